This design comes from an exercise in tuning for small area on the open sky130 flow, not from production work.
RTL that was checked went through simulation tests only; none was proved equivalent to the original.
Runs are listed by start time; runs that overlapped did not see each other's results, and the first one shown may already differ from the original design.
The series may have gaps, and a smaller design here may also do less where the tests do not look.
The RTL of run 2 was laid out without a check of its function.
Power figures rest on the tool's default switching activity, not on a simulated workload.

`design/flow/config.mk`:
```
export PLATFORM = sky130hd
export DESIGN_NAME = wrsp_bank_top
export DESIGN_NICKNAME = wrsp_bank_top
export VERILOG_FILES = /design/flow/design.v
export SDC_FILE = /design/flow/constraint.sdc
export NUM_CORES = 8
export LEC_CHECK = 0
export CAP_MARGIN = 20
export CORE_MARGIN = 2
export CORE_UTILIZATION = 20
export PLACE_DENSITY = 0.35
export SLEW_MARGIN = 20
```
`design/flow/constraint.sdc`:
```
create_clock -name core_clock -period 9.0 [get_ports {clk_i}]
set_input_delay 1.8000 -clock core_clock [delete_from_list [all_inputs] [get_ports {clk_i}]]
set_output_delay 1.8000 -clock core_clock [all_outputs]
set_load 0.01 [all_outputs]
```
`design/flow/design.v`:
```
`timescale 1ns/1ps
package wrsp_bank_pkg;
  localparam int MsgWidth = 32;
  localparam int IdWidth = 4;
  localparam int NumIds = 2 ** IdWidth;
  localparam int Capacity = 64;
  localparam int AddrWidth = $clog2(Capacity);
  typedef logic [MsgWidth-1:0] msg_t;
  typedef logic [IdWidth-1:0] id_t;
  typedef logic [AddrWidth-1:0] slot_addr_t;
  typedef logic [Capacity-1:0] slot_mask_t;
  typedef logic [AddrWidth:0] count_t;
endpackage
`timescale 1ns/1ps
module wrsp_slot_allocator (
  input  logic                     clk_i,
  input  logic                     rst_ni,
  input  logic                     take_i,
  output wrsp_bank_pkg::slot_addr_t take_addr_o,
  input  logic                     give_back_i,
  input  wrsp_bank_pkg::slot_addr_t give_back_addr_i,
  output logic                     res_valid_o,
  output wrsp_bank_pkg::slot_mask_t address_released_onehot_o
);
  localparam int Capacity = wrsp_bank_pkg::Capacity;
  wrsp_bank_pkg::slot_mask_t occ_q;
  wrsp_bank_pkg::slot_mask_t occ_d;
  wrsp_bank_pkg::slot_addr_t free_addr;
  always_comb begin
    free_addr = '0;
    for (int i = Capacity - 1; i >= 0; i--) begin
      if (!occ_q[i]) begin
        free_addr = wrsp_bank_pkg::slot_addr_t'(i);
      end
    end
  end
  assign take_addr_o = free_addr;
  assign res_valid_o = ~&occ_q;
  always_comb begin
    occ_d = occ_q;
    if (take_i) begin
      occ_d[take_addr_o] = 1'b1;
    end
    if (give_back_i) begin
      occ_d[give_back_addr_i] = 1'b0;
    end
  end
  always_ff @(posedge clk_i or negedge rst_ni) begin
    if (!rst_ni) begin
      occ_q <= '0;
    end else begin
      occ_q <= occ_d;
    end
  end
  always_comb begin
    address_released_onehot_o = '0;
    if (give_back_i) begin
      address_released_onehot_o[give_back_addr_i] = 1'b1;
    end
  end
endmodule
`timescale 1ns/1ps
module wrsp_list_ctrl (
  input  logic                      clk_i,
  input  logic                      rst_ni,
  input  logic                      res_ready_i,
  input  logic                      res_valid_i,
  input  wrsp_bank_pkg::id_t        res_id_i,
  input  wrsp_bank_pkg::msg_t       data_i,
  input  logic                      in_valid_i,
  output logic                      in_ready_o,
  input  wrsp_bank_pkg::slot_mask_t release_en_i,
  input  logic                      accept_i,
  output logic                      take_o,
  input  wrsp_bank_pkg::slot_addr_t take_addr_i,
  output logic                      wr_en_o,
  output wrsp_bank_pkg::slot_addr_t wr_addr_o,
  output wrsp_bank_pkg::msg_t       wr_data_o,
  output logic                      rd_en_o,
  output wrsp_bank_pkg::slot_addr_t rd_addr_o
);
  localparam int IdWidth  = wrsp_bank_pkg::IdWidth;
  localparam int NumIds   = wrsp_bank_pkg::NumIds;
  localparam int Capacity = wrsp_bank_pkg::Capacity;
  wrsp_bank_pkg::slot_addr_t head_a [NumIds];
  wrsp_bank_pkg::slot_addr_t fill_a [NumIds];
  wrsp_bank_pkg::slot_addr_t tail_a [NumIds];
  logic [NumIds-1:0] listed;
  logic [NumIds-1:0] unfilled_nz;
  logic [NumIds-1:0] eligible;
  wrsp_bank_pkg::slot_addr_t next_q [Capacity];
  wrsp_bank_pkg::id_t in_id;
  wrsp_bank_pkg::id_t sel_id;
  logic sel_valid;
  logic take;
  logic wr_en;
  logic rd_en;
  assign in_id = data_i[IdWidth-1:0];
  assign take   = res_valid_i && res_ready_i;
  assign take_o = take;
  assign in_ready_o = in_valid_i && unfilled_nz[in_id];
  assign wr_en      = in_ready_o;
  assign wr_en_o    = wr_en;
  assign wr_addr_o  = fill_a[in_id];
  assign wr_data_o  = data_i;
  always_comb begin
    sel_valid = 1'b0;
    sel_id    = '0;
    for (int i = NumIds - 1; i >= 0; i--) begin
      if (eligible[i]) begin
        sel_valid = 1'b1;
        sel_id    = wrsp_bank_pkg::id_t'(i);
      end
    end
  end
  assign rd_en     = sel_valid && accept_i;
  assign rd_en_o   = rd_en;
  assign rd_addr_o = head_a[sel_id];
  always_ff @(posedge clk_i) begin
    if (take && listed[res_id_i]) begin
      next_q[tail_a[res_id_i]] <= take_addr_i;
    end
  end
  for (genvar g = 0; g < NumIds; g++) begin : g_id
    wrsp_bank_pkg::slot_addr_t head_q;
    wrsp_bank_pkg::slot_addr_t fill_q;
    wrsp_bank_pkg::slot_addr_t tail_q;
    wrsp_bank_pkg::count_t     unfilled_q;
    wrsp_bank_pkg::count_t     filled_q;
    wrsp_bank_pkg::count_t     total;
    logic       do_res;
    logic       do_fill;
    logic       do_rel;
    assign do_res  = take && (res_id_i == wrsp_bank_pkg::id_t'(g));
    assign do_fill = wr_en && (in_id == wrsp_bank_pkg::id_t'(g));
    assign do_rel  = rd_en && (sel_id == wrsp_bank_pkg::id_t'(g));
    assign total   = unfilled_q + filled_q;
    assign head_a[g]      = head_q;
    assign fill_a[g]      = fill_q;
    assign tail_a[g]      = tail_q;
    assign listed[g]      = (total != '0);
    assign unfilled_nz[g] = (unfilled_q != '0);
    assign eligible[g]    = (filled_q != '0) && release_en_i[head_q];
    always_ff @(posedge clk_i or negedge rst_ni) begin
      if (!rst_ni) begin
        head_q     <= '0;
        fill_q     <= '0;
        tail_q     <= '0;
        unfilled_q <= '0;
        filled_q   <= '0;
      end else begin
        if (do_res) begin
          tail_q <= take_addr_i;
        end
        if (do_res && total == '0) begin
          head_q <= take_addr_i;
        end else if (do_rel) begin
          head_q <= (do_res && total == wrsp_bank_pkg::count_t'(1)) ? take_addr_i : next_q[head_q];
        end
        if (do_res && (unfilled_q == '0 || (do_fill && unfilled_q == wrsp_bank_pkg::count_t'(1)))) begin
          fill_q <= take_addr_i;
        end else if (do_fill) begin
          fill_q <= next_q[fill_q];
        end
        unfilled_q <= unfilled_q + wrsp_bank_pkg::count_t'(do_res) - wrsp_bank_pkg::count_t'(do_fill);
        filled_q   <= filled_q + wrsp_bank_pkg::count_t'(do_fill) - wrsp_bank_pkg::count_t'(do_rel);
      end
    end
  end
endmodule
`timescale 1ns/1ps
module wrsp_msg_ram (
  input  logic                      clk_i,
  input  logic                      wr_en_i,
  input  wrsp_bank_pkg::slot_addr_t wr_addr_i,
  input  wrsp_bank_pkg::msg_t       wr_data_i,
  input  logic                      rd_en_i,
  input  wrsp_bank_pkg::slot_addr_t rd_addr_i,
  output wrsp_bank_pkg::msg_t       rd_data_o
);
  localparam int Capacity = wrsp_bank_pkg::Capacity;
  wrsp_bank_pkg::msg_t mem_q [Capacity];
  wrsp_bank_pkg::msg_t rd_data_q;
  always_ff @(posedge clk_i) begin
    if (wr_en_i) begin
      mem_q[wr_addr_i] <= wr_data_i;
    end
  end
  always_ff @(posedge clk_i) begin
    if (rd_en_i) begin
      rd_data_q <= mem_q[rd_addr_i];
    end
  end
  assign rd_data_o = rd_data_q;
endmodule
`timescale 1ns/1ps
module wrsp_out_stage (
  input  logic                      clk_i,
  input  logic                      rst_ni,
  input  logic                      rd_en_i,
  input  wrsp_bank_pkg::slot_addr_t rd_addr_i,
  input  wrsp_bank_pkg::msg_t       rd_data_i,
  input  logic                      out_ready_i,
  output logic                      out_valid_o,
  output wrsp_bank_pkg::msg_t       data_o,
  output logic                      accept_o,
  output logic                      give_back_o,
  output wrsp_bank_pkg::slot_addr_t give_back_addr_o
);
  logic                      rd_pend_q;
  wrsp_bank_pkg::slot_addr_t rd_slot_q;
  logic                      hold_valid_q;
  wrsp_bank_pkg::msg_t       hold_data_q;
  wrsp_bank_pkg::slot_addr_t hold_slot_q;
  logic                      taken;
  assign out_valid_o = rd_pend_q || hold_valid_q;
  assign data_o      = hold_valid_q ? hold_data_q : rd_data_i;
  assign taken       = out_valid_o && out_ready_i;
  assign accept_o    = !out_valid_o || out_ready_i;
  assign give_back_o      = taken;
  assign give_back_addr_o = hold_valid_q ? hold_slot_q : rd_slot_q;
  always_ff @(posedge clk_i or negedge rst_ni) begin
    if (!rst_ni) begin
      rd_pend_q    <= 1'b0;
      hold_valid_q <= 1'b0;
    end else begin
      rd_pend_q    <= rd_en_i;
      hold_valid_q <= out_valid_o && !out_ready_i;
    end
  end
  always_ff @(posedge clk_i) begin
    if (rd_en_i) begin
      rd_slot_q <= rd_addr_i;
    end
    if (rd_pend_q && !out_ready_i) begin
      hold_data_q <= rd_data_i;
      hold_slot_q <= rd_slot_q;
    end
  end
endmodule
`timescale 1ns/1ps
module wrsp_bank_top (
  input  logic                      clk_i,
  input  logic                      rst_ni,
  input  wrsp_bank_pkg::id_t        reservation_request_id_i,
  output wrsp_bank_pkg::slot_addr_t new_reserved_address_o,
  input  logic                      reservation_request_ready_i,
  output logic                      reservation_request_valid_o,
  input  wrsp_bank_pkg::msg_t       data_i,
  output wrsp_bank_pkg::msg_t       data_o,
  input  wrsp_bank_pkg::slot_mask_t release_en_i,
  output wrsp_bank_pkg::slot_mask_t address_released_onehot_o,
  input  logic                      in_valid_i,
  output logic                      in_ready_o,
  input  logic                      out_ready_i,
  output logic                      out_valid_o
);
  logic                      take;
  wrsp_bank_pkg::slot_addr_t take_addr;
  logic                      give_back;
  wrsp_bank_pkg::slot_addr_t give_back_addr;
  logic                      wr_en;
  wrsp_bank_pkg::slot_addr_t wr_addr;
  wrsp_bank_pkg::msg_t       wr_data;
  logic                      rd_en;
  wrsp_bank_pkg::slot_addr_t rd_addr;
  wrsp_bank_pkg::msg_t       rd_data;
  logic accept;
  assign new_reserved_address_o = take_addr;
  wrsp_slot_allocator u_slot_allocator (
    .clk_i                     (clk_i),
    .rst_ni                    (rst_ni),
    .take_i                    (take),
    .take_addr_o               (take_addr),
    .give_back_i               (give_back),
    .give_back_addr_i          (give_back_addr),
    .res_valid_o               (reservation_request_valid_o),
    .address_released_onehot_o (address_released_onehot_o)
  );
  wrsp_list_ctrl u_list_ctrl (
    .clk_i        (clk_i),
    .rst_ni       (rst_ni),
    .res_ready_i  (reservation_request_ready_i),
    .res_valid_i  (reservation_request_valid_o),
    .res_id_i     (reservation_request_id_i),
    .data_i       (data_i),
    .in_valid_i   (in_valid_i),
    .in_ready_o   (in_ready_o),
    .release_en_i (release_en_i),
    .accept_i     (accept),
    .take_o       (take),
    .take_addr_i  (take_addr),
    .wr_en_o      (wr_en),
    .wr_addr_o    (wr_addr),
    .wr_data_o    (wr_data),
    .rd_en_o      (rd_en),
    .rd_addr_o    (rd_addr)
  );
  wrsp_msg_ram u_msg_ram (
    .clk_i     (clk_i),
    .wr_en_i   (wr_en),
    .wr_addr_i (wr_addr),
    .wr_data_i (wr_data),
    .rd_en_i   (rd_en),
    .rd_addr_i (rd_addr),
    .rd_data_o (rd_data)
  );
  wrsp_out_stage u_out_stage (
    .clk_i            (clk_i),
    .rst_ni           (rst_ni),
    .rd_en_i          (rd_en),
    .rd_addr_i        (rd_addr),
    .rd_data_i        (rd_data),
    .out_ready_i      (out_ready_i),
    .out_valid_o      (out_valid_o),
    .data_o           (data_o),
    .accept_o         (accept),
    .give_back_o      (give_back),
    .give_back_addr_o (give_back_addr)
  );
endmodule
```
`design/flow/run.sh`:
```
#!/bin/bash
# synth_recipe.tcl (not shown) runs the flow's synth.tcl, then flattens the netlist and writes it again
# the make line also repeats each setting of config.mk as NAME=value (left out here)
make -C /OpenROAD-flow-scripts/flow DESIGN_CONFIG=/design/flow/config.mk WORK_HOME=/design/flow/orfs CLKGATE_MAP_FILE= SYNTH_SCRIPT=/design/flow/synth_recipe.tcl finish
```
==> results of run 1 <==
worst max-delay path, delay by kind of cell:
kind	cells	cell delay [ns]
multiplexers	1	0.40
adder cells (fa/ha/maj)	3	0.83
buffers and inverters	7	1.68
XOR/XNOR	1	0.12
AND/OR/NAND/NOR	8	2.88
AO/OA/AOI/OAI	6	1.78
routing by layer:
metal  up-vias  GRT usage [%]  wire (µm)  part of all wire [%]
met4        78           15.7     119000                   8.1
met3      3200           7.55     158000                    11
li1      70500              -          -                     -
met2     14500           34.3     636000                    43
met5         -          0.367       1030                 0.070
met1    106000           28.4     549000                    38
state kept, by name, indices dropped and copies added, names as in the netlist:
register                     cells
u_list_ctrl.g_id.fill_q         96
u_list_ctrl.g_id.filled_q      112
u_list_ctrl.g_id.head_q         96
u_list_ctrl.g_id.tail_q         96
u_list_ctrl.g_id.unfilled_q    112
u_list_ctrl.next_q             384
u_msg_ram.mem_q               2048
u_msg_ram.rd_data_q             32
u_out_stage.hold_data_q         32
u_out_stage.hold_slot_q          6
u_out_stage.hold_valid_q         1
u_out_stage.rd_pend_q            1
u_out_stage.rd_slot_q            6
u_slot_allocator.occ_q          64
layout make-up:
class | count | area [µm²] | area share [%]
Tap cell | 16100 | 20100 | 7.19
Timing Repair Buffer | 1520 | 13700 | 4.88
Clock buffer | 468 | 10000 | 3.58
Antenna cell | 176 | 440 | 0.157
Multi-Input combinational cell | 11500 | 142000 | 50.6
Clock inverter | 186 | 1700 | 0.607
Inverter | 569 | 2170 | 0.777
Sequential cell | 3086 | 90200 | 32.2
layout by cell type, fill, tap and decap left out, types with 55 or more instances in the layout:
cell type | Yosys | final
sky130_fd_sc_hd__a22oi_1 | 103 | 103
sky130_fd_sc_hd__dfrtp_4 | 0 | 95
sky130_fd_sc_hd__inv_1 | 552 | 547
sky130_fd_sc_hd__a21o_1 | 76 | 74
sky130_fd_sc_hd__buf_4 | 14 | 1174
sky130_fd_sc_hd__xor2_1 | 99 | 99
sky130_fd_sc_hd__nor3_1 | 81 | 75
sky130_fd_sc_hd__o21ai_0 | 322 | 322
sky130_fd_sc_hd__nor2_1 | 653 | 563
sky130_fd_sc_hd__clkinv_1 | 10 | 79
sky130_fd_sc_hd__nand3_1 | 823 | 819
sky130_fd_sc_hd__dfrtp_1 | 578 | 434
sky130_fd_sc_hd__nor2_4 | 1 | 72
sky130_fd_sc_hd__o21bai_1 | 59 | 58
sky130_fd_sc_hd__mux2i_1 | 483 | 482
sky130_fd_sc_hd__edfxtp_1 | 2508 | 2508
sky130_fd_sc_hd__clkinv_2 | 1 | 55
sky130_fd_sc_hd__nand4_1 | 94 | 94
sky130_fd_sc_hd__diode_2 | 0 | 176
sky130_fd_sc_hd__ha_1 | 389 | 389
sky130_fd_sc_hd__o22ai_1 | 125 | 124
sky130_fd_sc_hd__and3_1 | 91 | 89
sky130_fd_sc_hd__clkbuf_16 | 0 | 382
sky130_fd_sc_hd__and2_1 | 58 | 55
sky130_fd_sc_hd__a31oi_1 | 149 | 145
sky130_fd_sc_hd__clkbuf_1 | 2065 | 72
sky130_fd_sc_hd__nor2b_1 | 67 | 64
sky130_fd_sc_hd__nand2_1 | 1846 | 1838
sky130_fd_sc_hd__o211ai_1 | 101 | 101
sky130_fd_sc_hd__buf_12 | 0 | 147
sky130_fd_sc_hd__a21oi_1 | 660 | 648
sky130_fd_sc_hd__xnor2_1 | 192 | 191
sky130_fd_sc_hd__mux2_2 | 103 | 103
sky130_fd_sc_hd__mux4_2 | 4248 | 4248
sky130_fd_sc_hd__clkdlybuf4s50_1 | 0 | 172
cells by family (layout without fill, tap and decap cells):
kind of cell | count (synthesis) | in the layout | synth area share [%]
XOR/XNOR | 291 | 291 | 1.05
buffers and inverters | 3367 | 2743 | 5.35
flip-flops | 3086 | 3086 | 36.9
multiplexers | 4834 | 4834 | 41.8
AND/OR/NAND/NOR | 3928 | 3928 | 7.16
adder cells (fa/ha/maj) | 437 | 437 | 2.40
AO/OA/AOI/OAI | 2029 | 2029 | 5.34
other | 0 | 176 | 0
through the flow:
stage               area [µm²]  instances  hold slack (ns)
global placement        267000      32800            0.457
global route            280000      33500            0.499
finish                  280000      33600            0.477
floorplan               243000      18000            0.422
CTS                     279000      33400            0.482
detailed placement      268000      32800            0.466
path summary, 6_finish.rpt:
kind                                                 from                                  to  slack [ns]
hold reg to reg            u_list_ctrl.g_id[11].tail_q[1]      u_list_ctrl.g_id[11].tail_q[1]        0.48
setup reg to reg            u_list_ctrl.g_id[7].head_q[2]    u_list_ctrl.g_id[14].filled_q[6]        0.89
max in group asynchronous                          rst_ni  u_list_ctrl.g_id[14].unfilled_q[5]        6.90
setup / recovery                         release_en_i[18]    u_list_ctrl.g_id[14].filled_q[6]        0.38
hold / removal             u_list_ctrl.g_id[11].tail_q[1]      u_list_ctrl.g_id[11].tail_q[1]        0.48
min in group asynchronous                          rst_ni       u_list_ctrl.g_id[7].fill_q[1]        0.72
==> flow_metrics.env, run 1 <==
export IMPL_clkSinkCount=3086
export IMPL_number_of_global_route_vias_before_repair=184000
export IMPL_maxCapViolations=0
export IMPL_routed_wl_um=1460000
export IMPL_critical_path_startpoint_type="input port"
export IMPL_cts_buffers=374
export IMPL_yosysTopAreaCellShare_pct=39.3
export IMPL_worstPathMaxFanout=16
export IMPL_final_setup_viol_count=0
export IMPL_finalSetupTns_ns=0
export IMPL_grt_start_max_net_pins=119
export IMPL_io_pins=210
export IMPL_worst_slew_pin_transition_ns=1.32
export IMPL_synth_largest_area_cell="sky130_fd_sc_hd__mux4_2"
export IMPL_synth_yosys_seq_area_share_pct=36.9
export IMPL_timing_setup_critical_path_class="in -> reg"
export IMPL_grt_first_pass_wirelength_um=1910000
export IMPL_detailed_place_hpwl_um=908000
export IMPL_track_usage_pct=23.1
export IMPL_worst_r2r_path_depth=25
export IMPL_insertion_delay_ns=1.10
export IMPL_floorplan_die_width_um=1110
export IMPL_post_cts_buffers=0
export IMPL_place_port_buffers=209
export IMPL_finalWorstPathRequiredPeriod_ns=8.62
export IMPL_layout_drive_gt1_share_pct=37.9
export IMPL_floorplan_die_area_um2=1230000
export IMPL_status="complete, no violations"
export IMPL_final_hold_violation_count=0
export IMPL_final_max_slew_viol_count=0
export IMPL_synth_area_um2=243000
export IMPL_finish_utilization_pct=23.0
export IMPL_synth_ff_type="sky130_fd_sc_hd__edfxtp_1"
export IMPL_drt_pass1_iter_count=8
export IMPL_initialDrtViolationCount=29400
export IMPL_number_of_enable_flip_flop_cells_after_synthesis=2508
export IMPL_hold_class="reg -> reg"
export IMPL_avgViaCountPerCell=5.77
export IMPL_postSynthCellCount=18000
export IMPL_cp_end_kind="flop"
export IMPL_synth_top_cells_by_area="sky130_fd_sc_hd__mux4_2 39%, sky130_fd_sc_hd__edfxtp_1 31%, sky130_fd_sc_hd__dfrtp_1 5.9%"
export IMPL_worst_hold_path_num_cells=2
export IMPL_maximum_frequency_from_static_timing_analysis_mhz=116
export IMPL_required_time_of_the_critical_path_ns=9.89
export IMPL_synth_net_count=18500
export IMPL_rsz0062_at_grt="false"
export IMPL_floorplan_rows=405
export IMPL_yosysWarningCount=7
export IMPL_async_reset_ff_share_pct=18.7
export IMPL_worst_path_most_repeated_cell="sky130_fd_sc_hd__inv_1"
export IMPL_cts_resized=0
export IMPL_cts_max_path_buffers=5
export IMPL_htreeDepth=5
export IMPL_number_of_antenna_violations_at_the_first_check_in_global_routing=156
export IMPL_vias=194000
export IMPL_final_fill_count=127000
export IMPL_floorplan_core_area_um2=1210000
export IMPL_final_setup_skew_ns=0.109
export IMPL_clkSlewWorstSetupHoldPaths_ns=0.06
export IMPL_final_period_utilization_pct=95.8
export IMPL_route_detailed_wl_per_inst_um=43.6
export IMPL_gp_congestion=0.934
export IMPL_drc=0
export IMPL_signed_area_change_from_the_synthesized_netlist_to_the_final_layout_pct=15.0
export IMPL_final_nets=17600
export IMPL_setup_ws_ns=0.381
export IMPL_grt_ovfl_total=0
export IMPL_die_height_um=1110
export IMPL_initial_core_util_pct=20.0
export IMPL_post_placement_worst_setup_slack_ns=-0.225
export IMPL_clock_tree_root_cell="sky130_fd_sc_hd__clkbuf_16"
export IMPL_cts_hold_buffers_added=0
export IMPL_post_synth_cell_area_avg_um2=13.5
export IMPL_distinct_cell_type_count_of_the_synthesized_netlist=93
export IMPL_ranking_of_synthesized_cells_by_instance_count="4248 x sky130_fd_sc_hd__mux4_2, 2508 x sky130_fd_sc_hd__edfxtp_1, 2065 x sky130_fd_sc_hd__clkbuf_1"
export IMPL_yosys_register_bits=3086
export IMPL_tritoncts="built"
export IMPL_max_slew_margin_pct=12.0
export IMPL_critPathMaxStageDelay_ns=0.94
export IMPL_crit_path_top_delay_cell="sky130_fd_sc_hd__nor3_1"
export IMPL_most_instantiated_library_cell_after_synthesis="sky130_fd_sc_hd__mux4_2"
export IMPL_ant_nets=0
export IMPL_worstPathArrival_ns=9.51
Power of run 1 is not shown: default switching activity piles up to over one toggle a cycle in this logic, so the estimate is an artifact.
==> run 2: changes to the inputs <==
==> design/flow/design.v (replaced) <==
`timescale 1ns/1ps
package wrsp_bank_pkg;
  localparam int MsgWidth = 32;
  localparam int IdWidth = 4;
  localparam int NumIds = 2 ** IdWidth;
  localparam int Capacity = 64;
  localparam int AddrWidth = $clog2(Capacity);
  typedef logic [MsgWidth-1:0] msg_t;
  typedef logic [IdWidth-1:0] id_t;
  typedef logic [AddrWidth-1:0] slot_addr_t;
  typedef logic [Capacity-1:0] slot_mask_t;
  typedef logic [AddrWidth:0] count_t;
endpackage
`timescale 1ns/1ps
module wrsp_slot_allocator (
  input  logic                     clk_i,
  input  logic                     rst_ni,
  input  logic                     take_i,
  output wrsp_bank_pkg::slot_addr_t take_addr_o,
  input  logic                     give_back_i,
  input  wrsp_bank_pkg::slot_addr_t give_back_addr_i,
  output logic                     res_valid_o,
  output wrsp_bank_pkg::slot_mask_t address_released_onehot_o
);
  localparam int Capacity = wrsp_bank_pkg::Capacity;
  wrsp_bank_pkg::slot_mask_t occ_q;
  wrsp_bank_pkg::slot_addr_t free_addr;
  always_comb begin
    free_addr = '0;
    for (int i = Capacity - 1; i >= 0; i--) begin
      if (!occ_q[i]) begin
        free_addr = wrsp_bank_pkg::slot_addr_t'(i);
      end
    end
  end
  assign take_addr_o = free_addr;
  assign res_valid_o = ~&occ_q;
  always_comb begin
    address_released_onehot_o = '0;
    if (give_back_i) begin
      address_released_onehot_o[give_back_addr_i] = 1'b1;
    end
  end
  always_ff @(posedge clk_i or negedge rst_ni) begin
    if (!rst_ni) begin
      occ_q <= '0;
    end else begin
      for (int i = 0; i < Capacity; i++) begin
        if (take_i && free_addr == wrsp_bank_pkg::slot_addr_t'(i)) begin
          occ_q[i] <= 1'b1;
        end else if (address_released_onehot_o[i]) begin
          occ_q[i] <= 1'b0;
        end
      end
    end
  end
endmodule
`timescale 1ns/1ps
module wrsp_list_ctrl (
  input  logic                      clk_i,
  input  logic                      rst_ni,
  input  logic                      res_ready_i,
  input  logic                      res_valid_i,
  input  wrsp_bank_pkg::id_t        res_id_i,
  input  wrsp_bank_pkg::id_t        in_id_i,
  input  logic                      in_valid_i,
  output logic                      in_ready_o,
  input  wrsp_bank_pkg::slot_mask_t release_en_i,
  input  logic                      accept_i,
  output logic                      take_o,
  input  wrsp_bank_pkg::slot_addr_t take_addr_i,
  output logic                      wr_en_o,
  output wrsp_bank_pkg::slot_addr_t wr_addr_o,
  output logic                      rd_en_o,
  output wrsp_bank_pkg::slot_addr_t rd_addr_o,
  output wrsp_bank_pkg::id_t        rd_id_o
);
  localparam int NumIds   = wrsp_bank_pkg::NumIds;
  localparam int Capacity = wrsp_bank_pkg::Capacity;
  wrsp_bank_pkg::slot_addr_t head_q [NumIds];
  wrsp_bank_pkg::slot_addr_t fill_q [NumIds];
  wrsp_bank_pkg::slot_addr_t tail_q [NumIds];
  logic [NumIds-1:0] nonempty_q;
  logic [NumIds-1:0] unfilled_q;
  logic [NumIds-1:0] eligible;
  wrsp_bank_pkg::slot_addr_t next_q [Capacity];
  wrsp_bank_pkg::id_t        sel_id;
  logic                      sel_valid;
  logic                      take;
  wrsp_bank_pkg::slot_addr_t fill_in;
  wrsp_bank_pkg::slot_addr_t head_sel;
  wrsp_bank_pkg::slot_addr_t next_fill;
  wrsp_bank_pkg::slot_addr_t next_head;
  logic                      fill_last;
  logic                      head_last;
  assign take   = res_valid_i && res_ready_i;
  assign take_o = take;
  assign in_ready_o = in_valid_i && unfilled_q[in_id_i];
  assign wr_en_o    = in_ready_o;
  assign fill_in    = fill_q[in_id_i];
  assign wr_addr_o  = fill_in;
  assign fill_last  = (fill_in == tail_q[in_id_i]);
  assign next_fill  = next_q[fill_in];
  for (genvar g = 0; g < NumIds; g++) begin : g_elig
    assign eligible[g] = nonempty_q[g] && (!unfilled_q[g] || head_q[g] != fill_q[g])
                         && release_en_i[head_q[g]];
  end
  always_comb begin
    sel_valid = 1'b0;
    sel_id    = '0;
    for (int i = NumIds - 1; i >= 0; i--) begin
      if (eligible[i]) begin
        sel_valid = 1'b1;
        sel_id    = wrsp_bank_pkg::id_t'(i);
      end
    end
  end
  assign rd_en_o   = sel_valid && accept_i;
  assign head_sel  = head_q[sel_id];
  assign rd_addr_o = head_sel;
  assign rd_id_o   = sel_id;
  assign head_last = (head_sel == tail_q[sel_id]);
  assign next_head = next_q[head_sel];
  always_ff @(posedge clk_i) begin
    if (take && nonempty_q[res_id_i]) begin
      next_q[tail_q[res_id_i]] <= take_addr_i;
    end
  end
  for (genvar g = 0; g < NumIds; g++) begin : g_id
    logic do_res;
    logic do_fill;
    logic do_rel;
    assign do_res  = take && (res_id_i == wrsp_bank_pkg::id_t'(g));
    assign do_fill = in_ready_o && (in_id_i == wrsp_bank_pkg::id_t'(g));
    assign do_rel  = rd_en_o && (sel_id == wrsp_bank_pkg::id_t'(g));
    always_ff @(posedge clk_i or negedge rst_ni) begin
      if (!rst_ni) begin
        nonempty_q[g] <= 1'b0;
        unfilled_q[g] <= 1'b0;
      end else begin
        nonempty_q[g] <= do_res || (nonempty_q[g] && !(do_rel && head_last));
        unfilled_q[g] <= do_res || (unfilled_q[g] && !(do_fill && fill_last));
      end
    end
    always_ff @(posedge clk_i) begin
      if (do_res) begin
        tail_q[g] <= take_addr_i;
      end
      if (do_res && (!nonempty_q[g] || (do_rel && head_last))) begin
        head_q[g] <= take_addr_i;
      end else if (do_rel) begin
        head_q[g] <= next_head;
      end
      if (do_res && (!unfilled_q[g] || (do_fill && fill_last))) begin
        fill_q[g] <= take_addr_i;
      end else if (do_fill) begin
        fill_q[g] <= next_fill;
      end
    end
  end
endmodule
`timescale 1ns/1ps
module wrsp_msg_ram (
  input  logic                      clk_i,
  input  logic                      wr_en_i,
  input  wrsp_bank_pkg::slot_addr_t wr_addr_i,
  input  logic [27:0]               wr_data_i,
  input  wrsp_bank_pkg::slot_addr_t rd_addr_i,
  output logic [27:0]               rd_data_o
);
  localparam int Capacity = wrsp_bank_pkg::Capacity;
  logic [27:0] mem_q [Capacity];
  logic [Capacity-1:0] rd_sel;
  always_ff @(posedge clk_i) begin
    if (wr_en_i) begin
      mem_q[wr_addr_i] <= wr_data_i;
    end
  end
  always_comb begin
    rd_sel = '0;
    rd_sel[rd_addr_i] = 1'b1;
  end
  always_comb begin
    rd_data_o = '0;
    for (int i = 0; i < Capacity; i++) begin
      rd_data_o = rd_data_o | (mem_q[i] & {28{rd_sel[i]}});
    end
  end
endmodule
`timescale 1ns/1ps
module wrsp_out_stage (
  input  logic                      clk_i,
  input  logic                      rst_ni,
  input  logic                      rd_en_i,
  input  wrsp_bank_pkg::slot_addr_t rd_addr_i,
  input  wrsp_bank_pkg::id_t        rd_id_i,
  input  logic                      out_ready_i,
  output logic                      out_valid_o,
  output logic                      accept_o,
  output logic                      taken_o,
  output wrsp_bank_pkg::slot_addr_t slot_o,
  output wrsp_bank_pkg::id_t        id_o
);
  logic valid_q;
  assign out_valid_o = valid_q;
  assign taken_o     = valid_q && out_ready_i;
  assign accept_o    = !valid_q || out_ready_i;
  always_ff @(posedge clk_i or negedge rst_ni) begin
    if (!rst_ni) begin
      valid_q <= 1'b0;
    end else begin
      valid_q <= rd_en_i || (valid_q && !out_ready_i);
    end
  end
  always_ff @(posedge clk_i) begin
    if (rd_en_i) begin
      slot_o <= rd_addr_i;
      id_o   <= rd_id_i;
    end
  end
endmodule
`timescale 1ns/1ps
module wrsp_bank_top (
  input  logic                      clk_i,
  input  logic                      rst_ni,
  input  wrsp_bank_pkg::id_t        reservation_request_id_i,
  output wrsp_bank_pkg::slot_addr_t new_reserved_address_o,
  input  logic                      reservation_request_ready_i,
  output logic                      reservation_request_valid_o,
  input  wrsp_bank_pkg::msg_t       data_i,
  output wrsp_bank_pkg::msg_t       data_o,
  input  wrsp_bank_pkg::slot_mask_t release_en_i,
  output wrsp_bank_pkg::slot_mask_t address_released_onehot_o,
  input  logic                      in_valid_i,
  output logic                      in_ready_o,
  input  logic                      out_ready_i,
  output logic                      out_valid_o
);
  localparam int IdWidth  = wrsp_bank_pkg::IdWidth;
  localparam int MsgWidth = wrsp_bank_pkg::MsgWidth;
  logic                      take;
  wrsp_bank_pkg::slot_addr_t take_addr;
  logic                      give_back;
  wrsp_bank_pkg::slot_addr_t out_slot;
  logic                      wr_en;
  wrsp_bank_pkg::slot_addr_t wr_addr;
  logic                      rd_en;
  wrsp_bank_pkg::slot_addr_t rd_addr;
  wrsp_bank_pkg::id_t        rd_id;
  wrsp_bank_pkg::id_t        out_id;
  logic [MsgWidth-1:IdWidth] out_payload;
  logic accept;
  assign new_reserved_address_o = take_addr;
  wrsp_slot_allocator u_slot_allocator (
    .clk_i                     (clk_i),
    .rst_ni                    (rst_ni),
    .take_i                    (take),
    .take_addr_o               (take_addr),
    .give_back_i               (give_back),
    .give_back_addr_i          (out_slot),
    .res_valid_o               (reservation_request_valid_o),
    .address_released_onehot_o (address_released_onehot_o)
  );
  wrsp_list_ctrl u_list_ctrl (
    .clk_i        (clk_i),
    .rst_ni       (rst_ni),
    .res_ready_i  (reservation_request_ready_i),
    .res_valid_i  (reservation_request_valid_o),
    .res_id_i     (reservation_request_id_i),
    .in_id_i      (data_i[IdWidth-1:0]),
    .in_valid_i   (in_valid_i),
    .in_ready_o   (in_ready_o),
    .release_en_i (release_en_i),
    .accept_i     (accept),
    .take_o       (take),
    .take_addr_i  (take_addr),
    .wr_en_o      (wr_en),
    .wr_addr_o    (wr_addr),
    .rd_en_o      (rd_en),
    .rd_addr_o    (rd_addr),
    .rd_id_o      (rd_id)
  );
  wrsp_msg_ram u_msg_ram (
    .clk_i     (clk_i),
    .wr_en_i   (wr_en),
    .wr_addr_i (wr_addr),
    .wr_data_i (data_i[MsgWidth-1:IdWidth]),
    .rd_addr_i (out_slot),
    .rd_data_o (out_payload)
  );
  wrsp_out_stage u_out_stage (
    .clk_i       (clk_i),
    .rst_ni      (rst_ni),
    .rd_en_i     (rd_en),
    .rd_addr_i   (rd_addr),
    .rd_id_i     (rd_id),
    .out_ready_i (out_ready_i),
    .out_valid_o (out_valid_o),
    .accept_o    (accept),
    .taken_o     (give_back),
    .slot_o      (out_slot),
    .id_o        (out_id)
  );
  assign data_o = {out_payload, out_id};
endmodule
--- a/design/flow/config.mk
+++ b/design/flow/config.mk
@@ -9,4 +9,5 @@
 export CORE_MARGIN = 2
-export CORE_UTILIZATION = 20
-export PLACE_DENSITY = 0.35
+export CORE_UTILIZATION = 55
+export CTS_BUF_LIST = sky130_fd_sc_hd__clkbuf_4 sky130_fd_sc_hd__clkbuf_8
+export PLACE_DENSITY = 0.65
 export SLEW_MARGIN = 20
==> run 2 against run 1 <==
Effect of this change:
- now fails the layout checks on setup timing
- utilization up 41 points
- synthesized cell count down 57%
- non-clock buffer count shrank 653
- via count fell by 54%
==> flow_metrics.env, run 2 <==
export IMPL_worstPathArrival_ns=7.32
export IMPL_gp_congestion=1.07
export IMPL_cts_buffers=415
export IMPL_grtUsageMet2_pct=64.6
export IMPL_layout_drive_gt1_share_pct=21.7
export IMPL_ranking_of_synthesized_cells_by_instance_count="2474 x sky130_fd_sc_hd__edfxtp_1, 658 x sky130_fd_sc_hd__a22oi_1, 490 x sky130_fd_sc_hd__nand2_1"
export IMPL_synth_ff_type="sky130_fd_sc_hd__edfxtp_1"
export IMPL_place_port_buffers=209
export IMPL_htreeDepth=5
export IMPL_number_of_global_route_vias_before_repair=81900
export IMPL_worst_r2r_path_depth=18
export IMPL_timing_setup_critical_path_class="reg -> out"
export IMPL_number_of_antenna_violations_at_the_first_check_in_global_routing=43
export IMPL_synth_area_um2=115000
export IMPL_synth_yosys_seq_area_share_pct=67.0
export IMPL_die_height_um=460
export IMPL_route_detailed_wl_per_inst_um=44.1
export IMPL_status="complete, but fails checks"
export IMPL_synth_net_count=7908
export IMPL_number_of_enable_flip_flop_cells_after_synthesis=2474
export IMPL_distinct_cell_type_count_of_the_synthesized_netlist=113
export IMPL_tritoncts="built"
export IMPL_grt_ovfl_total=0
export IMPL_floorplan_rows=167
export IMPL_critical_path_startpoint_type="flop"
export IMPL_rr_startpoint="u_list_ctrl.head_q[6][0]"
export IMPL_final_nets=8658
export IMPL_vias=89100
export IMPL_avgViaCountPerCell=7.64
export IMPL_reg2reg_to="u_list_ctrl.head_q[1][4]"
export IMPL_clock_tree_root_cell="sky130_fd_sc_hd__clkbuf_8"
export IMPL_groute_layer_met3_usage_pct=19.6
export IMPL_largest_register="u_msg_ram.mem_q"
export IMPL_floorplan_core_area_um2=207000
export IMPL_cp_end_kind="primary output"
export IMPL_finalWorstPathRequiredPeriod_ns=9.12
export IMPL_worst_setup_path_endpoint="data_o[24]"
export IMPL_grt_start_max_net_pins=117
export IMPL_gr_max_usage_layer="met1"
export IMPL_drc=0
export IMPL_post_synth_cell_area_avg_um2=14.7
export IMPL_design_area_um2=133000
export IMPL_flip_flop_count_of_the_largest_register_all_copies_and_words_added=1792
export IMPL_ant_nets=0
export IMPL_synth_largest_area_cell="sky130_fd_sc_hd__edfxtp_1"
export IMPL_insertion_delay_ns=1.14
export IMPL_drt_pass1_iter_count=10
export IMPL_max_slew_margin_pct=12.3
export IMPL_hold_class="reg -> reg"
export IMPL_placed_cell_area_um2=125000
export IMPL_critPathMaxStageDelay_ns=1.08
export IMPL_floorplan_die_width_um=460
export IMPL_yosysTopAreaCellShare_pct=64.9
export IMPL_most_instantiated_library_cell_after_synthesis="sky130_fd_sc_hd__edfxtp_1"
export IMPL_check_faults="setup timing"
export IMPL_groute_layer_met1_usage_pct=65.8
export IMPL_yosys_register_bits=2571
export IMPL_floorplan_die_area_um2=212000
export IMPL_detailed_place_hpwl_um=335000
export IMPL_synth_top_cells_by_area="sky130_fd_sc_hd__edfxtp_1 65%, sky130_fd_sc_hd__a22oi_1 4.3%, sky130_fd_sc_hd__mux4_2 3.8%"
export IMPL_cts_max_path_buffers=4
export IMPL_worstPathMaxFanout=18
export IMPL_layout_common_cells="2474 x sky130_fd_sc_hd__edfxtp_1, 658 x sky130_fd_sc_hd__a22oi_1, 611 x sky130_fd_sc_hd__buf_4, 483 x sky130_fd_sc_hd__nand2_1, 428 x sky130_fd_sc_hd__mux2i_1"
export IMPL_track_usage_pct=47.7
export IMPL_clkSlewWorstSetupHoldPaths_ns=0.07
export IMPL_postSynthCellCount=7799
export IMPL_required_time_of_the_critical_path_ns=7.20
export IMPL_final_fill_count=15200
export IMPL_post_cts_buffers=0
export IMPL_rsz0062_at_grt="false"
export IMPL_crit_chain="nor3_1 > nand3_1 > xnor2_2 > nand2_1 > nor2_4 > buf_4 > a22o_1 > a221oi_1 > nand4_1 > nor4_2 > buf_4 > nand2_1 > clkdlybuf4s50_1"
export IMPL_io_pins=210
export IMPL_final_max_slew_viol_count=0
export IMPL_worst_slew_pin_transition_ns=1.31
export IMPL_rrSetupSlack_ns=1.05
export IMPL_maxCapViolations=0
export IMPL_layout_commonest_cell="sky130_fd_sc_hd__edfxtp_1"
export IMPL_final_period_utilization_pct=101
export IMPL_grt_first_pass_wirelength_um=687000
export IMPL_cts_hold_buffers_added=0
export IMPL_initialDrtViolationCount=18600
export IMPL_setup_ws_ns=-0.118
export IMPL_signed_area_change_from_the_synthesized_netlist_to_the_final_layout_pct=15.8
export IMPL_startpoint="u_out_stage.slot_o[2]"
export IMPL_routed_wl_um=514000
export IMPL_maximum_frequency_from_static_timing_analysis_mhz=110
export IMPL_yosysWarningCount=7
export IMPL_crit_path_top_delay_cell="sky130_fd_sc_hd__nor2_4"
export IMPL_final_setup_skew_ns=0.106
export IMPL_initial_core_util_pct=55.3
export IMPL_final_hold_violation_count=0
export IMPL_finalSetupTns_ns=-0.177
export IMPL_async_reset_ff_share_pct=3.77
export IMPL_final_setup_viol_count=3
export IMPL_clkSinkCount=2571
==> run 2: worst min-delay path by stage <==
stage                     slack (ns)  cells after the start                 startpoint                   endpoint
final                           0.54                      1  u_slot_allocator.occ_q[3]  u_slot_allocator.occ_q[3]
after global routing            0.55                      1  u_slot_allocator.occ_q[3]  u_slot_allocator.occ_q[3]
after CTS                       0.53                      1  u_slot_allocator.occ_q[3]  u_slot_allocator.occ_q[3]
after detailed placement        0.52                      1  u_slot_allocator.occ_q[3]  u_slot_allocator.occ_q[3]
after global placement          0.52                      1  u_slot_allocator.occ_q[3]  u_slot_allocator.occ_q[3]
after floorplan                 0.49                      1  u_slot_allocator.occ_q[3]  u_slot_allocator.occ_q[3]
==> run 2: repair_timing <==
action / in CTS / in global routing
hold endpoints to repair: 0 / 0
endpoints found under the setup margin: 11 / 15
pin swaps: 0 / 1
gates resized for setup: 8 / 7
==> run 2: cell families (layout without fill, tap and decap cells) <==
group,Yosys count,in the layout,share of synthesized area [%]
buffers and inverters,629,1684,2.37
other,0,24,0
adder cells (fa/ha/maj),4,4,0.0437
flip-flops,2571,2571,67.0
AND/OR/NAND/NOR,1688,1688,7.09
AO/OA/AOI/OAI,1986,1986,13.2
XOR/XNOR,115,115,0.880
multiplexers,806,806,9.38
==> run 2: area by class of cell <==
| cell class | count | area [µm²] | share of cell area, % |
|---|---|---|---|
| multi-input cells | 4599 | 36500 | 27.5 |
| diodes | 24 | 60.1 | 0.0453 |
| inverters | 95 | 365 | 0.276 |
| repair buffers | 867 | 7730 | 5.83 |
| flip-flops and latches | 2571 | 76700 | 57.9 |
| clock buffers | 549 | 6770 | 5.11 |
| clock inverters | 173 | 983 | 0.742 |
| well taps | 2788 | 3490 | 2.63 |
==> run 2: per-layer routing <==
layer  vias to the layer above  wire [µm]
li1                      33500          -
met1                     44300     182000
met2                      9379     207000
met3                      1831      91600
met4                        54      33100
met5                         -        654
==> run 2: metrics by stage <==
stage	worst slack, ns	instances	utilization, %	hold slack [ns]
5_1_grt	0.00899	11700	64.0	0.553
2_1_floorplan	2.24	7799	-	0.488
6_report	-0.118	11700	64.0	0.538
3_3_place_gp	0.0271	10900	60.1	0.516
4_1_cts	0.0341	11600	63.9	0.534
3_5_place_dp	-0.0173	10900	60.2	0.523
==> run 2: worst max-delay path, delay by kind of cell (launching register included) <==
| family | cells | cell delay (ns) |
|---|---|---|
| and+or+nand+nor | 7 | 3.26 |
| DFF | 1 | 0.65 |
| buffers and inverters | 3 | 1.26 |
| AOI/OAI and AO/OA | 2 | 0.26 |
| xor gates and xnor gates | 1 | 0.77 |
Power of run 2 is not shown: the default activity estimate is doubtful for this run.
==> run 3: changes to the inputs <==
--- a/design/flow/design.v
+++ b/design/flow/design.v
@@ -75,3 +75,5 @@
   output wrsp_bank_pkg::slot_addr_t rd_addr_o,
-  output wrsp_bank_pkg::id_t        rd_id_o
+  output wrsp_bank_pkg::id_t        rd_id_o,
+  input  wrsp_bank_pkg::slot_addr_t last_slot_i,
+  input  wrsp_bank_pkg::id_t        last_id_i
 );
@@ -82,6 +84,14 @@
   wrsp_bank_pkg::slot_addr_t tail_q [NumIds];
-  logic [NumIds-1:0] nonempty_q;
-  logic [NumIds-1:0] unfilled_q;
-  logic [NumIds-1:0] eligible;
+  logic [NumIds-1:0]         nonempty_q;
+  logic [NumIds-1:0]         unfilled_q;
+  logic [NumIds-1:0]         head_filled_q;
   wrsp_bank_pkg::slot_addr_t next_q [Capacity];
+  logic                      adv_q;
+  wrsp_bank_pkg::slot_addr_t adv_head;
+  logic                      adv_empty;
+  logic                      adv_fill_ne;
+  logic [NumIds-1:0]         adv_here;
+  logic [NumIds-1:0]         nonempty;
+  logic [NumIds-1:0]         head_filled;
+  logic [NumIds-1:0]         eligible;
   wrsp_bank_pkg::id_t        sel_id;
@@ -90,7 +100,4 @@
   wrsp_bank_pkg::slot_addr_t fill_in;
-  wrsp_bank_pkg::slot_addr_t head_sel;
   wrsp_bank_pkg::slot_addr_t next_fill;
-  wrsp_bank_pkg::slot_addr_t next_head;
   logic                      fill_last;
-  logic                      head_last;
   assign take   = res_valid_i && res_ready_i;
@@ -101,27 +108,45 @@
   assign wr_addr_o  = fill_in;
-  assign fill_last  = (fill_in == tail_q[in_id_i]);
   assign next_fill  = next_q[fill_in];
+  assign fill_last  = (next_fill == fill_in);
+  assign adv_head    = next_q[last_slot_i];
+  assign adv_empty   = (adv_head == last_slot_i);
+  assign adv_fill_ne = (adv_head != fill_q[last_id_i]);
   for (genvar g = 0; g < NumIds; g++) begin : g_elig
-    assign eligible[g] = nonempty_q[g] && (!unfilled_q[g] || head_q[g] != fill_q[g])
-                         && release_en_i[head_q[g]];
+    assign adv_here[g] = adv_q && last_id_i == wrsp_bank_pkg::id_t'(g);
+    assign nonempty[g] = nonempty_q[g] && !(adv_here[g] && adv_empty);
+    assign head_filled[g] = adv_here[g] ? (!unfilled_q[g] || adv_fill_ne) : head_filled_q[g];
+    assign eligible[g] = nonempty[g] && head_filled[g] &&
+        (adv_here[g] ? release_en_i[adv_head] : release_en_i[head_q[g]]);
   end
+  logic [NumIds-1:0]         first;
+  wrsp_bank_pkg::slot_addr_t head_first;
   always_comb begin
-    sel_valid = 1'b0;
-    sel_id    = '0;
-    for (int i = NumIds - 1; i >= 0; i--) begin
-      if (eligible[i]) begin
-        sel_valid = 1'b1;
-        sel_id    = wrsp_bank_pkg::id_t'(i);
-      end
+    logic seen;
+    seen       = 1'b0;
+    sel_id     = '0;
+    head_first = '0;
+    for (int i = 0; i < NumIds; i++) begin
+      first[i]   = eligible[i] && !seen;
+      seen       = seen || eligible[i];
+      sel_id     = sel_id | ({wrsp_bank_pkg::IdWidth{first[i]}} & wrsp_bank_pkg::id_t'(i));
+      head_first = head_first | ({wrsp_bank_pkg::AddrWidth{first[i]}} & head_q[i]);
     end
+    sel_valid = seen;
   end
   assign rd_en_o   = sel_valid && accept_i;
-  assign head_sel  = head_q[sel_id];
-  assign rd_addr_o = head_sel;
+  assign rd_addr_o = |(first & adv_here) ? adv_head : head_first;
   assign rd_id_o   = sel_id;
-  assign head_last = (head_sel == tail_q[sel_id]);
-  assign next_head = next_q[head_sel];
-  always_ff @(posedge clk_i) begin
-    if (take && nonempty_q[res_id_i]) begin
-      next_q[tail_q[res_id_i]] <= take_addr_i;
+  for (genvar s = 0; s < Capacity; s++) begin : g_link
+    always_ff @(posedge clk_i) begin
+      if (take && ((nonempty_q[res_id_i] && tail_q[res_id_i] == wrsp_bank_pkg::slot_addr_t'(s))
+                   || take_addr_i == wrsp_bank_pkg::slot_addr_t'(s))) begin
+        next_q[s] <= take_addr_i;
+      end
+    end
+  end
+  always_ff @(posedge clk_i or negedge rst_ni) begin
+    if (!rst_ni) begin
+      adv_q <= 1'b0;
+    end else begin
+      adv_q <= rd_en_o;
     end
@@ -131,6 +156,4 @@
     logic do_fill;
-    logic do_rel;
     assign do_res  = take && (res_id_i == wrsp_bank_pkg::id_t'(g));
     assign do_fill = in_ready_o && (in_id_i == wrsp_bank_pkg::id_t'(g));
-    assign do_rel  = rd_en_o && (sel_id == wrsp_bank_pkg::id_t'(g));
     always_ff @(posedge clk_i or negedge rst_ni) begin
@@ -140,3 +163,3 @@
       end else begin
-        nonempty_q[g] <= do_res || (nonempty_q[g] && !(do_rel && head_last));
+        nonempty_q[g] <= do_res || nonempty[g];
         unfilled_q[g] <= do_res || (unfilled_q[g] && !(do_fill && fill_last));
@@ -148,6 +171,13 @@
       end
-      if (do_res && (!nonempty_q[g] || (do_rel && head_last))) begin
+      if (do_res && !nonempty[g]) begin
+        head_filled_q[g] <= 1'b0;
+      end else if (do_fill) begin
+        head_filled_q[g] <= 1'b1;
+      end else begin
+        head_filled_q[g] <= head_filled[g];
+      end
+      if (do_res && !nonempty[g]) begin
         head_q[g] <= take_addr_i;
-      end else if (do_rel) begin
-        head_q[g] <= next_head;
+      end else if (adv_here[g]) begin
+        head_q[g] <= adv_head;
       end
@@ -280,3 +310,5 @@
     .rd_addr_o    (rd_addr),
-    .rd_id_o      (rd_id)
+    .rd_id_o      (rd_id),
+    .last_slot_i  (out_slot),
+    .last_id_i    (out_id)
   );
==> design/flow/flow/run.sh (new file) <==
#!/bin/bash
# Layout flow: the standard ORFS flow (standard.sh, standard synthesis
# script) with three changes:
#  - ABC maps the logic with flow/abc.script, which recovers area, in place
#    of ORFS's delay-driven abc_speed.script (registers are untouched: they
#    are mapped by dfflibmap before ABC runs);
#  - the ports are buffered with buf_2 instead of a delay cell;
#  - the clock tree is built from clkbuf_4/clkbuf_8 in clusters of up to 15
#    sinks, without dummy loads.
# Every tool's output goes to the logs under orfs/logs and to standard.log.
set -uo pipefail
WORK="$PWD"
rm -rf "$WORK/scripts_x"
cp -r "$FLOW_HOME/scripts" "$WORK/scripts_x"
cp "$WORK/flow/abc.script" "$WORK/scripts_x/abc_speed.script"
export SCRIPTS_DIR="$WORK/scripts_x"
export BUFFER_PORTS_ARGS="-buffer_cell sky130_fd_sc_hd__buf_2"
export CTS_ARGS="-sink_clustering_enable -repair_clock_nets -dont_use_dummy_load -buf_list {sky130_fd_sc_hd__clkbuf_4 sky130_fd_sc_hd__clkbuf_8} -sink_clustering_size 15 -sink_clustering_max_diameter 50"
bash standard.sh > "$WORK/standard.log" 2>&1
==> design/flow/flow/abc.script (new file) <==
&get -n
&st
&syn2
&dch
&nf
&put
==> design/flow/standard.sh (new file) <==
#!/bin/bash
# synth_recipe.tcl (not shown) runs the flow's synth.tcl, then flattens the netlist and writes it again
# the make line also repeats each setting of config.mk as NAME=value (left out here)
make -C /OpenROAD-flow-scripts/flow DESIGN_CONFIG=/design/flow/config.mk WORK_HOME=/design/flow/orfs CLKGATE_MAP_FILE= SYNTH_SCRIPT=/design/flow/synth_recipe.tcl "${@:-finish}"
--- a/design/flow/config.mk
+++ b/design/flow/config.mk
@@ -7,7 +7,6 @@
 export LEC_CHECK = 0
-export CAP_MARGIN = 20
+export CAP_MARGIN = 5
 export CORE_MARGIN = 2
 export CORE_UTILIZATION = 55
-export CTS_BUF_LIST = sky130_fd_sc_hd__clkbuf_4 sky130_fd_sc_hd__clkbuf_8
 export PLACE_DENSITY = 0.65
-export SLEW_MARGIN = 20
+export SLEW_MARGIN = 5
removed: design/flow/run.sh
==> run 3 against run 2 <==
Effect of this change:
- now clean on timing, DRC and antenna
- critical path type unchanged
- count of clock-buffer cells in the layout down 317
- clock skew grew 0.022 ns
- worst setup slack gained 0.51 ns
- cell count is 11% lower
==> flow_metrics.env, run 3 <==
export IMPL_status="complete, no violations"
export IMPL_hold_class="reg -> reg"
export IMPL_power_leakage_uw=0.0380
export IMPL_signed_area_change_from_the_synthesized_netlist_to_the_final_layout_pct=10.4
export IMPL_htreeDepth=4
export IMPL_layout_commonest_cell="sky130_fd_sc_hd__edfxtp_1"
export IMPL_io_pins=210
export IMPL_timing_setup_critical_path_class="reg -> out"
export IMPL_share_of_the_synthesized_area_in_compound_gates_ao_oa_aoi_oai_pct=13.7
export IMPL_worstPathArrival_ns=6.81
export IMPL_routed_wl_um=429000
export IMPL_crit_chain="buf_4 > nor3_1 > xor2_1 > clkinv_1 > or2_0 > nor2_1 > and2_1 > buf_4 > a22oi_1 > nand4_1 > or4_1 > nor3_1 > nand4_1 > buf_2"
export IMPL_combPwrFrac_pct=39.2
export IMPL_final_max_slew_viol_count=0
export IMPL_seq_pwr_share_pct=43.8
export IMPL_hold_worst_slack_ns=0.560
export IMPL_avgViaCountPerCell=7.57
export IMPL_internal_power_uw=21100
export IMPL_clock_tree_root_cell="sky130_fd_sc_hd__clkbuf_8"
export IMPL_vdd_drop_max_mv=0.407
export IMPL_p_sw_uw=13900
export IMPL_synth_largest_area_cell="sky130_fd_sc_hd__edfxtp_1"
export IMPL_grt_ovfl_total=0
export IMPL_critical_path_startpoint_type="flop"
export IMPL_number_of_enable_flip_flop_cells_after_synthesis=2474
export IMPL_yosys_area_share_adder_pct=0.0463
export IMPL_track_usage_pct=42.3
export IMPL_worst_slew_pin_transition_ns=1.33
export IMPL_floorplan_core_area_um2=195000
export IMPL_finalWorstPathRequiredPeriod_ns=8.61
export IMPL_yosysWarningCount=8
export IMPL_maxCapViolations=0
export IMPL_clkSlewWorstSetupHoldPaths_ns=0.09
export IMPL_ant_nets=0
export IMPL_route_detailed_wl_per_inst_um=41.2
export IMPL_yosysTopAreaCellShare_pct=68.8
export IMPL_postSynthCellCount=6917
export IMPL_clkSinkCount=2588
export IMPL_grt_start_max_net_pins=83
export IMPL_initial_core_util_pct=55.4
export IMPL_detailed_place_hpwl_um=289000
export IMPL_worst_hold_path_num_cells=2
export IMPL_synth_ff_type="sky130_fd_sc_hd__edfxtp_1"
export IMPL_final_period_utilization_pct=95.7
export IMPL_cts_max_path_buffers=3
export IMPL_distinct_cell_type_count_of_the_synthesized_netlist=52
export IMPL_insertion_delay_ns=1.07
export IMPL_grt_first_pass_wirelength_um=584000
export IMPL_final_setup_viol_count=0
export IMPL_yosys_register_bits=2588
export IMPL_cts_hold_buffers_added=0
export IMPL_die_height_um=447
export IMPL_required_time_of_the_critical_path_ns=7.20
export IMPL_share_clk_of_total_power_pct=16.9
export IMPL_tritoncts="built"
export IMPL_final_setup_skew_ns=0.128
export IMPL_final_fill_count=14600
export IMPL_worst_r2r_path_depth=31
export IMPL_gp_congestion=1.09
export IMPL_final_nets=7875
export IMPL_synth_top_cells_by_area="sky130_fd_sc_hd__edfxtp_1 69%, sky130_fd_sc_hd__mux4_2 5.3%, sky130_fd_sc_hd__a22oi_1 3.7%"
export IMPL_number_of_antenna_violations_at_the_first_check_in_global_routing=26
export IMPL_hold_start="u_slot_allocator.occ_q[41]"
export IMPL_post_synth_and_or_nand_nor_area_fraction_pct=8.05
export IMPL_number_of_global_route_vias_before_repair=72900
export IMPL_drc=0
export IMPL_flip_flop_count_of_the_largest_register_all_copies_and_words_added=1792
export IMPL_synthMuxAreaShare_pct=6.31
export IMPL_min_to="u_slot_allocator.occ_q[41]"
export IMPL_synth_yosys_seq_area_share_pct=71.4
export IMPL_synth_comb_area_leader="compound AO/OA/AOI/OAI gates"
export IMPL_floorplan_rows=162
export IMPL_layout_drive_gt1_share_pct=15.5
export IMPL_floorplan_die_area_um2=200000
export IMPL_finish_utilization_pct=61.2
export IMPL_p_per_area_nw_per_um2=294
export IMPL_finalSetupTns_ns=0
export IMPL_synthXorXnorAreaFrac_pct=0.178
export IMPL_place_port_buffers=209
export IMPL_rr_startpoint="u_out_stage.slot_o[2]"
export IMPL_post_synth_cell_area_avg_um2=15.6
export IMPL_drt_pass1_iter_count=14
export IMPL_synth_net_count=7026
export IMPL_worstPathMaxFanout=21
export IMPL_layout_common_cells="2474 x sky130_fd_sc_hd__edfxtp_1, 601 x sky130_fd_sc_hd__nand2_1, 534 x sky130_fd_sc_hd__a22oi_1, 410 x sky130_fd_sc_hd__nor2_1, 400 x sky130_fd_sc_hd__buf_4"
export IMPL_synth_area_um2=108000
export IMPL_cp_end_kind="primary output"
export IMPL_initialDrtViolationCount=16600
export IMPL_vias=78700
export IMPL_maximum_frequency_from_static_timing_analysis_mhz=116
export IMPL_crit_path_top_delay_cell="sky130_fd_sc_hd__nor2_1"
export IMPL_ranking_of_synthesized_cells_by_instance_count="2474 x sky130_fd_sc_hd__edfxtp_1, 602 x sky130_fd_sc_hd__nand2_1, 534 x sky130_fd_sc_hd__a22oi_1"
export IMPL_largest_register="u_msg_ram.mem_q"
export IMPL_critPathMaxStageDelay_ns=0.89
export IMPL_final_hold_violation_count=0
export IMPL_rrSetupSlack_ns=0.55
export IMPL_cts_buffers=232
export IMPL_reg2reg_to="u_out_stage.slot_o[2]"
export IMPL_p_sw_share_pct=39.7
export IMPL_floorplan_die_width_um=447
export IMPL_async_reset_ff_share_pct=3.79
export IMPL_most_instantiated_library_cell_after_synthesis="sky130_fd_sc_hd__edfxtp_1"
export IMPL_rsz0062_at_grt="false"
export IMPL_max_slew_margin_pct=10.5
## run 3: cell types whose count changed after synthesis, moves of 124 or more
cell	delta
sky130_fd_sc_hd__mux2_2	-150
sky130_fd_sc_hd__a22oi_1	-124
sky130_fd_sc_hd__clkbuf_1	-376
sky130_fd_sc_hd__mux2i_1	-360
sky130_fd_sc_hd__o21ai_0	+124
sky130_fd_sc_hd__a222oi_1	+328
## run 3: what timing repair did
| item | 4_1_cts | 5_1_grt |
|---|---|---|
| hold endpoints to repair | 0 | 0 |
| gates resized for setup | 0 | 5 |
| setup buffers | 0 | 0 |
| endpoints found under the setup margin | 0 | 1 |
## run 3: area by class of cell
type                       instances  area (µm²)  area share (%)
sequential                      2588       77100            64.6
multi-input combinational       4242       31200            26.1
timing repair buffer             615        4180            3.51
tap                             2624        3280            2.75
clock buffer                     232        3190            2.68
inverter                          87         353           0.296
antenna                           15        37.5          0.0315
## run 3: worst max-delay path by stage
stage	start	endpoint	slack, ns	cells past startpoint
6_report	u_out_stage.slot_o[2]	data_o[5]	0.39	14
5_1_grt	u_slot_allocator.occ_q[62]	new_reserved_address_o[0]	0.03	35
4_1_cts	u_slot_allocator.occ_q[62]	new_reserved_address_o[0]	0.33	35
3_5_place_dp	data_i[0]	u_list_ctrl.fill_q[13][1]	0.06	25
3_3_place_gp	data_i[0]	u_list_ctrl.fill_q[7][3]	0.12	25
2_1_floorplan	u_out_stage.slot_o[0]	u_out_stage.slot_o[3]	0.04	26
## run 3: power by group through the flow
stage | combinational [µW] | clock (µW) | sequential (µW)
5_1_grt | 14200 | 6360 | 15400
2_1_floorplan | 6290 | 0 | 15400
6_report | 13800 | 5940 | 15400
4_1_cts | 13300 | 5950 | 15300
3_3_place_gp | 13100 | 0 | 15600
3_5_place_dp | 13200 | 0 | 15600
## run 3: worst max-delay path: cells and delay by family, from the launching register on
kind,cells,cell delay [ns]
and+or+nand+nor,8,3.24
buffers and inverters,4,1.11
xor gates and xnor gates,1,0.60
DFF,1,0.70
AOI/OAI and AO/OA,1,0.16
## run 3: per-stage QoR
stage	power [µW]	cells	setup slack (ns)	area, µm²
detailed placement	28800	10200	0.0559	116000
global route	35900	10400	0.0304	119000
finish	35100	10400	0.389	119000
global placement	28600	10200	0.123	116000
CTS	34500	10400	0.333	119000
floorplan	21700	6917	0.0382	108000
## run 3: logic make-up after synthesis
kind of cell             after synthesis
flip-flops                          2588
AO/OA/AOI/OAI                       1996
AND/OR/NAND/NOR                     1863
multiplexers                         357
buffers and inverters                 87
XOR/XNOR                              22
adder cells (fa/ha/maj)                4
## run 3: routing by layer
layer	share of wire (%)	routed length [µm]	global-route usage, %
met5	0.014	62	0
met4	6.3	27200	21.8
met3	14	59000	10.3
met2	44	189000	62.7
met1	36	154000	58.7
==> run 4: changes to the inputs <==
--- a/design/flow/design.v
+++ b/design/flow/design.v
@@ -114,10 +114,13 @@
   for (genvar g = 0; g < NumIds; g++) begin : g_elig
-    assign adv_here[g] = adv_q && last_id_i == wrsp_bank_pkg::id_t'(g);
-    assign nonempty[g] = nonempty_q[g] && !(adv_here[g] && adv_empty);
+    assign adv_here[g]    = adv_q && last_id_i == wrsp_bank_pkg::id_t'(g);
+    assign nonempty[g]    = nonempty_q[g] && !(adv_here[g] && adv_empty);
     assign head_filled[g] = adv_here[g] ? (!unfilled_q[g] || adv_fill_ne) : head_filled_q[g];
-    assign eligible[g] = nonempty[g] && head_filled[g] &&
-        (adv_here[g] ? release_en_i[adv_head] : release_en_i[head_q[g]]);
+    assign eligible[g]    = !adv_here[g] && nonempty_q[g] && head_filled_q[g] && release_en_i[head_q[g]];
   end
+  logic adv_eligible;
+  assign adv_eligible = adv_q && nonempty[last_id_i] && head_filled[last_id_i] && release_en_i[adv_head];
   logic [NumIds-1:0]         first;
-  wrsp_bank_pkg::slot_addr_t head_first;
+  logic                      other_valid;
+  wrsp_bank_pkg::id_t        other_id;
+  wrsp_bank_pkg::slot_addr_t other_head;
   always_comb begin
@@ -125,4 +128,4 @@
     seen       = 1'b0;
-    sel_id     = '0;
-    head_first = '0;
+    other_id   = '0;
+    other_head = '0;
     for (int i = 0; i < NumIds; i++) begin
@@ -130,9 +133,13 @@
       seen       = seen || eligible[i];
-      sel_id     = sel_id | ({wrsp_bank_pkg::IdWidth{first[i]}} & wrsp_bank_pkg::id_t'(i));
-      head_first = head_first | ({wrsp_bank_pkg::AddrWidth{first[i]}} & head_q[i]);
+      other_id   = other_id | ({wrsp_bank_pkg::IdWidth{first[i]}} & wrsp_bank_pkg::id_t'(i));
+      other_head = other_head | ({wrsp_bank_pkg::AddrWidth{first[i]}} & head_q[i]);
     end
-    sel_valid = seen;
+    other_valid = seen;
   end
+  logic adv_wins;
+  assign adv_wins  = adv_eligible && (!other_valid || last_id_i < other_id);
+  assign sel_valid = other_valid || adv_eligible;
+  assign sel_id    = adv_wins ? last_id_i : other_id;
   assign rd_en_o   = sel_valid && accept_i;
-  assign rd_addr_o = |(first & adv_here) ? adv_head : head_first;
+  assign rd_addr_o = adv_wins ? adv_head : other_head;
   assign rd_id_o   = sel_id;
--- a/design/flow/flow/run.sh
+++ b/design/flow/flow/run.sh
@@ -6,3 +6,3 @@
 #    are mapped by dfflibmap before ABC runs);
-#  - the ports are buffered with buf_2 instead of a delay cell;
+#  - the ports are buffered with buf_1 instead of a delay cell;
 #  - the clock tree is built from clkbuf_4/clkbuf_8 in clusters of up to 15
@@ -16,3 +16,3 @@
 export SCRIPTS_DIR="$WORK/scripts_x"
-export BUFFER_PORTS_ARGS="-buffer_cell sky130_fd_sc_hd__buf_2"
+export BUFFER_PORTS_ARGS="-buffer_cell sky130_fd_sc_hd__buf_1"
 export CTS_ARGS="-sink_clustering_enable -repair_clock_nets -dont_use_dummy_load -buf_list {sky130_fd_sc_hd__clkbuf_4 sky130_fd_sc_hd__clkbuf_8} -sink_clustering_size 15 -sink_clustering_max_diameter 50"
==> run 4 against run 3 <==
Effect of this change:
- register-to-register slack better by 0.41 ns
- first-iteration DRC count is 0.81% lower
- clock skew up 0.036 ns
- worst setup slack better by 0.072 ns
- cell area fell by 0.49%
- flip-flop and latch count unchanged
- clock power is 2% lower
- worst hold slack got worse by 0.011 ns
- area after synthesis shrank 0.33%
==> flow_metrics.env, run 4 <==
export IMPL_layout_drive_gt1_share_pct=15.1
export IMPL_largest_register="u_msg_ram.mem_q"
export IMPL_clkSinkCount=2588
export IMPL_p_per_area_nw_per_um2=290
export IMPL_final_hold_violation_count=0
export IMPL_htreeDepth=4
export IMPL_final_setup_skew_ns=0.164
export IMPL_distinct_cell_type_count_of_the_synthesized_netlist=51
export IMPL_route_detailed_wl_per_inst_um=43.4
export IMPL_worstPathMaxFanout=19
export IMPL_timing_setup_critical_path_class="reg -> out"
export IMPL_floorplan_core_area_um2=195000
export IMPL_final_nets=7622
export IMPL_final_max_slew_viol_count=0
export IMPL_final_period_utilization_pct=94.9
export IMPL_synth_yosys_seq_area_share_pct=71.6
export IMPL_grt_start_max_net_pins=97
export IMPL_required_time_of_the_critical_path_ns=7.20
export IMPL_grt_ovfl_total=0
export IMPL_cts_max_path_buffers=3
export IMPL_drc=0
export IMPL_hold_class="reg -> reg"
export IMPL_critical_path_startpoint_type="flop"
export IMPL_tritoncts="built"
export IMPL_layout_cells_non_filler=10200
export IMPL_status="complete, no violations"
export IMPL_synth_top_cells_by_area="sky130_fd_sc_hd__edfxtp_1 69%, sky130_fd_sc_hd__mux4_2 7.0%, sky130_fd_sc_hd__a222oi_1 3.6%"
export IMPL_async_reset_ff_share_pct=3.79
export IMPL_detailed_place_hpwl_um=301000
export IMPL_die_height_um=446
export IMPL_yosys_register_bits=2588
export IMPL_placedCellCount=9908
export IMPL_ranking_of_synthesized_cells_by_instance_count="2474 x sky130_fd_sc_hd__edfxtp_1, 555 x sky130_fd_sc_hd__nand2_1, 497 x sky130_fd_sc_hd__a22oi_1"
export IMPL_finalWorstPathRequiredPeriod_ns=8.54
export IMPL_flip_flop_count_of_the_largest_register_all_copies_and_words_added=1792
export IMPL_place_port_buffers=209
export IMPL_most_instantiated_library_cell_after_synthesis="sky130_fd_sc_hd__edfxtp_1"
export IMPL_yosysWarningCount=8
export IMPL_track_usage_pct=43.7
export IMPL_gp_congestion=1.18
export IMPL_number_of_global_route_vias_before_repair=71800
export IMPL_worst_slew_pin_transition_ns=1.45
export IMPL_number_of_antenna_violations_at_the_first_check_in_global_routing=34
export IMPL_synth_ff_type="sky130_fd_sc_hd__edfxtp_1"
export IMPL_synth_net_count=6753
export IMPL_maximum_frequency_from_static_timing_analysis_mhz=117
export IMPL_yosysTopAreaCellShare_pct=69.0
export IMPL_number_of_enable_flip_flop_cells_after_synthesis=2474
export IMPL_grt_first_pass_wirelength_um=595000
export IMPL_synth_area_um2=108000
export IMPL_drt_pass1_iter_count=12
export IMPL_initial_core_util_pct=55.3
export IMPL_signed_area_change_from_the_synthesized_netlist_to_the_final_layout_pct=10.3
export IMPL_synth_largest_area_cell="sky130_fd_sc_hd__edfxtp_1"
export IMPL_clock_tree_root_cell="sky130_fd_sc_hd__clkbuf_8"
export IMPL_layout_common_cells="2474 x sky130_fd_sc_hd__edfxtp_1, 554 x sky130_fd_sc_hd__nand2_1, 497 x sky130_fd_sc_hd__a22oi_1, 433 x sky130_fd_sc_hd__buf_4, 385 x sky130_fd_sc_hd__a222oi_1"
export IMPL_layout_commonest_cell="sky130_fd_sc_hd__edfxtp_1"
export IMPL_avgViaCountPerCell=7.71
export IMPL_rr_startpoint="u_out_stage.slot_o[0]"
export IMPL_cts_buffers=222
export IMPL_maxCapViolations=0
export IMPL_finalSetupTns_ns=0
export IMPL_post_synth_cell_area_avg_um2=16.2
export IMPL_io_pins=210
export IMPL_hold_start="u_slot_allocator.occ_q[24]"
export IMPL_floorplan_die_width_um=446
export IMPL_floorplan_rows=162
export IMPL_postSynthCellCount=6641
export IMPL_power_leakage_uw=0.0373
export IMPL_initialDrtViolationCount=16400
export IMPL_cp_end_kind="primary output"
export IMPL_floorplan_die_area_um2=199000
export IMPL_startpoint="u_out_stage.slot_o[5]"
export IMPL_clkSlewWorstSetupHoldPaths_ns=0.07
export IMPL_final_setup_viol_count=0
export IMPL_insertion_delay_ns=1.06
export IMPL_vdd_drop_max_mv=0.469
export IMPL_rsz0062_at_grt="false"
export IMPL_vias=78300
export IMPL_routed_wl_um=441000
export IMPL_worstPathArrival_ns=6.74
export IMPL_max_slew_margin_pct=3.14
export IMPL_ant_nets=0
[run 4: cell types whose count changed after synthesis, moves of 24 or more]
cell / delta
sky130_fd_sc_hd__a21oi_1: -77
sky130_fd_sc_hd__mux4_2: +80
sky130_fd_sc_hd__o22ai_1: -32
sky130_fd_sc_hd__nor2_1: -24
sky130_fd_sc_hd__mux2_1: -32
sky130_fd_sc_hd__a22oi_1: -37
sky130_fd_sc_hd__nand2_1: -47
[run 4: critical path: stages (launching register included)]
cell	delay (ns)
sky130_fd_sc_hd__edfxtp_1	0.76
sky130_fd_sc_hd__nand2_1	0.67
sky130_fd_sc_hd__nand3_1	0.31
sky130_fd_sc_hd__nand2_1	0.14
sky130_fd_sc_hd__nor2_1	0.90
sky130_fd_sc_hd__and2_1	1.04
sky130_fd_sc_hd__buf_4	0.42
sky130_fd_sc_hd__a222oi_1	0.11
sky130_fd_sc_hd__nand4_1	0.30
sky130_fd_sc_hd__or4_1	0.49
sky130_fd_sc_hd__nor3_1	0.15
sky130_fd_sc_hd__nand4_1	0.14
sky130_fd_sc_hd__buf_1	0.27
[run 4: worst paths after layout]
check                                        endpoint  depth (start not counted)  slack [ns]
max reg2reg                     u_out_stage.slot_o[3]                         27        0.96
min                        u_slot_allocator.occ_q[24]                          2        0.55
max in group asynchronous   u_slot_allocator.occ_q[6]                          2        6.57
min reg2reg                u_slot_allocator.occ_q[24]                          2        0.55
min in group asynchronous   u_list_ctrl.nonempty_q[7]                          1        0.92
max                                        data_o[25]                         12        0.46
[run 4: area by class of cell]
class,instances,area [µm²]
Clock buffer,222,3060
Tap cell,2624,3280
Inverter,77,299
Fill cell,14500,76100
Timing Repair Buffer,644,4110
Sequential cell,2588,77100
Antenna cell,25,62.6
Multi-Input combinational cell,3977,30800
[run 4: metal layers]
metal	routed length [µm]	global-route usage, %	up-vias	part of all wire [%]
li1	-	-	30300	-
met1	154000	58.3	39300	35
met2	189000	62.9	7309	43
met3	66200	15.0	1399	15
met4	31500	24.4	18	7.1
met5	254	0.415	-	0.058
[run 4: timing repair]
item                                    CTS  global route
endpoints found under the setup margin    0             1
setup buffers                             0             1
resized for setup                         0             1
hold buffers                              0             0
[run 4: cells by family after synthesis]
logic type	Yosys count	synth area share (%)
AND/OR/NAND/NOR	1763	7.70
buffers and inverters	77	0.269
flip-flops	2588	71.6
XOR/XNOR	21	0.171
AO/OA/AOI/OAI	1798	12.7
multiplexers	387	7.51
adder cells (fa/ha/maj)	7	0.0814
[run 4: where the power goes]
part / switching, µW / total [µW] / leakage, µW / internal (µW)
clock: 3650 / 5830 / 0.00160 / 2180
sequential: 644 / 15200 / 0.0239 / 14500
combinational: 9530 / 13400 / 0.0119 / 3820
total: 13800 / 34400 / 0.0373 / 20500
[run 4: metrics by stage]
step           util, %  total power (µW)  cell area, µm²  hold WS, ns  worst slack (ns)
2_1_floorplan        -             21400          108000        0.490             0.822
3_3_place_gp      59.3             28100          116000        0.510             0.630
3_5_place_dp      59.3             28300          116000        0.533             0.601
4_1_cts           60.9             33800          119000        0.548             0.394
5_1_grt           60.9             35000          119000        0.577            0.0103
6_report          60.9             34400          119000        0.548             0.461
==> run 5: changes to the inputs <==
--- a/design/flow/design.v
+++ b/design/flow/design.v
@@ -20,3 +20,3 @@
   input  logic                     give_back_i,
-  input  wrsp_bank_pkg::slot_addr_t give_back_addr_i,
+  input  wrsp_bank_pkg::slot_mask_t give_back_sel_i,
   output logic                     res_valid_o,
@@ -37,8 +37,3 @@
   assign res_valid_o = ~&occ_q;
-  always_comb begin
-    address_released_onehot_o = '0;
-    if (give_back_i) begin
-      address_released_onehot_o[give_back_addr_i] = 1'b1;
-    end
-  end
+  assign address_released_onehot_o = give_back_i ? give_back_sel_i : '0;
   always_ff @(posedge clk_i or negedge rst_ni) begin
@@ -71,4 +66,3 @@
   input  wrsp_bank_pkg::slot_addr_t take_addr_i,
-  output logic                      wr_en_o,
-  output wrsp_bank_pkg::slot_addr_t wr_addr_o,
+  output wrsp_bank_pkg::slot_mask_t wr_sel_o,
   output logic                      rd_en_o,
@@ -77,2 +71,3 @@
   input  wrsp_bank_pkg::slot_addr_t last_slot_i,
+  input  wrsp_bank_pkg::slot_mask_t last_sel_i,
   input  wrsp_bank_pkg::id_t        last_id_i
@@ -88,2 +83,6 @@
   wrsp_bank_pkg::slot_addr_t next_q [Capacity];
+  logic [Capacity*wrsp_bank_pkg::AddrWidth-1:0] next_rows;
+  for (genvar s = 0; s < Capacity; s++) begin : g_next_rows
+    assign next_rows[s*wrsp_bank_pkg::AddrWidth +: wrsp_bank_pkg::AddrWidth] = next_q[s];
+  end
   logic                      adv_q;
@@ -105,8 +104,20 @@
   assign in_ready_o = in_valid_i && unfilled_q[in_id_i];
-  assign wr_en_o    = in_ready_o;
   assign fill_in    = fill_q[in_id_i];
-  assign wr_addr_o  = fill_in;
-  assign next_fill  = next_q[fill_in];
+  wrsp_bank_pkg::slot_mask_t fill_sel;
+  always_comb begin
+    fill_sel = '0;
+    fill_sel[fill_in] = 1'b1;
+  end
+  assign wr_sel_o = in_ready_o ? fill_sel : '0;
+  wrsp_sel_read #(.Width(wrsp_bank_pkg::AddrWidth)) u_next_fill (
+    .rows_i (next_rows),
+    .sel_i  (fill_sel),
+    .data_o (next_fill)
+  );
   assign fill_last  = (next_fill == fill_in);
-  assign adv_head    = next_q[last_slot_i];
+  wrsp_sel_read #(.Width(wrsp_bank_pkg::AddrWidth)) u_adv_head (
+    .rows_i (next_rows),
+    .sel_i  (last_sel_i),
+    .data_o (adv_head)
+  );
   assign adv_empty   = (adv_head == last_slot_i);
@@ -199,8 +210,35 @@
 `timescale 1ns/1ps
+module wrsp_sel_read #(
+  parameter int Width = 1
+) (
+  input  logic [wrsp_bank_pkg::Capacity*Width-1:0] rows_i,
+  input  wrsp_bank_pkg::slot_mask_t        sel_i,
+  output logic [Width-1:0]                 data_o
+);
+  localparam int Capacity = wrsp_bank_pkg::Capacity;
+  localparam int NumGrp   = (Capacity + 2) / 3;
+  logic [3*NumGrp-1:0] sel_x;
+  assign sel_x = {{(3*NumGrp-Capacity){1'b0}}, sel_i};
+  for (genvar b = 0; b < Width; b++) begin : g_bit
+    logic [3*NumGrp-1:0] col;
+    logic [NumGrp-1:0]   grp_n;
+    for (genvar i = 0; i < 3*NumGrp; i++) begin : g_col
+      if (i < Capacity) begin : g_row
+        assign col[i] = rows_i[i*Width + b];
+      end else begin : g_pad
+        assign col[i] = 1'b0;
+      end
+    end
+    for (genvar j = 0; j < NumGrp; j++) begin : g_grp
+      assign grp_n[j] = !((col[3*j] && sel_x[3*j]) || (col[3*j+1] && sel_x[3*j+1])
+                          || (col[3*j+2] && sel_x[3*j+2]));
+    end
+    assign data_o[b] = !(&grp_n);
+  end
+endmodule
 module wrsp_msg_ram (
   input  logic                      clk_i,
-  input  logic                      wr_en_i,
-  input  wrsp_bank_pkg::slot_addr_t wr_addr_i,
+  input  wrsp_bank_pkg::slot_mask_t wr_sel_i,
   input  logic [27:0]               wr_data_i,
-  input  wrsp_bank_pkg::slot_addr_t rd_addr_i,
+  input  wrsp_bank_pkg::slot_mask_t rd_sel_i,
   output logic [27:0]               rd_data_o
@@ -209,18 +247,16 @@
   logic [27:0] mem_q [Capacity];
-  logic [Capacity-1:0] rd_sel;
-  always_ff @(posedge clk_i) begin
-    if (wr_en_i) begin
-      mem_q[wr_addr_i] <= wr_data_i;
-    end
-  end
-  always_comb begin
-    rd_sel = '0;
-    rd_sel[rd_addr_i] = 1'b1;
-  end
-  always_comb begin
-    rd_data_o = '0;
-    for (int i = 0; i < Capacity; i++) begin
-      rd_data_o = rd_data_o | (mem_q[i] & {28{rd_sel[i]}});
+  logic [Capacity*28-1:0] rows;
+  for (genvar s = 0; s < Capacity; s++) begin : g_row
+    always_ff @(posedge clk_i) begin
+      if (wr_sel_i[s]) begin
+        mem_q[s] <= wr_data_i;
+      end
     end
+    assign rows[s*28 +: 28] = mem_q[s];
   end
+  wrsp_sel_read #(.Width(28)) u_read (
+    .rows_i (rows),
+    .sel_i  (rd_sel_i),
+    .data_o (rd_data_o)
+  );
 endmodule
@@ -238,2 +274,3 @@
   output wrsp_bank_pkg::slot_addr_t slot_o,
+  output wrsp_bank_pkg::slot_mask_t slot_sel_o,
   output wrsp_bank_pkg::id_t        id_o
@@ -241,2 +278,6 @@
   logic valid_q;
+  always_comb begin
+    slot_sel_o = '0;
+    slot_sel_o[slot_o] = 1'b1;
+  end
   assign out_valid_o = valid_q;
@@ -281,4 +322,4 @@
   wrsp_bank_pkg::slot_addr_t out_slot;
-  logic                      wr_en;
-  wrsp_bank_pkg::slot_addr_t wr_addr;
+  wrsp_bank_pkg::slot_mask_t out_sel;
+  wrsp_bank_pkg::slot_mask_t wr_sel;
   logic                      rd_en;
@@ -296,3 +337,3 @@
     .give_back_i               (give_back),
-    .give_back_addr_i          (out_slot),
+    .give_back_sel_i           (out_sel),
     .res_valid_o               (reservation_request_valid_o),
@@ -313,4 +354,3 @@
     .take_addr_i  (take_addr),
-    .wr_en_o      (wr_en),
-    .wr_addr_o    (wr_addr),
+    .wr_sel_o     (wr_sel),
     .rd_en_o      (rd_en),
@@ -319,2 +359,3 @@
     .last_slot_i  (out_slot),
+    .last_sel_i   (out_sel),
     .last_id_i    (out_id)
@@ -323,6 +364,5 @@
     .clk_i     (clk_i),
-    .wr_en_i   (wr_en),
-    .wr_addr_i (wr_addr),
+    .wr_sel_i  (wr_sel),
     .wr_data_i (data_i[MsgWidth-1:IdWidth]),
-    .rd_addr_i (out_slot),
+    .rd_sel_i  (out_sel),
     .rd_data_o (out_payload)
@@ -340,2 +380,3 @@
     .slot_o      (out_slot),
+    .slot_sel_o  (out_sel),
     .id_o        (out_id)
--- a/design/flow/flow/run.sh
+++ b/design/flow/flow/run.sh
@@ -3,3 +3,4 @@
 # script) with three changes:
-#  - ABC maps the logic with flow/abc.script, which recovers area, in place
+#  - ABC maps the logic with flow/abc.script (choices and area-recovering
+#    mapping on the logic as written, without restructuring it), in place
 #    of ORFS's delay-driven abc_speed.script (registers are untouched: they
==> design/flow/flow/abc.script (replaced) <==
&get -n
&st
&dch
&nf
&put
==> run 5 against run 4 <==
Effect of this change:
- worst setup slack got worse by 0.12 ns
- clock power decreased by 1%
- global-route usage decreased by 6.0 points
- area after synthesis decreased by 1.3%
- utilization about the same
- register-to-register slack got worse by 0.25 ns
- wire length decreased by 15%
- non-clock buffer count decreased by 67
- highest routed layer unchanged
==> flow_metrics.env, run 5 <==
export IMPL_status="complete, no violations"
export IMPL_final_setup_viol_count=0
export IMPL_synth_largest_area_cell="sky130_fd_sc_hd__edfxtp_1"
export IMPL_critPathMaxStageDelay_ns=1.23
export IMPL_yosysTopAreaCellShare_pct=69.9
export IMPL_finish_utilization_pct=60.9
export IMPL_max_slew_margin_pct=10.8
export IMPL_rsz0062_at_grt="false"
export IMPL_detailed_place_hpwl_um=244000
export IMPL_synth_ff_type="sky130_fd_sc_hd__edfxtp_1"
export IMPL_track_usage_pct=37.6
export IMPL_most_instantiated_library_cell_after_synthesis="sky130_fd_sc_hd__edfxtp_1"
export IMPL_final_nets=7110
export IMPL_route_detailed_wl_per_inst_um=39.5
export IMPL_hold_class="reg -> reg"
export IMPL_worst_r2r_path_depth=27
export IMPL_layout_common_cells="2474 x sky130_fd_sc_hd__edfxtp_1, 835 x sky130_fd_sc_hd__a222oi_1, 364 x sky130_fd_sc_hd__buf_4, 314 x sky130_fd_sc_hd__nand2_1, 276 x sky130_fd_sc_hd__mux4_2"
export IMPL_drc=0
export IMPL_initial_core_util_pct=55.3
export IMPL_grt_first_pass_wirelength_um=525000
export IMPL_yosys_register_bits=2588
export IMPL_placedCellCount=9298
export IMPL_floorplan_core_area_um2=192000
export IMPL_async_reset_ff_share_pct=3.79
export IMPL_rr_startpoint="u_out_stage.slot_o[0]"
export IMPL_initialDrtViolationCount=16600
export IMPL_hold_start="u_slot_allocator.occ_q[19]"
export IMPL_floorplan_rows=161
export IMPL_floorplan_die_area_um2=197000
export IMPL_cts_max_path_buffers=3
export IMPL_vdd_drop_max_mv=0.585
export IMPL_cp_end_kind="primary output"
export IMPL_crit_chain="clkinv_1 > ha_1 > nor3b_1 > xor2_1 > buf_4 > or3_1 > nor2_4 > buf_4 > a222oi_1 > nand4_1 > nor4_1 > nand4_1 > buf_1"
export IMPL_htreeDepth=4
export IMPL_maximum_frequency_from_static_timing_analysis_mhz=116
export IMPL_worst_slew_pin_transition_ns=1.33
export IMPL_ranking_of_synthesized_cells_by_instance_count="2474 x sky130_fd_sc_hd__edfxtp_1, 835 x sky130_fd_sc_hd__a222oi_1, 318 x sky130_fd_sc_hd__nand2_1"
export IMPL_gp_congestion=1.06
export IMPL_final_period_utilization_pct=96.2
export IMPL_worst_hold_path_num_cells=2
export IMPL_reg2reg_to="u_out_stage.id_o[1]"
export IMPL_postSynthCellCount=6196
export IMPL_layout_drive_gt1_share_pct=15.2
export IMPL_timing_setup_critical_path_class="reg -> out"
export IMPL_io_pins=210
export IMPL_clock_tree_root_cell="sky130_fd_sc_hd__clkbuf_8"
export IMPL_maxCapViolations=0
export IMPL_required_time_of_the_critical_path_ns=7.20
export IMPL_avgViaCountPerCell=7.69
export IMPL_cts_hold_buffers_added=0
export IMPL_tritoncts="built"
export IMPL_largest_register="u_msg_ram.mem_q"
export IMPL_cp_buffers_inverters=4
export IMPL_number_of_antenna_violations_at_the_first_check_in_global_routing=16
export IMPL_layout_cells_non_filler=9523
export IMPL_drt_pass1_iter_count=14
export IMPL_total_power_uw=36400
export IMPL_number_of_enable_flip_flop_cells_after_synthesis=2474
export IMPL_rrSetupSlack_ns=0.71
export IMPL_synth_top_cells_by_area="sky130_fd_sc_hd__edfxtp_1 70%, sky130_fd_sc_hd__a222oi_1 7.9%, sky130_fd_sc_hd__mux4_2 5.9%"
export IMPL_timing_critical_path_max_delay_family="simple AND/OR/NAND/NOR gates"
export IMPL_synth_area_um2=106000
export IMPL_vias=73300
export IMPL_final_setup_skew_ns=0.106
export IMPL_signed_area_change_from_the_synthesized_netlist_to_the_final_layout_pct=10.2
export IMPL_final_max_slew_viol_count=0
export IMPL_clkSlewWorstSetupHoldPaths_ns=0.08
export IMPL_post_synth_cell_area_avg_um2=17.1
export IMPL_power_leakage_uw=0.0365
export IMPL_ant_nets=0
export IMPL_distinct_cell_type_count_of_the_synthesized_netlist=52
export IMPL_yosysWarningCount=9
export IMPL_final_hold_violation_count=0
export IMPL_routed_wl_um=376000
export IMPL_clkSinkCount=2588
export IMPL_worstPathMaxFanout=31
export IMPL_grt_start_max_net_pins=82
export IMPL_place_port_buffers=209
export IMPL_worstPathArrival_ns=6.86
export IMPL_cts_buffers=220
export IMPL_finalWorstPathRequiredPeriod_ns=8.66
export IMPL_min_to="u_slot_allocator.occ_q[19]"
export IMPL_synth_net_count=6311
export IMPL_flip_flop_count_of_the_largest_register_all_copies_and_words_added=1792
export IMPL_floorplan_die_width_um=443
export IMPL_critical_path_startpoint_type="flop"
export IMPL_synth_yosys_seq_area_share_pct=72.5
export IMPL_grt_ovfl_total=0
export IMPL_insertion_delay_ns=1.06
export IMPL_p_per_area_nw_per_um2=311
export IMPL_die_height_um=443
export IMPL_layout_commonest_cell="sky130_fd_sc_hd__edfxtp_1"
export IMPL_crit_path_top_delay_cell="sky130_fd_sc_hd__nor4_1"
export IMPL_number_of_global_route_vias_before_repair=69000
==> run 5: how the worst max path moves through the flow <==
stage | startpoint | end | slack (ns) | depth (start not counted)
floorplan | u_out_stage.slot_o[2] | u_out_stage.id_o[0] | 0.18 | 20
global placement | data_i[0] | u_list_ctrl.fill_q[2][1] | -0.17 | 27
detailed placement | data_i[1] | u_list_ctrl.fill_q[0][1] | -0.27 | 28
CTS | u_slot_allocator.occ_q[63] | new_reserved_address_o[0] | 0.1 | 35
global route | u_slot_allocator.occ_q[63] | new_reserved_address_o[0] | 0.03 | 35
finish | u_out_stage.slot_o[0] | data_o[16] | 0.34 | 13
==> run 5: area by class of cell <==
type                            count  area (µm²)
Fill cell                       14200       75100
Tap cell                         2526        3160
Antenna cell                        4        10.0
Sequential cell                  2588       77100
Clock buffer                      220        3030
Multi-Input combinational cell   3496       29700
Inverter                          112         425
Timing Repair Buffer              577        3640
==> run 5: through the flow <==
step / TNS (ns) / instance area (µm²) / setup WS, ns / hold WS (ns)
floorplan: 0 / 106000 / 0.179 / 0.513
global placement: -16.40 / 114000 / -0.168 / 0.537
detailed placement: -36.86 / 114000 / -0.269 / 0.541
CTS: 0 / 117000 / 0.0957 / 0.551
global route: 0 / 117000 / 0.0347 / 0.590
finish: 0 / 117000 / 0.343 / 0.553
==> run 5: timing repair <==
item	4_1_cts	5_1_grt
setup endpoints to repair	0	1
resized for setup	0	8
endpoints found under the hold margin	0	0
setup buffers	0	1
==> run 5: logic make-up after synthesis <==
logic type	after synthesis	share of synthesized area, %
DFF	2588	72.5
AOI/OAI and AO/OA	1617	12.5
and+or+nand+nor	1353	6.37
muxes	482	7.81
buffers and inverters	112	0.396
xor gates and xnor gates	34	0.280
adders and majority gates	10	0.118
==> run 5: per-layer routing <==
layer / share of wire, % / global-route usage [%]
met2: 44 / 56.0
met5: 0.028 / 0
met3: 14 / 10.1
met1: 38 / 54.1
met4: 4.0 / 13.2
==> run 5: worst register-to-register path, stage by stage (launching register included) <==
cell	delay, ns
sky130_fd_sc_hd__edfxtp_1	0.58
sky130_fd_sc_hd__clkinv_1	0.17
sky130_fd_sc_hd__ha_1	0.23
sky130_fd_sc_hd__nor3b_1	0.46
sky130_fd_sc_hd__xor2_1	0.43
sky130_fd_sc_hd__or3_1	0.45
sky130_fd_sc_hd__nor2_4	0.13
sky130_fd_sc_hd__buf_4	0.37
sky130_fd_sc_hd__a222oi_1	0.75
sky130_fd_sc_hd__nand4_1	0.54
sky130_fd_sc_hd__or4_1	0.64
sky130_fd_sc_hd__nor3_2	0.19
sky130_fd_sc_hd__buf_4	0.24
sky130_fd_sc_hd__xor2_1	0.09
sky130_fd_sc_hd__nand3_1	0.10
sky130_fd_sc_hd__buf_4	0.24
sky130_fd_sc_hd__o21ai_0	0.12
sky130_fd_sc_hd__buf_4	0.16
sky130_fd_sc_hd__mux4_2	0.45
sky130_fd_sc_hd__nand3_1	0.17
sky130_fd_sc_hd__nand3_1	0.11
sky130_fd_sc_hd__a2111oi_0	0.41
sky130_fd_sc_hd__buf_4	0.21
sky130_fd_sc_hd__a21oi_1	0.14
sky130_fd_sc_hd__a21oi_1	0.18
sky130_fd_sc_hd__buf_4	0.15
sky130_fd_sc_hd__nor2b_1	0.13
sky130_fd_sc_hd__buf_4	0.15
==> run 5: where the power goes <==
part | leakage (µW) | switching (µW) | internal [µW]
registers | 0.0235 | 715 | 14900
logic | 0.0114 | 10500 | 4430
clock network | 0.00158 | 3590 | 2160
total | 0.0365 | 14800 | 21500
==> run 6: changes to the inputs <==
--- a/design/flow/design.v
+++ b/design/flow/design.v
@@ -103,4 +103,21 @@
   assign take_o = take;
-  assign in_ready_o = in_valid_i && unfilled_q[in_id_i];
-  assign fill_in    = fill_q[in_id_i];
+  localparam int AW = wrsp_bank_pkg::AddrWidth;
+  logic [NumIds*AW-1:0] fill_rows;
+  logic [NumIds*AW-1:0] tail_rows;
+  logic [NumIds-1:0]    in_oh;
+  logic [NumIds-1:0]    res_oh;
+  logic [NumIds-1:0]    last_oh;
+  for (genvar g = 0; g < NumIds; g++) begin : g_rows
+    assign fill_rows[g*AW +: AW] = fill_q[g];
+    assign tail_rows[g*AW +: AW] = tail_q[g];
+    assign in_oh[g]   = (in_id_i == wrsp_bank_pkg::id_t'(g));
+    assign res_oh[g]  = (res_id_i == wrsp_bank_pkg::id_t'(g));
+    assign last_oh[g] = (last_id_i == wrsp_bank_pkg::id_t'(g));
+  end
+  assign in_ready_o = in_valid_i && |(unfilled_q & in_oh);
+  wrsp_sel_read #(.Width(AW), .Rows(NumIds)) u_fill_in (
+    .rows_i (fill_rows),
+    .sel_i  (in_oh),
+    .data_o (fill_in)
+  );
   wrsp_bank_pkg::slot_mask_t fill_sel;
@@ -123,11 +140,21 @@
   assign adv_empty   = (adv_head == last_slot_i);
-  assign adv_fill_ne = (adv_head != fill_q[last_id_i]);
+  wrsp_bank_pkg::slot_addr_t fill_last_id;
+  wrsp_sel_read #(.Width(AW), .Rows(NumIds)) u_fill_last (
+    .rows_i (fill_rows),
+    .sel_i  (last_oh),
+    .data_o (fill_last_id)
+  );
+  assign adv_fill_ne = (adv_head != fill_last_id);
   for (genvar g = 0; g < NumIds; g++) begin : g_elig
-    assign adv_here[g]    = adv_q && last_id_i == wrsp_bank_pkg::id_t'(g);
+    assign adv_here[g]    = adv_q && last_oh[g];
     assign nonempty[g]    = nonempty_q[g] && !(adv_here[g] && adv_empty);
     assign head_filled[g] = adv_here[g] ? (!unfilled_q[g] || adv_fill_ne) : head_filled_q[g];
-    assign eligible[g]    = !adv_here[g] && nonempty_q[g] && head_filled_q[g] && release_en_i[head_q[g]];
+    logic rel;
+    assign rel = release_en_i[head_q[g]];
+    assign eligible[g]    = !adv_here[g] && nonempty_q[g] && head_filled_q[g] && rel;
   end
   logic adv_eligible;
-  assign adv_eligible = adv_q && nonempty[last_id_i] && head_filled[last_id_i] && release_en_i[adv_head];
+  logic adv_rel;
+  assign adv_rel = release_en_i[adv_head];
+  assign adv_eligible = adv_q && |(nonempty & head_filled & last_oh) && adv_rel;
   logic [NumIds-1:0]         first;
@@ -156,5 +183,13 @@
   assign rd_id_o   = sel_id;
+  wrsp_bank_pkg::slot_addr_t tail_res;
+  logic                      link;
+  wrsp_sel_read #(.Width(AW), .Rows(NumIds)) u_tail_res (
+    .rows_i (tail_rows),
+    .sel_i  (res_oh),
+    .data_o (tail_res)
+  );
+  assign link = |(nonempty_q & res_oh);
   for (genvar s = 0; s < Capacity; s++) begin : g_link
     always_ff @(posedge clk_i) begin
-      if (take && ((nonempty_q[res_id_i] && tail_q[res_id_i] == wrsp_bank_pkg::slot_addr_t'(s))
+      if (take && ((link && tail_res == wrsp_bank_pkg::slot_addr_t'(s))
                    || take_addr_i == wrsp_bank_pkg::slot_addr_t'(s))) begin
@@ -174,4 +209,4 @@
     logic do_fill;
-    assign do_res  = take && (res_id_i == wrsp_bank_pkg::id_t'(g));
-    assign do_fill = in_ready_o && (in_id_i == wrsp_bank_pkg::id_t'(g));
+    assign do_res  = take && res_oh[g];
+    assign do_fill = in_ready_o && in_oh[g];
     always_ff @(posedge clk_i or negedge rst_ni) begin
@@ -211,9 +246,10 @@
 module wrsp_sel_read #(
-  parameter int Width = 1
+  parameter int Width = 1,
+  parameter int Rows  = wrsp_bank_pkg::Capacity
 ) (
-  input  logic [wrsp_bank_pkg::Capacity*Width-1:0] rows_i,
-  input  wrsp_bank_pkg::slot_mask_t        sel_i,
-  output logic [Width-1:0]                 data_o
+  input  logic [Rows*Width-1:0] rows_i,
+  input  logic [Rows-1:0]       sel_i,
+  output logic [Width-1:0]      data_o
 );
-  localparam int Capacity = wrsp_bank_pkg::Capacity;
+  localparam int Capacity = Rows;
   localparam int NumGrp   = (Capacity + 2) / 3;
==> run 6 against run 5 <==
Effect of this change:
- the layout now fails its checks (capacitance limit, slew limit)
- critical path type unchanged
- cell count is 0.47% higher
- wire length is 0.51% higher
- clock skew is 0.072 ns higher
- sequential share of layout area is 0.091 points higher
- via count is 1.0% higher
- clock power hardly changed
- worst hold slack better by 0.0052 ns
==> flow_metrics.env, run 6 <==
export IMPL_final_nets=7149
export IMPL_floorplan_rows=161
export IMPL_avgViaCountPerCell=7.74
export IMPL_final_setup_skew_ns=0.178
export IMPL_worst_path_most_repeated_cell="sky130_fd_sc_hd__o21ai_0"
export IMPL_max_slew_margin_pct=-2.93
export IMPL_routed_wl_um=378000
export IMPL_layout_common_cells="2474 x sky130_fd_sc_hd__edfxtp_1, 858 x sky130_fd_sc_hd__a222oi_1, 361 x sky130_fd_sc_hd__buf_4, 337 x sky130_fd_sc_hd__nand2_1, 296 x sky130_fd_sc_hd__nor2_1"
export IMPL_ant_nets=0
export IMPL_check_faults="capacitance limit, slew limit"
export IMPL_power_leakage_uw=0.0365
export IMPL_total_power_uw=36600
export IMPL_distinct_cell_type_count_of_the_synthesized_netlist=54
export IMPL_place_port_buffers=209
export IMPL_final_hold_violation_count=0
export IMPL_multi_input_comb_area_um2=29600
export IMPL_insertion_delay_ns=1.08
export IMPL_hold_worst_slack_ns=0.558
export IMPL_floorplan_die_area_um2=196000
export IMPL_yosys_register_bits=2588
export IMPL_clkSinkCount=2588
export IMPL_synth_ff_type="sky130_fd_sc_hd__edfxtp_1"
export IMPL_post_synth_cell_area_avg_um2=17.0
export IMPL_worstPathArrival_ns=6.92
export IMPL_initial_core_util_pct=55.2
export IMPL_maximum_frequency_from_static_timing_analysis_mhz=115
export IMPL_number_of_enable_flip_flop_cells_after_synthesis=2474
export IMPL_io_pins=210
export IMPL_clkSlewWorstSetupHoldPaths_ns=0.08
export IMPL_signed_area_change_from_the_synthesized_netlist_to_the_final_layout_pct=10.2
export IMPL_maxCapViolations=1
export IMPL_synth_largest_area_cell="sky130_fd_sc_hd__edfxtp_1"
export IMPL_critPathMaxStageDelay_ns=0.40
export IMPL_number_of_antenna_violations_at_the_first_check_in_global_routing=21
export IMPL_vdd_drop_max_mv=0.720
export IMPL_floorplan_die_width_um=443
export IMPL_htreeDepth=4
export IMPL_cts_hold_buffers_added=0
export IMPL_ranking_of_synthesized_cells_by_instance_count="2474 x sky130_fd_sc_hd__edfxtp_1, 858 x sky130_fd_sc_hd__a222oi_1, 357 x sky130_fd_sc_hd__nor2_1"
export IMPL_gp_congestion=1.05
export IMPL_cp_end_kind="primary output"
export IMPL_flip_flop_count_of_the_largest_register_all_copies_and_words_added=1792
export IMPL_grt_first_pass_wirelength_um=527000
export IMPL_synth_net_count=6357
export IMPL_cts_buffers=217
export IMPL_finalWorstPathRequiredPeriod_ns=8.72
export IMPL_required_time_of_the_critical_path_ns=7.20
export IMPL_synth_top_cells_by_area="sky130_fd_sc_hd__edfxtp_1 70%, sky130_fd_sc_hd__a222oi_1 8.1%, sky130_fd_sc_hd__mux4_2 5.7%"
export IMPL_detailed_place_hpwl_um=249000
export IMPL_postSynthCellCount=6242
export IMPL_final_max_slew_viol_count=5
export IMPL_synth_area_um2=106000
export IMPL_track_usage_pct=37.8
export IMPL_worstPathMaxFanout=18
export IMPL_hold_class="reg -> reg"
export IMPL_register_area_um2=77100
export IMPL_status="complete, but fails checks"
export IMPL_worst_slew_pin_transition_ns=1.53
export IMPL_timing_setup_critical_path_class="reg -> out"
export IMPL_largest_register="u_msg_ram.mem_q"
export IMPL_floorplan_core_area_um2=192000
export IMPL_layout_drive_gt1_share_pct=14.9
export IMPL_async_reset_ff_share_pct=3.79
export IMPL_most_instantiated_library_cell_after_synthesis="sky130_fd_sc_hd__edfxtp_1"
export IMPL_synth_yosys_seq_area_share_pct=72.6
export IMPL_clock_tree_root_cell="sky130_fd_sc_hd__clkbuf_8"
export IMPL_route_detailed_wl_per_inst_um=39.5
export IMPL_p_per_area_nw_per_um2=313
export IMPL_crit_path_top_delay_cell="sky130_fd_sc_hd__dfrtp_1"
export IMPL_layout_commonest_cell="sky130_fd_sc_hd__edfxtp_1"
export IMPL_critical_path_startpoint_type="flop"
export IMPL_die_height_um=443
export IMPL_grt_ovfl_total=0
export IMPL_vias=74000
export IMPL_number_of_global_route_vias_before_repair=69100
export IMPL_final_setup_viol_count=0
export IMPL_rsz0062_at_grt="false"
export IMPL_yosysTopAreaCellShare_pct=70.0
export IMPL_yosysWarningCount=9
export IMPL_cts_max_path_buffers=3
export IMPL_grt_start_max_net_pins=81
export IMPL_final_period_utilization_pct=96.9
export IMPL_drt_pass1_iter_count=17
export IMPL_tritoncts="built"
export IMPL_final_fill_count=14200
export IMPL_drc=0
export IMPL_initialDrtViolationCount=16400
## run 6: cell count changes after synthesis, sizes merged, moves of 22 or more
cell | before | now
a22oi | 87 | 15
nand2 | 318 | 340
o22ai | 139 | 112
nor2 | 295 | 357
a21oi | 206 | 250
a222oi | 835 | 858
mux2i | 189 | 164
a22o | 38 | 83
## run 6: area by class of cell
| class | instances | area share [%] |
|---|---|---|
| diodes | 10 | 0.0214 |
| flip-flops and latches | 2588 | 65.9 |
| repair buffers | 573 | 3.07 |
| clock buffers | 217 | 2.55 |
| multi-input cells | 3538 | 25.3 |
| inverters | 116 | 0.383 |
| well taps | 2526 | 2.70 |
## run 6: kinds of logic (layout without fill, tap and decap cells)
kind of cell | count (synthesis) | after routing | synth area share, %
xor+xnor | 34 | 34 | 0.281
buf+inv | 116 | 906 | 0.410
mux | 439 | 439 | 7.30
fa+ha+maj | 10 | 10 | 0.118
other cells | 0 | 10 | 0
compound gates | 1637 | 1637 | 12.7
flops | 2588 | 2588 | 72.6
simple gates | 1418 | 1418 | 6.56
## run 6: worst max-delay path, delay by kind of cell, from the launching register on
| kind | cells | cell delay (ns) |
|---|---|---|
| AOI/OAI and AO/OA | 31 | 5.18 |
| DFF | 1 | 0.40 |
| buffers and inverters | 2 | 0.27 |
| and+or+nand+nor | 1 | 0.11 |
## run 6: per-layer routing
metal / GRT usage (%) / wire (µm) / vias up
li1: - / - / 29400
met1: 55.6 / 145000 / 37500
met2: 55.2 / 166000 / 6193
met3: 10.2 / 52900 / 845
met4: 12.6 / 13800 / 20
met5: 0.440 / 240 / -
## run 6: worst paths after layout
kind	endpoint	startpoint	cells past startpoint	slack [ns]
setup / recovery	new_reserved_address_o[0]	u_slot_allocator.occ_q[63]	34	0.28
hold / removal	u_slot_allocator.occ_q[19]	u_slot_allocator.occ_q[19]	2	0.56
setup reg to reg	u_out_stage.slot_o[4]	u_out_stage.slot_o[0]	20	0.50
hold reg to reg	u_slot_allocator.occ_q[19]	u_slot_allocator.occ_q[19]	2	0.56
max in group asynchronous	u_list_ctrl.nonempty_q[3]	rst_ni	2	6.76
min in group asynchronous	u_slot_allocator.occ_q[58]	rst_ni	1	0.91
## run 6: metrics by stage
stage / worst slack [ns] / TNS [ns] / std cells / utilization (%) / cell area (µm²)
after CTS: 0.451 / 0 / 9557 / 60.8 / 117000
after floorplan: 0.00568 / 0 / 6242 / - / 106000
after global placement: 0.0143 / 0 / 9340 / 59.3 / 114000
after detailed placement: -0.0750 / -3.03 / 9340 / 59.3 / 114000
final: 0.283 / 0 / 9568 / 60.8 / 117000
after global routing: 0.0236 / 0 / 9562 / 60.8 / 117000
## run 6: power breakdown
part / leakage (µW) / switching (µW) / total (µW) / internal, µW
combinational: 0.0115 / 10800 / 15300 / 4520
clock: 0.00156 / 3590 / 5730 / 2130
sequential: 0.0235 / 694 / 15600 / 14900
total: 0.0365 / 15100 / 36600 / 21600
## run 6: repair_timing
action	CTS	global route
resized for setup	0	2
endpoints found under the setup margin	0	1
setup buffers	0	0
==> run 7: changes to the inputs <==
--- a/design/flow/config.mk
+++ b/design/flow/config.mk
@@ -7,3 +7,3 @@
 export LEC_CHECK = 0
-export CAP_MARGIN = 5
+export CAP_MARGIN = 15
 export CORE_MARGIN = 2
@@ -11,2 +11,2 @@
 export PLACE_DENSITY = 0.65
-export SLEW_MARGIN = 5
+export SLEW_MARGIN = 15
==> run 7 against run 6 <==
Effect of this change:
- now clean on timing, DRC and antenna
- non-clock buffer count is 6 higher
- combinational power hardly changed
- cell area is 0.13% higher
- global-route usage did not move
- power is 0.11% higher
- die area did not move
- sequential share of layout area decreased by 0.084 points
- critical endpoint unchanged
==> flow_metrics.env, run 7 <==
export IMPL_final_setup_viol_count=0
export IMPL_crit_path_top_delay_cell="sky130_fd_sc_hd__dfrtp_1"
export IMPL_worstPathArrival_ns=6.90
export IMPL_signed_area_change_from_the_synthesized_netlist_to_the_final_layout_pct=10.3
export IMPL_hold_class="reg -> reg"
export IMPL_synth_top_cells_by_area="sky130_fd_sc_hd__edfxtp_1 70%, sky130_fd_sc_hd__a222oi_1 8.1%, sky130_fd_sc_hd__mux4_2 5.7%"
export IMPL_floorplan_die_area_um2=196000
export IMPL_worst_hold_path_num_cells=2
export IMPL_rr_startpoint="u_out_stage.slot_o[0]"
export IMPL_number_of_enable_flip_flop_cells_after_synthesis=2474
export IMPL_worst_r2r_path_depth=25
export IMPL_vias=74000
export IMPL_tritoncts="built"
export IMPL_power_leakage_uw=0.0366
export IMPL_routed_wl_um=378000
export IMPL_layout_common_cells="2474 x sky130_fd_sc_hd__edfxtp_1, 858 x sky130_fd_sc_hd__a222oi_1, 364 x sky130_fd_sc_hd__buf_4, 337 x sky130_fd_sc_hd__nand2_1, 296 x sky130_fd_sc_hd__nor2_1"
export IMPL_avgViaCountPerCell=7.73
export IMPL_flip_flop_count_of_the_largest_register_all_copies_and_words_added=1792
export IMPL_drc=0
export IMPL_finalWorstPathRequiredPeriod_ns=8.70
export IMPL_floorplan_die_width_um=443
export IMPL_number_of_antenna_violations_at_the_first_check_in_global_routing=21
export IMPL_grt_ovfl_total=0
export IMPL_maxCapViolations=0
export IMPL_rrSetupSlack_ns=0.65
export IMPL_floorplan_rows=161
export IMPL_ranking_of_synthesized_cells_by_instance_count="2474 x sky130_fd_sc_hd__edfxtp_1, 858 x sky130_fd_sc_hd__a222oi_1, 357 x sky130_fd_sc_hd__nor2_1"
export IMPL_initial_core_util_pct=55.2
export IMPL_groute_layer_met1_usage_pct=55.6
export IMPL_yosysWarningCount=9
export IMPL_critPathMaxStageDelay_ns=0.40
export IMPL_cts_buffers=217
export IMPL_postSynthCellCount=6242
export IMPL_clkSlewWorstSetupHoldPaths_ns=0.08
export IMPL_maximum_frequency_from_static_timing_analysis_mhz=115
export IMPL_timing_setup_critical_path_class="reg -> out"
export IMPL_max_slew_margin_pct=13.8
export IMPL_final_setup_skew_ns=0.182
export IMPL_number_of_global_route_vias_before_repair=69100
export IMPL_final_max_slew_viol_count=0
export IMPL_clock_tree_root_cell="sky130_fd_sc_hd__clkbuf_8"
export IMPL_track_usage_pct=37.8
export IMPL_post_synth_cell_area_avg_um2=17.0
export IMPL_gp_congestion=1.05
export IMPL_largest_register="u_msg_ram.mem_q"
export IMPL_ant_nets=0
export IMPL_gr_max_usage_layer="met1"
export IMPL_drt_pass1_iter_count=17
export IMPL_final_period_utilization_pct=96.6
export IMPL_distinct_cell_type_count_of_the_synthesized_netlist=54
export IMPL_post_synth_and_or_nand_nor_area_fraction_pct=6.56
export IMPL_synth_ff_type="sky130_fd_sc_hd__edfxtp_1"
export IMPL_synth_area_um2=106000
export IMPL_share_of_the_synthesized_area_in_compound_gates_ao_oa_aoi_oai_pct=12.7
export IMPL_grt_start_max_net_pins=81
export IMPL_hold_start="u_slot_allocator.occ_q[19]"
export IMPL_worstPathMaxFanout=18
export IMPL_grt_first_pass_wirelength_um=527000
export IMPL_final_nets=7155
export IMPL_clkSinkCount=2588
export IMPL_synth_net_count=6357
export IMPL_register_area_um2=77100
export IMPL_floorplan_core_area_um2=192000
export IMPL_detailed_place_hpwl_um=249000
export IMPL_worst_slew_pin_transition_ns=1.28
export IMPL_post_cts_buffers=0
export IMPL_rsz0062_at_grt="false"
export IMPL_yosys_area_share_adder_pct=0.118
export IMPL_initialDrtViolationCount=16500
export IMPL_synth_yosys_seq_area_share_pct=72.6
export IMPL_cp_end_kind="primary output"
export IMPL_layout_cells_non_filler=9571
export IMPL_multi_input_comb_area_um2=29700
export IMPL_yosys_register_bits=2588
export IMPL_total_power_uw=36600
export IMPL_vdd_drop_max_mv=0.720
export IMPL_required_time_of_the_critical_path_ns=7.20
export IMPL_yosysTopAreaCellShare_pct=70.0
export IMPL_async_reset_ff_share_pct=3.79
export IMPL_synth_largest_area_cell="sky130_fd_sc_hd__edfxtp_1"
export IMPL_most_instantiated_library_cell_after_synthesis="sky130_fd_sc_hd__edfxtp_1"
export IMPL_status="complete, no violations"
export IMPL_htreeDepth=4
export IMPL_final_hold_violation_count=0
export IMPL_cts_max_path_buffers=3
export IMPL_die_height_um=443
export IMPL_groute_layer_met3_usage_pct=10.2
export IMPL_route_detailed_wl_per_inst_um=39.5
export IMPL_synthMuxAreaShare_pct=7.30
export IMPL_hold_worst_slack_ns=0.557
export IMPL_critical_path_startpoint_type="flop"
export IMPL_layout_drive_gt1_share_pct=15.0
export IMPL_final_fill_count=14200
export IMPL_reg2reg_to="u_out_stage.slot_o[2]"
export IMPL_worst_path_most_repeated_cell="sky130_fd_sc_hd__o21ai_0"
export IMPL_insertion_delay_ns=1.08
export IMPL_layout_commonest_cell="sky130_fd_sc_hd__edfxtp_1"
export IMPL_synthXorXnorAreaFrac_pct=0.281
export IMPL_io_pins=210
export IMPL_p_per_area_nw_per_um2=313
export IMPL_min_to="u_slot_allocator.occ_q[19]"
export IMPL_synth_comb_area_leader="compound AO/OA/AOI/OAI gates"
export IMPL_place_port_buffers=209
export IMPL_grtUsageMet2_pct=55.2
export IMPL_placedCellCount=9340
==> run 7: cell count changes in the layout (fill, tap and decap cells not counted), moves of 2 or more <==
cell,delta
sky130_fd_sc_hd__clkbuf_2,-2
sky130_fd_sc_hd__o21ai_1,+3
sky130_fd_sc_hd__o21ai_0,-3
sky130_fd_sc_hd__buf_8,+3
sky130_fd_sc_hd__buf_16,+2
sky130_fd_sc_hd__diode_2,-3
sky130_fd_sc_hd__buf_4,+3
==> run 7: power breakdown <==
| part | total [µW] | internal (µW) | switching (µW) |
|---|---|---|---|
| sequential | 15600 | 14900 | 678 |
| clock | 5730 | 2130 | 3600 |
| combinational | 15300 | 4560 | 10800 |
| total | 36600 | 21600 | 15100 |
==> run 7: metal layers <==
metal	vias to the layer above	wire length, µm
met3	829	52800
li1	29400	-
met4	22	13600
met1	37600	146000
met2	6132	166000
met5	-	262
==> run 7: cells by family (layout without fill, tap and decap cells) <==
kind of cell	count (synthesis)	count (layout)
compound gates	1637	1637
xor+xnor	34	34
other cells	0	7
flops	2588	2588
mux	439	439
buf+inv	116	912
simple gates	1418	1418
fa+ha+maj	10	10
==> run 7: timing repair <==
action	CTS	global route
endpoints found under the setup margin	0	1
resized for setup	0	2
hold buffers	0	0
==> run 7: layout make-up <==
class                           instances  area share (%)
Multi-Input combinational cell       3538            25.4
Tap cell                             2526            2.70
Sequential cell                      2588            65.8
Clock buffer                          217            2.55
Timing Repair Buffer                  579            3.17
Inverter                              116           0.383
Antenna cell                            7          0.0150
==> run 7: critical path: cells and delay by family (launching register included) <==
kind / cells / cell delay (ns)
AOI/OAI and AO/OA: 31 / 5.14
DFF: 1 / 0.40
buffers and inverters: 2 / 0.27
and+or+nand+nor: 1 / 0.11
==> run 7: per-stage QoR <==
step / setup TNS [ns] / cell area [µm²] / worst slack [ns] / util [%]
floorplan: 0 / 106000 / 0.00568 / -
CTS: 0 / 117000 / 0.451 / 60.8
global route: 0 / 117000 / 0.0230 / 60.9
finish: 0 / 117000 / 0.303 / 60.9
global placement: 0 / 114000 / 0.0143 / 59.3
detailed placement: -3.03 / 114000 / -0.0750 / 59.3
==> run 7: worst max-delay path by stage <==
stage                          startpoint  cells past startpoint                   endpoint
6_report       u_slot_allocator.occ_q[63]                     34  new_reserved_address_o[0]
5_1_grt        u_slot_allocator.occ_q[62]                     34  new_reserved_address_o[0]
4_1_cts        u_slot_allocator.occ_q[63]                     34  new_reserved_address_o[0]
3_5_place_dp                    data_i[1]                     24  u_list_ctrl.fill_q[13][3]
3_3_place_gp                    data_i[1]                     24  u_list_ctrl.fill_q[11][4]
2_1_floorplan       u_out_stage.slot_o[0]                     23        u_out_stage.id_o[0]
==> run 8: changes to the inputs <==
==> design/flow/flow/abc.script (replaced) <==
&get -n
&st
&dch -f
&nf -R 1000
&put
==> run 8 against run 7 <==
Effect of this change:
- cell area fell by 0.78%
- global-route usage fell by 1.0 points
- critical path depth fell by 14
- critical endpoint is now new_reserved_address_o[1]
- still clean on timing, DRC and antenna
- critical path type unchanged
==> flow_metrics.env, run 8 <==
export IMPL_required_time_of_the_critical_path_ns=7.20
export IMPL_initial_core_util_pct=55.4
export IMPL_post_cts_buffers=0
export IMPL_floorplan_rows=160
export IMPL_final_setup_viol_count=0
export IMPL_synth_yosys_seq_area_share_pct=73.0
export IMPL_cts_max_path_buffers=3
export IMPL_synth_ff_type="sky130_fd_sc_hd__edfxtp_1"
export IMPL_initialDrtViolationCount=15800
export IMPL_rsz0062_at_grt="false"
export IMPL_cts_hold_buffers_added=0
export IMPL_power_leakage_uw=0.0358
export IMPL_status="complete, no violations"
export IMPL_yosys_register_bits=2588
export IMPL_hold_worst_slack_ns=0.568
export IMPL_hold_class="reg -> reg"
export IMPL_synth_top_cells_by_area="sky130_fd_sc_hd__edfxtp_1 70%, sky130_fd_sc_hd__a222oi_1 8.6%, sky130_fd_sc_hd__mux4_2 6.9%"
export IMPL_gp_congestion=1.01
export IMPL_clock_tree_root_cell="sky130_fd_sc_hd__clkbuf_8"
export IMPL_synth_area_um2=106000
export IMPL_signed_area_change_from_the_synthesized_netlist_to_the_final_layout_pct=10.1
export IMPL_maxCapViolations=0
export IMPL_floorplan_die_area_um2=195000
export IMPL_clkSinkCount=2588
export IMPL_number_of_global_route_vias_before_repair=69100
export IMPL_ant_nets=0
export IMPL_max_slew_margin_pct=7.95
export IMPL_grt_ovfl_total=0
export IMPL_finalSetupTns_ns=0
export IMPL_layout_cells_non_filler=9369
export IMPL_routed_wl_um=367000
export IMPL_setup_ws_ns=0.435
export IMPL_yosysWarningCount=9
export IMPL_layout_commonest_cell="sky130_fd_sc_hd__edfxtp_1"
export IMPL_drt_pass1_iter_count=14
export IMPL_tritoncts="built"
export IMPL_clkSlewWorstSetupHoldPaths_ns=0.07
export IMPL_drc=0
export IMPL_postSynthCellCount=6079
export IMPL_final_nets=6972
export IMPL_number_of_antenna_violations_at_the_first_check_in_global_routing=13
export IMPL_largest_register="u_msg_ram.mem_q"
export IMPL_die_height_um=442
export IMPL_floorplan_die_width_um=442
export IMPL_grt_start_max_net_pins=80
export IMPL_post_synth_cell_area_avg_um2=17.4
export IMPL_track_usage_pct=36.8
export IMPL_yosysTopAreaCellShare_pct=70.4
export IMPL_layout_common_cells="2474 x sky130_fd_sc_hd__edfxtp_1, 907 x sky130_fd_sc_hd__a222oi_1, 345 x sky130_fd_sc_hd__nor2_1, 342 x sky130_fd_sc_hd__buf_4, 340 x sky130_fd_sc_hd__nand2_1"
export IMPL_final_max_slew_viol_count=0
export IMPL_final_hold_violation_count=0
export IMPL_placedCellCount=9145
export IMPL_cts_resized=0
export IMPL_synth_net_count=6194
export IMPL_route_detailed_wl_per_inst_um=39.2
export IMPL_finalWorstPathRequiredPeriod_ns=8.56
export IMPL_cts_buffers=217
export IMPL_timing_setup_critical_path_class="reg -> out"
export IMPL_ranking_of_synthesized_cells_by_instance_count="2474 x sky130_fd_sc_hd__edfxtp_1, 907 x sky130_fd_sc_hd__a222oi_1, 404 x sky130_fd_sc_hd__nor2_1"
export IMPL_post_placement_worst_setup_slack_ns=0.471
export IMPL_insertion_delay_ns=1.05
export IMPL_layout_drive_gt1_share_pct=15.8
export IMPL_floorplan_core_area_um2=190000
export IMPL_async_reset_ff_share_pct=3.79
export IMPL_maximum_frequency_from_static_timing_analysis_mhz=117
export IMPL_place_port_buffers=209
export IMPL_final_period_utilization_pct=95.2
export IMPL_io_pins=210
export IMPL_cp_end_kind="primary output"
export IMPL_p_per_area_nw_per_um2=311
export IMPL_detailed_place_hpwl_um=233000
export IMPL_number_of_enable_flip_flop_cells_after_synthesis=2474
export IMPL_grt_first_pass_wirelength_um=514000
export IMPL_distinct_cell_type_count_of_the_synthesized_netlist=45
export IMPL_most_instantiated_library_cell_after_synthesis="sky130_fd_sc_hd__edfxtp_1"
export IMPL_worstPathMaxFanout=53
export IMPL_avgViaCountPerCell=7.74
export IMPL_vdd_drop_max_mv=0.606
export IMPL_vias=72500
export IMPL_worstPathArrival_ns=6.76
export IMPL_htreeDepth=4
export IMPL_critical_path_startpoint_type="flop"
export IMPL_synth_largest_area_cell="sky130_fd_sc_hd__edfxtp_1"
export IMPL_worst_slew_pin_transition_ns=1.37
export IMPL_final_setup_skew_ns=0.126
export IMPL_flip_flop_count_of_the_largest_register_all_copies_and_words_added=1792
[run 8: cell types whose count changed in the layout (fill, tap and decap cells not counted), moves of 18 or more]
cell | before | now
sky130_fd_sc_hd__mux2i_1 | 164 | 36
sky130_fd_sc_hd__o21ai_0 | 165 | 100
sky130_fd_sc_hd__mux4_2 | 267 | 324
sky130_fd_sc_hd__a22o_1 | 83 | 32
sky130_fd_sc_hd__a222oi_1 | 858 | 907
sky130_fd_sc_hd__nor2_1 | 296 | 345
sky130_fd_sc_hd__nor4_1 | 34 | 80
sky130_fd_sc_hd__nand3_1 | 74 | 40
sky130_fd_sc_hd__o211ai_1 | 37 | 5
sky130_fd_sc_hd__and2_2 | 5 | 33
sky130_fd_sc_hd__or3_1 | 23 | 46
sky130_fd_sc_hd__buf_4 | 364 | 342
sky130_fd_sc_hd__nor4_2 | 21 | 3
[run 8: kinds of logic after synthesis]
group | count (synthesis) | synth area share [%]
XOR/XNOR | 30 | 0.249
buffers and inverters | 108 | 0.384
multiplexers | 366 | 7.32
flip-flops | 2588 | 73.0
AO/OA/AOI/OAI | 1535 | 12.2
adder cells (fa/ha/maj) | 10 | 0.119
AND/OR/NAND/NOR | 1442 | 6.68
[run 8: stage by stage]
stage / power, µW / area, µm² / utilization (%)
6_report: 36100 / 116000 / 61.0
2_1_floorplan: 22900 / 106000 / -
3_3_place_gp: 30000 / 113000 / 59.4
4_1_cts: 35700 / 116000 / 61.0
3_5_place_dp: 30200 / 113000 / 59.4
5_1_grt: 37100 / 116000 / 61.0
[run 8: cell type report]
type                       count  area [µm²]
antenna                        3        7.51
sequential                  2588       77100
inverter                     108         418
clock buffer                 217        2990
fill                       14000       74200
multi-input combinational   3383       29000
tap                         2511        3140
timing repair buffer         559        3540
[run 8: metal layers]
metal / vias up / part of all wire [%] / wire [µm] / global-route usage, %
met5: - / 0.092 / 337 / 0.879
met3: 935 / 13 / 48000 / 8.33
met4: 19 / 5.7 / 20800 / 17.8
met2: 6074 / 46 / 168000 / 56.8
met1: 36600 / 35 / 130000 / 49.9
li1: 28900 / - / - / -
[run 8: path summary, 6_finish.rpt]
check / slack, ns / start / end / depth (start not counted)
max: 0.44 / u_slot_allocator.occ_q[63] / new_reserved_address_o[1] / 20
min: 0.57 / u_slot_allocator.occ_q[45] / u_slot_allocator.occ_q[45] / 2
max reg2reg: 0.69 / u_out_stage.slot_o[0] / u_out_stage.slot_o[4] / 24
min reg2reg: 0.57 / u_slot_allocator.occ_q[45] / u_slot_allocator.occ_q[45] / 2
max in group asynchronous: 6.93 / rst_ni / u_slot_allocator.occ_q[2] / 2
min in group asynchronous: 0.80 / rst_ni / u_slot_allocator.occ_q[54] / 1
[run 8: where the power goes]
part | leakage, µW | switching (µW) | total (µW) | internal [µW]
registers | 0.0235 | 633 | 15600 | 14900
logic | 0.0108 | 10400 | 14800 | 4470
clock network | 0.00156 | 3590 | 5720 | 2130
[run 8: worst max-delay path: stages, from the launching register on]
cell	delay [ns]
sky130_fd_sc_hd__dfrtp_1	0.38
sky130_fd_sc_hd__clkinv_1	0.07
sky130_fd_sc_hd__o211ai_1	0.12
sky130_fd_sc_hd__nand3_1	0.11
sky130_fd_sc_hd__a311oi_1	0.10
sky130_fd_sc_hd__o311ai_0	0.35
sky130_fd_sc_hd__a311oi_1	0.22
sky130_fd_sc_hd__o311ai_0	0.48
sky130_fd_sc_hd__a311oi_1	0.19
sky130_fd_sc_hd__o311ai_0	0.35
sky130_fd_sc_hd__a311oi_1	0.16
sky130_fd_sc_hd__o311ai_0	0.62
sky130_fd_sc_hd__a311oi_1	0.22
sky130_fd_sc_hd__o311ai_0	0.37
sky130_fd_sc_hd__a311oi_1	0.17
sky130_fd_sc_hd__o311ai_0	0.38
sky130_fd_sc_hd__a311oi_1	0.18
sky130_fd_sc_hd__o311ai_0	0.30
sky130_fd_sc_hd__nand3_1	0.21
sky130_fd_sc_hd__inv_4	0.53
sky130_fd_sc_hd__buf_1	0.21

re-timing with driven ports:
Ports are ideal in the flow. The routed layouts listed here were re-timed in OpenROAD. Step 1: set_driving_cell puts a clkbuf_16 on clk_i and a buf_2 on each other input, an assumption about the parent block. Step 2 moves the port delays by t, midway between the first and last clock arrival at a register: inputs arrive t later, outputs are due t later. That takes back most of the time a late clock gives input paths. Slacks: ideal ports / drivers / drivers and shift; pairs: ideal ports / drivers.
run	t (ns)	setup slack, ns	pins driven straight from the clock port
run 1	1.208	0.381 / 0.515 / -0.693	1
run 2	1.177	-0.118 / -0.211 / -0.437	1
run 3	1.079	0.389 / 0.296 / -0.377	1
run 4	1.061	0.461 / 0.381 / 0.140	1
run 5	1.079	0.343 / 0.258 / -0.655	1
run 6	1.072	0.283 / 0.199 / -0.552	1
run 7	1.075	0.303 / 0.219 / -0.487	1
run 8	1.066	0.435 / 0.357 / 0.126	1
The setup slack of run 1, which loses most, moves by +0.134 ns with the drivers and by -1.074 ns with both steps.
